Context: an optimization exercise on an open-source flow, tuned for small area, a short achievable clock period and few clock cycles per item. The choices shown serve that exercise and are no tape-out recipe. Only simulation tests tie the RTL to the original design; equivalence was not proved. Runs are listed by start time; runs that overlapped did not see each other's results, and the first one shown may already differ from the original design. Some runs may be left out. An edit can pass the tests and still lose a function that they never use. Power is estimated from default activity; no workload was simulated.

==> design/flow/run.sh <==
#!/bin/bash
# synth_recipe.tcl (not shown) runs the flow's synth.tcl, then flattens the netlist and writes it again
# the make line also repeats each setting of config.mk as NAME=value (left out here)
make -C /OpenROAD-flow-scripts/flow DESIGN_CONFIG=/design/flow/config.mk WORK_HOME=/design/flow/orfs CLKGATE_MAP_FILE= SYNTH_SCRIPT=/design/flow/synth_recipe.tcl finish
==> design/flow/constraint.sdc <==
create_clock -name core_clock -period 5.5 [get_ports {clk}]
set_input_delay 1.1000 -clock core_clock [delete_from_list [all_inputs] [get_ports {clk}]]
set_output_delay 1.1000 -clock core_clock [all_outputs]
set_load 0.01 [all_outputs]
==> design/flow/config.mk <==
export PLATFORM = sky130hd
export DESIGN_NAME = connection_searcher
export DESIGN_NICKNAME = connection_searcher
export VERILOG_FILES = /design/flow/design.v
export SDC_FILE = /design/flow/constraint.sdc
export NUM_CORES = 4
export LEC_CHECK = 0
export CAP_MARGIN = 20
export CORE_MARGIN = 2
export CORE_UTILIZATION = 35
export SLEW_MARGIN = 20
==> design/flow/design.v <==
`default_nettype none
package conn_pkg;
	localparam logic [1:0] PKT_TAIL = 2'b10;  
	localparam logic [5:0] FLAG_FIN = 6'h01;
	localparam logic [5:0] FLAG_SYN = 6'h02;
	localparam logic [5:0] FLAG_RST = 6'h04;
	localparam logic [5:0] FLAG_ACK = 6'h10;
	typedef struct packed {
		logic [31:0] src_ip;
		logic [31:0] dst_ip;
		logic [15:0] src_port;
		logic [15:0] dst_port;
	} flow_key_t;  
	typedef logic [5:0] tcp_flags_t;
	typedef struct packed {
		flow_key_t  key;
		tcp_flags_t flags;
	} key_rec_t;  
	typedef struct packed {
		logic [1:0]  hd_tag;  
		logic [3:0]  spare;
		flow_key_t   flow_key;
		tcp_flags_t  tcp_flags;
		logic [25:0] rest;  
	} meta_t;  
	typedef logic [8:0]  conn_idx_t;  
	typedef logic [15:0] sim_key_t;
	typedef struct packed {
		logic      valid;
		sim_key_t  sim_key;
		logic [6:0] spare;
		conn_idx_t idx;
	} hash_entry_t;  
	typedef enum logic [1:0] {
		CLOSED      = 2'd0,
		REQUESTED   = 2'd1,
		ESTABLISHED = 2'd2
	} tcp_state_e;
	typedef struct packed {
		flow_key_t  flow_key;
		logic       dir;  
		tcp_state_e cli_state;
		tcp_state_e ser_state;
		conn_idx_t  next_idx;  
	} conn_entry_t;  
	typedef struct packed {
		logic        aging;  
		conn_entry_t entry;
	} conn_read_t;
	typedef struct packed {
		logic forward;  
		logic pkt_in;
		logic reserved;
		logic conn_start;
		logic conn_end;
		logic state_change;
		logic time_out;  
		logic conn_setup;
		logic new_flow;
		logic every_pkt;
	} event_map_t;
	typedef struct packed {
		logic [2:0] zero;
		logic       dir;
		tcp_state_e cli_state;
		tcp_state_e ser_state;
	} conn_state_t;
	typedef struct packed {
		logic [15:0] flow_id;  
		conn_state_t state;
		logic [7:0]  events;  
	} pkt_in_info_t;
endpackage
`default_nettype wire
`timescale 1ns/1ps
`default_nettype none
module connection_searcher (
	input  wire              clk,
	input  wire              reset,
	input  wire              meta_valid,
	input  conn_pkg::meta_t             meta,
	output logic             hash_valid,
	output conn_pkg::conn_idx_t        hash_1,
	output conn_pkg::conn_idx_t        hash_2,
	input  conn_pkg::hash_entry_t       hash_entry_1,
	input  conn_pkg::hash_entry_t       hash_entry_2,
	output logic             conn_rd,
	output logic             conn_wr,
	output logic             aging_wr,
	output conn_pkg::conn_idx_t        conn_idx,
	output conn_pkg::conn_entry_t      conn_wdata,
	input  conn_pkg::conn_read_t        conn_rdata,
	output logic             event_valid,
	output conn_pkg::event_map_t       events,
	output conn_pkg::pkt_in_info_t     pkt_in_info
);
	localparam int NW = 8;  
	localparam int WB = 3;
	localparam int QD = 32 - NW;  
	localparam int QB = 5;
	logic        hdr_skip;  
	logic        is_header;
	logic [15:0] fold_src;
	logic [15:0] fold_dst;
	logic        hv1, hv2;  
	logic [15:0] sk0, sk1, sk2;  
	logic        hit1, hit2;
	logic [8:0]  bidx;
	assign is_header = meta_valid && !hdr_skip;
	assign fold_src = meta.flow_key.src_ip[15:0] ^ meta.flow_key.src_port;
	assign fold_dst = meta.flow_key.dst_ip[15:0] ^ meta.flow_key.dst_port;
	assign hit1 = hash_entry_1.valid && (hash_entry_1.sim_key == sk2);
	assign hit2 = hash_entry_2.valid && (hash_entry_2.sim_key == sk2);
	assign bidx = hit1 ? hash_entry_1.idx : hit2 ? hash_entry_2.idx : 9'd0;  
	always_ff @(posedge clk or negedge reset) begin
		if (!reset) begin
			hdr_skip <= 1'b0;
			hash_valid <= 1'b0;
			hv1 <= 1'b0;
			hv2 <= 1'b0;
		end else begin
			if (meta_valid) hdr_skip <= (meta.hd_tag != conn_pkg::PKT_TAIL);
			hash_valid <= is_header;
			hv1 <= hash_valid;
			hv2 <= hv1;
		end
	end
	always_ff @(posedge clk) begin
		if (is_header) begin
			hash_1 <= fold_src[8:0];
			hash_2 <= fold_dst[8:0];
			sk0 <= fold_src ^ fold_dst;
		end
		sk1 <= sk0;
		sk2 <= sk1;
	end
	logic [101:0] kmem [QD];  
	logic [8:0]   imem [QD];  
	logic [QB-1:0] kwp, iwp, rp;
	logic [QB:0]   icnt;  
	logic          alloc;
	logic [101:0]  hrec;
	logic [8:0]    hidx;
	function automatic logic [QB-1:0] qnext(input logic [QB-1:0] p);
		qnext = (p == QB'(QD - 1)) ? '0 : p + 1'b1;
	endfunction
	assign hrec = kmem[rp];
	assign hidx = imem[rp];
	always_ff @(posedge clk or negedge reset) begin
		if (!reset) begin
			kwp <= '0;
			iwp <= '0;
			rp <= '0;
			icnt <= '0;
		end else begin
			if (is_header) kwp <= qnext(kwp);
			if (hv2) iwp <= qnext(iwp);
			if (alloc) rp <= qnext(rp);
			case ({hv2, alloc})
				2'b10: icnt <= icnt + 1'b1;
				2'b01: icnt <= icnt - 1'b1;
				default: ;
			endcase
		end
	end
	always_ff @(posedge clk) begin
		if (is_header) kmem[kwp] <= {meta.flow_key, meta.tcp_flags};
		if (hv2) imem[iwp] <= bidx;
	end
	logic [NW-1:0]        busy;
	logic [NW-1:0]        done;
	logic [NW-1:0]        pend;  
	logic [NW-1:0]        live;  
	logic [NW-1:0]        stale;  
	logic [NW-1:0][95:0]  wkey;
	logic [NW-1:0][5:0]   wflg;
	logic [NW-1:0][8:0]   wcur;  
	logic [NW-1:0][8:0]   wnxt;  
	logic [NW-1:0]        wfwd;
	logic [NW-1:0]        wdir;
	logic [NW-1:0][3:0]   wst;  
	logic [NW-1:0]        wovr;  
	logic [WB-1:0] ap;  
	logic [WB-1:0] cp;  
	assign alloc = (icnt != '0) && !busy[ap];
	logic          commit;
	logic          cwrite;
	logic [NW-1:0] need;
	logic          rd_any;
	logic [WB-1:0] rd_w;
	logic          issue;
	assign commit = busy[cp] && done[cp];
	assign cwrite = commit && live[cp];
	assign need = busy & ~done & ~pend;
	always_comb begin
		logic [WB-1:0] j;
		rd_any = 1'b0;
		rd_w = '0;
		for (int i = NW - 1; i >= 0; i--) begin
			j = cp + WB'(i);
			if (need[j]) begin
				rd_any = 1'b1;
				rd_w = j;
			end
		end
	end
	assign issue = rd_any && !cwrite;
	logic          t1v, t2v, t3v, t4v;
	logic [WB-1:0] t1w, t2w, t3w, t4w;
	logic [95:0]   ckey;  
	logic [95:0]   rkey;
	logic [95:0]   rswap;
	logic          fhit, rhit, mhit;
	logic [8:0]    rnext;
	assign rkey = conn_rdata.entry.flow_key;
	assign rswap = {ckey[63:32], ckey[95:64], ckey[15:0], ckey[31:16]};
	assign fhit = (rkey == ckey);
	assign rhit = (rkey == rswap);
	assign mhit = fhit || rhit;
	assign rnext = conn_rdata.entry.next_idx;
	always_ff @(posedge clk or negedge reset) begin
		if (!reset) begin
			t1v <= 1'b0;
			t2v <= 1'b0;
			t3v <= 1'b0;
			t4v <= 1'b0;
		end else begin
			t1v <= issue;
			t2v <= t1v;
			t3v <= t2v;
			t4v <= t3v;
		end
	end
	always_ff @(posedge clk) begin
		t1w <= rd_w;
		t2w <= t1w;
		t3w <= t2w;
		t4w <= t3w;
		ckey <= wkey[t3w];
	end
	logic [3:0] snp_st;
	assign snp_st = {conn_wdata.cli_state, conn_wdata.ser_state};
	always_ff @(posedge clk or negedge reset) begin
		if (!reset) begin
			busy <= '0;
			done <= '0;
			pend <= '0;
			live <= '0;
			stale <= '0;
			ap <= '0;
			cp <= '0;
		end else begin
			if (alloc) ap <= ap + 1'b1;
			if (commit) cp <= cp + 1'b1;
			for (int w = 0; w < NW; w++) begin
				if (alloc && ap == WB'(w)) begin
					busy[w] <= 1'b1;
					done[w] <= (hidx == '0);
					pend[w] <= 1'b0;
					live[w] <= 1'b0;
					stale[w] <= 1'b0;
				end else begin
					if (commit && cp == WB'(w)) busy[w] <= 1'b0;
					if (issue && rd_w == WB'(w)) pend[w] <= 1'b1;
					if (t4v && t4w == WB'(w)) begin
						pend[w] <= 1'b0;
						if (mhit) begin
							done[w] <= 1'b1;
							if (conn_rdata.aging) stale[w] <= 1'b1;
							else live[w] <= 1'b1;
						end else if (rnext == '0) begin
							done[w] <= 1'b1;  
						end
					end
				end
			end
		end
	end
	always_ff @(posedge clk) begin
		for (int w = 0; w < NW; w++) begin
			if (alloc && ap == WB'(w)) begin
				wkey[w] <= hrec[101:6];
				wflg[w] <= hrec[5:0];
				wcur[w] <= hidx;
				wovr[w] <= 1'b0;
			end else if (t4v && t4w == WB'(w)) begin
				if (mhit) begin
					wfwd[w] <= fhit;
					wdir[w] <= conn_rdata.entry.dir;
					wnxt[w] <= rnext;
					if (conn_wr && conn_idx == wcur[w]) wst[w] <= snp_st;
					else if (!wovr[w]) wst[w] <= {conn_rdata.entry.cli_state, conn_rdata.entry.ser_state};
				end else begin
					wcur[w] <= rnext;  
					wovr[w] <= 1'b0;
				end
			end else if (conn_wr && conn_idx == wcur[w]) begin
				wst[w] <= snp_st;
				wovr[w] <= 1'b1;
			end
		end
	end
	logic [95:0] c_key;
	logic [5:0]  c_flg;
	logic [3:0]  c_st;
	logic [8:0]  c_cur;
	logic        c_dir;
	logic        c_side;
	logic [3:0]  n_st;
	logic        chg, ev_start, ev_end, ev_setup;
	logic [9:0]  live_ev;
	assign c_key = wkey[cp];
	assign c_flg = wflg[cp];
	assign c_st = (conn_wr && conn_idx == c_cur) ? snp_st : wst[cp];  
	assign c_cur = wcur[cp];
	assign c_dir = wdir[cp];
	assign c_side = wdir[cp] ^ !wfwd[cp];
	always_comb begin
		n_st = c_st;
		chg = 1'b0;
		ev_start = 1'b0;
		ev_end = 1'b0;
		ev_setup = 1'b0;
		if (!c_side) begin
			case (c_st[3:2])
				2'd1: begin
					if (c_flg == conn_pkg::FLAG_ACK) begin
						n_st = {2'd2, 2'd2};
						chg = 1'b1;
						ev_setup = 1'b1;
					end else if (c_flg[2]) begin
						n_st = {2'd0, 2'd0};
						chg = 1'b1;
						ev_end = 1'b1;
					end
				end
				2'd2: begin
					if (c_flg[0] || c_flg[2]) begin
						n_st[3:2] = 2'd0;
						if (c_flg[2]) n_st[1:0] = 2'd0;
						chg = 1'b1;
						ev_end = 1'b1;
					end
				end
				default: ;
			endcase
		end else begin
			case (c_st[1:0])
				2'd0: begin
					if (c_flg == (conn_pkg::FLAG_SYN | conn_pkg::FLAG_ACK)) begin
						n_st[1:0] = 2'd1;
						chg = 1'b1;
						ev_start = 1'b1;
					end
				end
				2'd2: begin
					if (c_flg[0]) begin
						n_st[1:0] = 2'd0;
						chg = 1'b1;
						ev_end = 1'b1;
					end
				end
				default: ;
			endcase
		end
	end
	assign live_ev = {3'b000, ev_start, ev_end, chg, 1'b0, ev_setup, 1'b0, 1'b1};
	logic [8:0] nxt_idx;
	assign nxt_idx = cwrite ? c_cur : wcur[rd_w];
	always_ff @(posedge clk or negedge reset) begin
		if (!reset) begin
			conn_rd <= 1'b0;
			conn_wr <= 1'b0;
			aging_wr <= 1'b0;
			event_valid <= 1'b0;
		end else begin
			conn_rd <= issue;
			conn_wr <= cwrite && chg;
			aging_wr <= cwrite;
			event_valid <= commit;
		end
	end
	always_ff @(posedge clk) begin
		conn_idx <= nxt_idx;
		if (cwrite) begin
			conn_wdata <= {(wfwd[cp] ? c_key : {c_key[63:32], c_key[95:64], c_key[15:0], c_key[31:16]}),
				c_dir, n_st, wnxt[cp]};
		end
		if (commit) begin
			if (live[cp]) begin
				events <= live_ev;
				pkt_in_info <= {7'd0, c_cur, 3'd0, c_dir, n_st, live_ev[7:0]};
			end else begin
				events <= 10'h102;
				pkt_in_info <= {7'd0, (stale[cp] ? c_cur : 9'd0), 8'd0, 8'h02};
			end
		end
	end
endmodule
`default_nettype wire
==> results.txt, run 1 <==
* Status: complete, no violations
* CP Capture Type: flop
* Worst r2r dst: conn_idx[2]
* Largest vdd supply drop at 0.877 mV
* Routed WL at 463000 um
* Critical Path RT at 6.32 ns
* Clock-pin slew on the worst setup and hold paths at 0.06 ns
* Starting Density at 0.352
* Final min period at 4.54 ns
* Synth Register Bits at 4071
* Area share of the largest cell type after synthesis at 0.699
* Port Buffer Count at 438
* Post-synth EDFFs at 3836
* H-tree level count at 5
* Unrepaired setup endpoints after global routing: false
* Max-cap viol count at 0
* Syn Inst Count at 7722
* Crit Reg-Reg Startpoint: cp[1]
* Max Freq at 0.220 GHz
* Pwr per Cell Area at 547 mW/mm2
* Placed Cells at 14300
* Non-filler cells, final at 15100
* Relative slew slack at 0.160
* Crit Path Class: reg -> reg
* FF-to-FF setup slack at 0.96 ns
* Final #Nets at 8830
* Via Count at 82700
* Final Hold Fails at 0
* Cell Rows at 251
* # resized after CTS at 0
* Worst R2R Path Depth at 13
* Total GRT Usage at 0.189
* Top cells by area, synth: edfxtp_1 (70%), mux4_2 (17%), mux2i_1 (2.3%)
* Area leader, netlist: edfxtp_1
* Initial antenna violation count at 78
* Critical path arrival at 5.36 ns
* Seq/Total Area, Yosys at 0.730
* Remaining global-route overflow at 0
* Worst Skew at 0.0904 ns
* Startpoint types: flop
* Die width at 690 um
* Vias in the first global route at 84200
* Async SR Flop Fraction at 0.0192
* Largest net degree at the start of global routing at 103
* Share of post-route cells with drive strength above 1 at 0.280
* Num CTS Buffers at 419
* Synth cell types at 80
* Worst Hold Class: in -> async
* Die area at 0.476 mm2
* Fin. max-slew vios at 0
* Setup ws final at 0.962 ns
* Vias per inst at 5.49
* Hold WS at 0.169 ns
* CTS tree: done
* Slew @ Worst Pin at 1.26 ns
* Max FO, Critical Path at 51
* Fin crit share at 0.825
* GPL Wtd Cong at 0.854
* First-pass GRT wire length at 647000 um
* Synth Area per Inst at 21.3 um2
* Clock latency on the worst-skew pair at 1.00 ns
* I/O Pins at 498
* LEAKAGE at 60.5 nW
* Ys flop type: edfxtp_1
* Dpl hpwl at 288000 um
* Area of placed instances at 0.179 mm2
* Place WS at 0.574 ns
* DRC violations left at 0
* Die H at 690 um
* Clock Tree Buf Depth at 4
* YS warnings at 1
* Post-CTS setup buffers at 0
* Drt initial violations at 9562
* DR pass1 iterations at 7
* Routed len/inst at 30.8 um
* Post-route cell area at 0.193 mm2
* Clock root buffer: clkbuf_16
* Area delta synth->final at 17.1%
* Antenna viol nets, final at 0
* Hold buffers post-CTS at 0
* Final setup viols at 0
* Post-Synthesis Cell Area at 0.165 mm2
* Clock sinks at 4071
* Core area at 0.468 mm2
flip-flops by register name, summed over array words and instances (netlist names), 9 cells and up:
signal,flops
ckey,96
conn_idx,9
conn_wdata,110
hash_1,9
hash_2,9
imem,216
kmem,2448
pkt_in_info,17
sk0,16
sk1,16
sk2,16
wcur,72
wflg,48
wkey,768
wnxt,72
wst,32
layer usage:
layer / part of all wire / track usage
met2: 0.48 / 0.307
met5: 0.00068 / 0
met3: 0.085 / 0.0415
met1: 0.42 / 0.264
met4: 0.019 / 0.0361
Yosys cell counts, types with 4 or more instances:
cell type / number
buf_1: 92
nand4_1: 48
nand2_1: 175
o21a_1: 5
ha_1: 29
a2bb2oi_1: 7
o22ai_1: 4
nand2b_1: 10
nor3b_2: 6
nor2b_1: 8
and2_1: 18
mux4_2: 1236
a31o_1: 9
nor3_1: 33
and2_0: 4
a21o_1: 16
clkbuf_1: 233
dfrtp_1: 78
nand3_1: 13
dfxtp_1: 157
nor2_1: 246
a22oi_1: 19
buf_4: 32
edfxtp_1: 3836
mux2_2: 189
a31oi_1: 13
inv_1: 42
a211oi_1: 13
or3_1: 9
a221oi_1: 4
mux2i_1: 378
a21oi_1: 146
nor4_1: 60
or2_2: 6
buf_2: 76
o211ai_1: 6
o21ai_0: 34
xnor2_1: 148
and3_1: 5
buf_6: 5
xor2_1: 212
through the flow:
step	setup TNS, ns	util	power [W]
global placement	0	0.383	0.0775
CTS	0	0.412	0.106
floorplan	-1133.69	-	0.0641
detailed placement	0	0.383	0.0783
finish	0	0.412	0.106
global route	0	0.412	0.110
final cells by class:
type / count / area, um2
Clock inverter: 249 / 2410
Tap cell: 6198 / 7750
Sequential cell: 4071 / 120000
Clock buffer: 531 / 11200
Inverter: 44 / 189
Antenna cell: 13 / 32.5
Multi-Input combinational cell: 3182 / 42900
Fill cell: 40600 / 275000
Timing Repair Buffer: 768 / 8160
how the worst max path moves through the flow:
stage / startpoint / end / slack, ns / cells past startpoint
after floorplan: meta_valid / kmem[23][0] / -0.80 / 3
after global placement: conn_rdata[55] / wnxt[0] / 0.47 / 11
after detailed placement: conn_rdata[42] / wcur[28] / 0.57 / 10
after CTS: cp[0] / pkt_in_info[10] / 0.97 / 11
after global routing: cp[0] / pkt_in_info[8] / 0.65 / 11
final: cp[1] / conn_idx[2] / 0.96 / 13
logic make-up (layout without fill, tap and decap cells):
group | count (synthesis) | in the layout | synth area share
DFF | 4071 | 4071 | 0.730
muxes | 1806 | 1806 | 0.205
and+or+nand+nor | 665 | 665 | 0.0193
buffers and inverters | 483 | 1592 | 0.0126
xor gates and xnor gates | 360 | 360 | 0.0191
AOI/OAI and AO/OA | 306 | 306 | 0.0116
adders and majority gates | 30 | 30 | 0.00232
other | 1 | 28 | 0.0000228
where the power goes:
group          internal, W  switching, W  total [W]  leakage (nW)
sequential          0.0390       0.00253     0.0415          36.6
combinational       0.0154        0.0207     0.0360          17.3
clock               0.0161        0.0120     0.0281          6.62
total               0.0704        0.0352      0.106          60.5
critical path, cell delays in order, from the launching register on:
cell and delay [ns]:
dfrtp_4 0.60, buf_4 0.66, ha_1 0.30, ha_1 0.34, inv_1 0.19, mux4_2 0.35, o21ai_1 0.26, a2111oi_2 0.13
a311oi_4 0.55, inv_4 0.12, nor3_4 0.21, buf_4 0.26, a22oi_1 0.13, a31o_1 0.23
layout by cell type, fill, tap and decap left out, types with 48 or more instances in the layout:
cell,instances
edfxtp_1,3836
mux4_2,1236
clkdlybuf4s50_1,436
clkbuf_16,424
mux2i_1,377
buf_4,226
nor2_1,220
xor2_1,212
mux2_2,189
nand2_1,175
dfxtp_1,154
xnor2_1,147
a21oi_1,113
buf_12,104
clkbuf_1,88
clkinv_1,87
clkinv_2,73
dfrtp_1,70
nor4_1,55
nand4_1,48
Testbench counts, summed over its fixed seeds: cycles 12,617, items 4,800.
==> run 2: changes to the inputs <==
==> design/flow/design.v (replaced) <==
`default_nettype none
package conn_pkg;
	localparam logic [1:0] PKT_TAIL = 2'b10;  
	localparam logic [5:0] FLAG_FIN = 6'h01;
	localparam logic [5:0] FLAG_SYN = 6'h02;
	localparam logic [5:0] FLAG_RST = 6'h04;
	localparam logic [5:0] FLAG_ACK = 6'h10;
	typedef struct packed {
		logic [31:0] src_ip;
		logic [31:0] dst_ip;
		logic [15:0] src_port;
		logic [15:0] dst_port;
	} flow_key_t;  
	typedef logic [5:0] tcp_flags_t;
	typedef struct packed {
		flow_key_t  key;
		tcp_flags_t flags;
	} key_rec_t;  
	typedef struct packed {
		logic [1:0]  hd_tag;  
		logic [3:0]  spare;
		flow_key_t   flow_key;
		tcp_flags_t  tcp_flags;
		logic [25:0] rest;  
	} meta_t;  
	typedef logic [8:0]  conn_idx_t;  
	typedef logic [15:0] sim_key_t;
	typedef struct packed {
		logic      valid;
		sim_key_t  sim_key;
		logic [6:0] spare;
		conn_idx_t idx;
	} hash_entry_t;  
	typedef enum logic [1:0] {
		CLOSED      = 2'd0,
		REQUESTED   = 2'd1,
		ESTABLISHED = 2'd2
	} tcp_state_e;
	typedef struct packed {
		flow_key_t  flow_key;
		logic       dir;  
		tcp_state_e cli_state;
		tcp_state_e ser_state;
		conn_idx_t  next_idx;  
	} conn_entry_t;  
	typedef struct packed {
		logic        aging;  
		conn_entry_t entry;
	} conn_read_t;
	typedef struct packed {
		logic forward;  
		logic pkt_in;
		logic reserved;
		logic conn_start;
		logic conn_end;
		logic state_change;
		logic time_out;  
		logic conn_setup;
		logic new_flow;
		logic every_pkt;
	} event_map_t;
	typedef struct packed {
		logic [2:0] zero;
		logic       dir;
		tcp_state_e cli_state;
		tcp_state_e ser_state;
	} conn_state_t;
	typedef struct packed {
		logic [15:0] flow_id;  
		conn_state_t state;
		logic [7:0]  events;  
	} pkt_in_info_t;
endpackage
`default_nettype wire
`timescale 1ns/1ps
`default_nettype none
module connection_searcher (
	input  wire              clk,
	input  wire              reset,
	input  wire              meta_valid,
	input  conn_pkg::meta_t             meta,
	output logic             hash_valid,
	output conn_pkg::conn_idx_t        hash_1,
	output conn_pkg::conn_idx_t        hash_2,
	input  conn_pkg::hash_entry_t       hash_entry_1,
	input  conn_pkg::hash_entry_t       hash_entry_2,
	output logic             conn_rd,
	output logic             conn_wr,
	output logic             aging_wr,
	output conn_pkg::conn_idx_t        conn_idx,
	output conn_pkg::conn_entry_t      conn_wdata,
	input  conn_pkg::conn_read_t        conn_rdata,
	output logic             event_valid,
	output conn_pkg::event_map_t       events,
	output conn_pkg::pkt_in_info_t     pkt_in_info
);
	localparam int NW = 8;  
	localparam int WB = 3;  
	localparam int QD = 32 - NW;  
	localparam int QB = 5;
	logic          hdr_skip;  
	logic          is_header;
	logic [101:0]  kmem [QD];  
	logic [QB-1:0] kwp, rp;
	logic [QB:0]   kcnt;
	logic          kfull;
	logic          alloc;
	logic [95:0]   hkey;
	logic [5:0]    hflg;
	function automatic logic [QB-1:0] qnext(input logic [QB-1:0] p);
		qnext = (p == QB'(QD - 1)) ? '0 : p + 1'b1;
	endfunction
	assign is_header = meta_valid && !hdr_skip;
	assign kfull = (kcnt == (QB + 1)'(QD));
	assign hkey = kmem[rp][101:6];
	assign hflg = kmem[rp][5:0];
	always_ff @(posedge clk or negedge reset) begin
		if (!reset) begin
			hdr_skip <= 1'b0;
			kwp <= '0;
			rp <= '0;
			kcnt <= '0;
		end else begin
			if (meta_valid) hdr_skip <= (meta.hd_tag != conn_pkg::PKT_TAIL);
			if (is_header) kwp <= qnext(kwp);
			if (alloc) rp <= qnext(rp);
			case ({is_header, alloc})
				2'b10: kcnt <= kcnt + 1'b1;
				2'b01: kcnt <= kcnt - 1'b1;
				default: ;
			endcase
		end
	end
	always_ff @(posedge clk) begin
		if (!kfull) kmem[kwp] <= {meta.flow_key, meta.tcp_flags};
	end
	logic [NW-1:0]        busy;  
	logic [NW-1:0]        done;
	logic [NW-1:0]        pend;  
	logic [NW-1:0]        live;  
	logic [NW-1:0]        stale;  
	logic [NW-1:0][95:0]  wkey;
	logic [NW-1:0][5:0]   wflg;
	logic [NW-1:0][8:0]   wcur;  
	logic [NW-1:0][8:0]   wnxt;  
	logic [NW-1:0]        wfwd;
	logic [NW-1:0]        wdir;
	logic [NW-1:0][3:0]   wst;  
	logic [NW-1:0]        wovr;  
	logic          shift;  
	logic [NW-1:0] apos;  
	logic [WB-1:0] anum;
	assign shift = busy[0] && done[0];
	assign alloc = (kcnt != '0) && !busy[NW-1];
	always_comb begin
		apos = '0;
		anum = '0;
		for (int i = 0; i < NW; i++) begin
			if (!busy[i] && (i == 0 || busy[i-1])) begin
				apos[i] = 1'b1;
				anum = WB'(i);
			end
		end
	end
	logic [15:0]   fold_src;
	logic [15:0]   fold_dst;
	logic          hv1, hv2, bqv;  
	logic [15:0]   sk0, sk1, sk2;  
	logic [WB-1:0] hw0, hw1, hw2, bqw;  
	logic [8:0]    bqidx;  
	logic          bqzero;
	logic          hit1, hit2;
	assign fold_src = hkey[79:64] ^ hkey[31:16];
	assign fold_dst = hkey[47:32] ^ hkey[15:0];
	assign hit1 = hash_entry_1.valid && (hash_entry_1.sim_key == sk2);
	assign hit2 = hash_entry_2.valid && (hash_entry_2.sim_key == sk2);
	always_ff @(posedge clk or negedge reset) begin
		if (!reset) begin
			hash_valid <= 1'b0;
			hv1 <= 1'b0;
			hv2 <= 1'b0;
			bqv <= 1'b0;
		end else begin
			hash_valid <= alloc;
			hv1 <= hash_valid;
			hv2 <= hv1;
			bqv <= hv2;
		end
	end
	always_ff @(posedge clk) begin
		if (alloc) begin
			hash_1 <= fold_src[8:0];
			hash_2 <= fold_dst[8:0];
			sk0 <= fold_src ^ fold_dst;
		end
		hw0 <= anum - WB'(shift);
		sk1 <= sk0;
		sk2 <= sk1;
		hw1 <= hw0 - WB'(shift);
		hw2 <= hw1 - WB'(shift);
		bqw <= hw2 - WB'(shift);
		bqidx <= hit1 ? hash_entry_1.idx : hit2 ? hash_entry_2.idx : 9'd0;  
		bqzero <= !(hit1 ? (hash_entry_1.idx != '0) : hit2 && (hash_entry_2.idx != '0));
	end
	logic          t1v, t2v, t3v, t4v, rqv;
	logic [WB-1:0] t1w, t2w, t3w, t4w, rqw;  
	logic [95:0]   ckey;  
	logic [95:0]   rkey;
	logic [95:0]   cswap;
	logic          rq_hit, rq_fwd, rq_age, rq_dir, rq_end;
	logic [3:0]    rq_st;
	logic [8:0]    rq_nxt;
	assign rkey = conn_rdata.entry.flow_key;
	assign cswap = {ckey[63:32], ckey[95:64], ckey[15:0], ckey[31:16]};
	logic          cwrite;
	logic          rq_step;
	logic          bq_step;
	logic [NW-1:0] need;
	logic [NW-1:0] nsel;
	logic [WB-1:0] nnum;
	logic          rd_rq, rd_bq, rd_need;
	logic          issue;
	logic [WB-1:0] iss_w;
	logic [8:0]    iss_idx;
	assign cwrite = shift && live[0];
	assign rq_step = rqv && !rq_hit && !rq_end;
	assign bq_step = bqv && !bqzero;
	assign need = busy & ~done & ~pend;
	always_comb begin
		nsel = '0;
		nnum = '0;
		for (int i = NW - 1; i >= 0; i--) begin
			if (need[i]) begin
				nsel = '0;
				nsel[i] = 1'b1;
				nnum = WB'(i);
			end
		end
	end
	assign rd_rq = !cwrite && rq_step;
	assign rd_bq = !cwrite && !rq_step && bq_step;
	assign rd_need = !cwrite && !rq_step && !bq_step && (need != '0);
	assign issue = rd_rq || rd_bq || rd_need;
	always_comb begin
		iss_w = nnum;
		iss_idx = wcur[nnum];
		if (rq_step) begin
			iss_w = rqw;
			iss_idx = rq_nxt;
		end else if (bq_step) begin
			iss_w = bqw;
			iss_idx = bqidx;
		end
	end
	always_ff @(posedge clk or negedge reset) begin
		if (!reset) begin
			t1v <= 1'b0;
			t2v <= 1'b0;
			t3v <= 1'b0;
			t4v <= 1'b0;
			rqv <= 1'b0;
		end else begin
			t1v <= issue;
			t2v <= t1v;
			t3v <= t2v;
			t4v <= t3v;
			rqv <= t4v;
		end
	end
	always_ff @(posedge clk) begin
		t1w <= iss_w - WB'(shift);
		t2w <= t1w - WB'(shift);
		t3w <= t2w - WB'(shift);
		t4w <= t3w - WB'(shift);
		rqw <= t4w - WB'(shift);
		ckey <= wkey[t3w];
		rq_hit <= (rkey == ckey) || (rkey == cswap);
		rq_fwd <= (rkey == ckey);
		rq_age <= conn_rdata.aging;
		rq_dir <= conn_rdata.entry.dir;
		rq_st <= {conn_rdata.entry.cli_state, conn_rdata.entry.ser_state};
		rq_nxt <= conn_rdata.entry.next_idx;
		rq_end <= (conn_rdata.entry.next_idx == '0);
	end
	logic [3:0]    snp_st;  
	logic [NW-1:0] snp;
	assign snp_st = {conn_wdata.cli_state, conn_wdata.ser_state};
	always_comb begin
		for (int w = 0; w < NW; w++) snp[w] = conn_wr && (conn_idx == wcur[w]);
	end
	logic [NW:0]        u_busy, u_done, u_pend, u_live, u_stale, u_fwd, u_dir, u_ovr;
	logic [NW:0][95:0]  u_key;
	logic [NW:0][5:0]   u_flg;
	logic [NW:0][8:0]   u_cur, u_nxt;
	logic [NW:0][3:0]   u_st;
	always_comb begin
		for (int w = 0; w < NW; w++) begin
			u_busy[w] = busy[w];
			u_done[w] = done[w];
			u_pend[w] = pend[w];
			u_live[w] = live[w];
			u_stale[w] = stale[w];
			u_fwd[w] = wfwd[w];
			u_dir[w] = wdir[w];
			u_ovr[w] = wovr[w];
			u_key[w] = wkey[w];
			u_flg[w] = wflg[w];
			u_cur[w] = wcur[w];
			u_nxt[w] = wnxt[w];
			u_st[w] = wst[w];
			if (bqv && bqw == WB'(w)) begin
				u_cur[w] = bqidx;
				u_ovr[w] = 1'b0;
				u_done[w] = bqzero;  
				u_pend[w] = rd_bq;
			end else if (rqv && rqw == WB'(w)) begin
				if (rq_hit) begin
					u_done[w] = 1'b1;
					u_pend[w] = 1'b0;
					u_live[w] = !rq_age;
					u_stale[w] = rq_age;
					u_fwd[w] = rq_fwd;
					u_dir[w] = rq_dir;
					u_nxt[w] = rq_nxt;
					if (snp[w]) u_st[w] = snp_st;
					else if (!wovr[w]) u_st[w] = rq_st;
				end else if (rq_end) begin
					u_done[w] = 1'b1;  
					u_pend[w] = 1'b0;
				end else begin
					u_cur[w] = rq_nxt;  
					u_ovr[w] = 1'b0;
					u_pend[w] = rd_rq;
				end
			end else if (snp[w]) begin
				u_st[w] = snp_st;
				u_ovr[w] = 1'b1;
			end
			if (rd_need && nsel[w]) u_pend[w] = 1'b1;
			if (alloc && apos[w]) begin
				u_busy[w] = 1'b1;
				u_done[w] = 1'b0;
				u_pend[w] = 1'b1;  
				u_live[w] = 1'b0;
				u_stale[w] = 1'b0;
				u_key[w] = hkey;
				u_flg[w] = hflg;
			end
		end
		u_busy[NW] = 1'b0;
		u_done[NW] = 1'b0;
		u_pend[NW] = 1'b0;
		u_live[NW] = 1'b0;
		u_stale[NW] = 1'b0;
		u_fwd[NW] = 1'b0;
		u_dir[NW] = 1'b0;
		u_ovr[NW] = 1'b0;
		u_key[NW] = hkey;
		u_flg[NW] = hflg;
		u_cur[NW] = '0;
		u_nxt[NW] = '0;
		u_st[NW] = '0;
	end
	always_ff @(posedge clk or negedge reset) begin
		if (!reset) begin
			busy <= '0;
		end else begin
			for (int w = 0; w < NW; w++) busy[w] <= shift ? u_busy[w+1] : u_busy[w];
		end
	end
	always_ff @(posedge clk) begin
		for (int w = 0; w < NW; w++) begin
			done[w] <= shift ? u_done[w+1] : u_done[w];
			pend[w] <= shift ? u_pend[w+1] : u_pend[w];
			live[w] <= shift ? u_live[w+1] : u_live[w];
			stale[w] <= shift ? u_stale[w+1] : u_stale[w];
			wfwd[w] <= shift ? u_fwd[w+1] : u_fwd[w];
			wdir[w] <= shift ? u_dir[w+1] : u_dir[w];
			wovr[w] <= shift ? u_ovr[w+1] : u_ovr[w];
			wkey[w] <= shift ? u_key[w+1] : u_key[w];
			wflg[w] <= shift ? u_flg[w+1] : u_flg[w];
			wcur[w] <= shift ? u_cur[w+1] : u_cur[w];
			wnxt[w] <= shift ? u_nxt[w+1] : u_nxt[w];
			wst[w] <= shift ? u_st[w+1] : u_st[w];
		end
	end
	logic [3:0]  c_st;
	logic [5:0]  c_flg;
	logic        c_side;  
	logic [95:0] c_key;  
	logic [3:0]  n_st;
	logic        chg, ev_start, ev_end, ev_setup;
	logic [9:0]  live_ev;
	assign c_st = snp[0] ? snp_st : wst[0];  
	assign c_flg = wflg[0];
	assign c_side = wdir[0] ^ !wfwd[0];
	assign c_key = wfwd[0] ? wkey[0] : {wkey[0][63:32], wkey[0][95:64], wkey[0][15:0], wkey[0][31:16]};
	always_comb begin
		n_st = c_st;
		chg = 1'b0;
		ev_start = 1'b0;
		ev_end = 1'b0;
		ev_setup = 1'b0;
		if (!c_side) begin
			case (c_st[3:2])
				2'd1: begin
					if (c_flg == conn_pkg::FLAG_ACK) begin
						n_st = {2'd2, 2'd2};
						chg = 1'b1;
						ev_setup = 1'b1;
					end else if (c_flg[2]) begin
						n_st = {2'd0, 2'd0};
						chg = 1'b1;
						ev_end = 1'b1;
					end
				end
				2'd2: begin
					if (c_flg[0] || c_flg[2]) begin
						n_st[3:2] = 2'd0;
						if (c_flg[2]) n_st[1:0] = 2'd0;
						chg = 1'b1;
						ev_end = 1'b1;
					end
				end
				default: ;
			endcase
		end else begin
			case (c_st[1:0])
				2'd0: begin
					if (c_flg == (conn_pkg::FLAG_SYN | conn_pkg::FLAG_ACK)) begin
						n_st[1:0] = 2'd1;
						chg = 1'b1;
						ev_start = 1'b1;
					end
				end
				2'd2: begin
					if (c_flg[0]) begin
						n_st[1:0] = 2'd0;
						chg = 1'b1;
						ev_end = 1'b1;
					end
				end
				default: ;
			endcase
		end
	end
	assign live_ev = {3'b000, ev_start, ev_end, chg, 1'b0, ev_setup, 1'b0, 1'b1};
	always_ff @(posedge clk or negedge reset) begin
		if (!reset) begin
			conn_rd <= 1'b0;
			conn_wr <= 1'b0;
			aging_wr <= 1'b0;
			event_valid <= 1'b0;
		end else begin
			conn_rd <= issue;
			conn_wr <= cwrite && chg;
			aging_wr <= cwrite;
			event_valid <= shift;
		end
	end
	always_ff @(posedge clk) begin
		conn_idx <= cwrite ? wcur[0] : iss_idx;
		if (cwrite) conn_wdata <= {c_key, wdir[0], n_st, wnxt[0]};
		if (shift) begin
			if (live[0]) begin
				events <= live_ev;
				pkt_in_info <= {7'd0, wcur[0], 3'd0, wdir[0], n_st, live_ev[7:0]};
			end else begin
				events <= 10'h102;
				pkt_in_info <= {7'd0, (stale[0] ? wcur[0] : 9'd0), 8'd0, 8'h02};
			end
		end
	end
endmodule
`default_nettype wire
==> run 2 against run 1 <==
  * Largest cell class unchanged
  * Critical path depth is 6 lower
  * Largest power group is now combinational logic
  * Clock power is 2% lower
  * Die area decreased by 2.6%
  * Critical endpoint is now wkey[186]
  * Highest routed layer unchanged
==> results.txt, run 2 <==
* Status: complete, no violations
* FF/Latch Area at 0.106 mm2 (-12%)
* Largest net degree at the start of global routing at 158 (+53%)
* Max reg flops at 2448 (unchanged)
* Vias in the first global route at 91900 (+9.1%)
* Post-synth EDFFs at 2743 (-28%)
* H-tree level count at 5 (unchanged)
* Final min period at 4.08 ns (-0.454 ns)
* Synth Register Bits at 3889 (-4.5%)
* DR pass1 iterations at 7 (unchanged)
* Vias per inst at 5.40 (-1.7%)
* Final setup viols at 0 (unchanged)
* Final #Nets at 11500 (+30%)
* Ys flop type: edfxtp_1
* Slew @ Worst Pin at 1.20 ns (-0.0618 ns)
* Clock-pin slew on the worst setup and hold paths at 0.06 ns (about the same)
* Crit Reg-Reg Startpoint: rp[1]
* Post-synth top cells: edfxtp_1 (2743), dfxtp_1 (1109), nor2_1 (949)
* Hold buffers post-CTS at 0 (unchanged)
* I/O Pins at 498 (unchanged)
* Max-cap viol count at 0 (unchanged)
* Final Hold Fails at 0 (unchanged)
* CP Capture Type: flop
* Fin crit share at 0.743 (-0.0825)
* Hold Path Origin: t3v
* Fin. max-slew vios at 0 (unchanged)
* Pwr per Cell Area at 652 mW/mm2 (+19%)
* # resized after CTS at 0 (unchanged)
* Post-Synthesis Cell Area at 0.161 mm2 (-2.6%)
* Die area at 0.464 mm2 (-2.6%)
* Hold endpoint: t4v
* Area leader, netlist: edfxtp_1
* Seq/Total Area, Yosys at 0.657 (-0.0727)
* Routed WL at 468000 um (+1.1%)
* Worst R2R Path Depth at 7 (-6)
* Max FO, Critical Path at 69 (+35%)
* WHS Path Cells at 0
* Drt initial violations at 10000 (+4.9%)
* Syn Inst Count at 10800 (+40%)
* Relative slew slack at 0.201 (+0.0412)
* Worst r2r dst: wkey[186]
* Remaining global-route overflow at 0 (unchanged)
* Core area at 0.456 mm2 (-2.5%)
* Synth cell types at 79 (-1.3%)
* Setup TNS at 0 ns (unchanged)
* Hold WS at 0.323 ns (+0.154 ns)
* Area share of the largest cell type after synthesis at 0.513 (-0.186)
* Top cells by area, synth: edfxtp_1 (51%), dfxtp_1 (14%), mux4_2 (12%)
* Crit Path Class: reg -> reg
* Dpl hpwl at 292000 um (+1.5%)
* Share of post-route cells with drive strength above 1 at 0.186 (-0.0949)
* Starting Density at 0.352 (-0.000479)
* LEAKAGE at 62.7 nW (+3.6%)
* Clock root buffer: clkbuf_16
* CP most frequent cell: mux4_2
* FF-to-FF setup slack at 1.42 ns (+0.45 ns)
* Unrepaired setup endpoints after global routing: false
* Largest vdd supply drop at 0.634 mV (-28%)
* Crit path buf inv count at 1 (-3)
* Cell Rows at 248 (-1.2%)
* Port Buffer Count at 438 (unchanged)
* CTS tree: done
* Clock latency on the worst-skew pair at 1.02 ns (+0.02 ns)
* Place WS at 1.21 ns (+0.638 ns)
* Largest register by flop count: kmem
* Fillers at 41200 (+1.6%)
* Startpoint types: flop
* Max incr delay on CP at 0.99 ns (+0.33 ns)
* GPL Wtd Cong at 0.898 (+5.2%)
* Biggest regs: kmem x2448, wkey x768, conn_wdata x110
* Commonest non-fill, non-tap cell in the layout: edfxtp_1
* Max Freq at 0.245 GHz (+11%)
* Setup ws final at 1.42 ns (+0.454 ns)
* Critical-path cell list: buf_4 > mux4_2 > mux4_2 > o21ai_2 > nor2_1 > a211oi_1 > a21oi_1
* Slowest-stage cell, CP: dfrtp_4
* Top Family by Delay on Critical Path: flip-flops
* YS warnings at 2 (+1)
* Num CTS Buffers at 405 (-3.3%)
* Async SR Flop Fraction at 0.00951 (-0.00965)
* First-pass GRT wire length at 668000 um (+3.2%)
* Area delta synth->final at 16.1%
* Post-CTS setup buffers at 0 (unchanged)
* CP Launch Point: rp[1]
* Routed len/inst at 26.6 um (-14%)
* Worst Hold Class: reg -> reg
* Die H at 681 um (-1.3%)
* Worst Skew at 0.110 ns (+0.0195 ns)
* Die width at 681 um (-1.3%)
* Most common cell in the netlist: edfxtp_1
* DRC violations left at 0 (unchanged)
* Critical Path RT at 6.26 ns (-0.06 ns)
* Multi-input combinational cell area at 0.0519 mm2 (+21%)
* Antenna viol nets, final at 0 (unchanged)
* Initial antenna violation count at 83 (+6.4%)
* Via Count at 95200 (+15%)
* Synth Area per Inst at 14.9 um2 (-30%)
* Clock sinks at 3889 (-4.5%)
* Total GRT Usage at 0.196 (+0.00709)
* Commonest non-fill, non-tap cells in the layout: edfxtp_1 (2743), dfxtp_1 (1106), nor2_1 (919)
* Clock Tree Buf Depth at 4 (unchanged)
* Critical path arrival at 4.84 ns (-0.52 ns)
==> run 2: per-layer routing <==
metal | vias to the layer above | track usage | wire length [um]
met4 | 46 | 0.0462 | 11100
met5 | - | 0 | 272
met3 | 659 | 0.0379 | 35100
met1 | 48900 | 0.271 | 200000
li1 | 42100 | - | -
met2 | 3431 | 0.320 | 222000
==> run 2: worst max-delay path by stage <==
| stage | slack, ns | end | depth (start not counted) |
|---|---|---|---|
| 3_5_place_dp | 1.21 | kcnt[5] | 12 |
| 4_1_cts | 1.42 | wkey[86] | 9 |
| 5_1_grt | 1.22 | wflg[3] | 9 |
| 2_1_floorplan | -0.37 | kmem[16][0] | 3 |
| 6_report | 1.42 | wkey[186] | 7 |
| 3_3_place_gp | 1.19 | kcnt[5] | 12 |
==> run 2: kinds of logic after synthesis <==
kind of cell               after synthesis  share of synthesized area
and+or+nand+nor                       2121                     0.0571
muxes                                 1641                      0.170
DFF                                   3889                      0.657
buffers and inverters                  832                     0.0223
AOI/OAI and AO/OA                     1908                     0.0709
xor gates and xnor gates               358                     0.0202
other                                    1                  0.0000234
adders and majority gates               31                    0.00246
==> run 2: stage by stage <==
step           power [W]   util  area [um2]  instances
5_1_grt            0.127  0.408      186000      17600
3_5_place_dp      0.0944  0.379      173000      16900
2_1_floorplan     0.0757      -      161000      10800
4_1_cts            0.122  0.408      186000      17600
6_report           0.121  0.408      186000      17600
3_3_place_gp      0.0938  0.379      173000      16900
==> run 2: area by class of cell <==
class,instances,area share
flip-flops and latches,3889,0.566
multi-input cells,6074,0.278
clock buffers,552,0.0602
well taps,6125,0.0411
repair buffers,696,0.0402
clock inverters,210,0.0120
inverters,66,0.00140
diodes,26,0.000349
==> run 2: power by group <==
group	internal, W	switching, W
registers	0.0400	0.00535
logic	0.0195	0.0290
clock network	0.0159	0.0117
total	0.0754	0.0460
Testbench counts for the RTL of run 2, summed over its fixed seeds: cycles 14,064, items 4,800.
==> run 3: changes to the inputs <==
--- a/design/flow/design.v
+++ b/design/flow/design.v
@@ -95,44 +95,90 @@
 	output conn_pkg::pkt_in_info_t     pkt_in_info
 );
 	localparam int NW = 8;  
-	localparam int WB = 3;  
+	localparam int WB = 4;  
 	localparam int QD = 32 - NW;  
 	localparam int QB = 5;
-	logic          hdr_skip;  
-	logic          is_header;
+	logic        hdr_skip;  
+	logic        is_header;
+	logic [15:0] fold_src;
+	logic [15:0] fold_dst;
+	logic        hv1, hv2;  
+	logic [15:0] sk0, sk1, sk2;  
+	logic        hit1, hit2;
+	logic [8:0]  bidx;
+	assign is_header = meta_valid && !hdr_skip;
+	assign fold_src = meta.flow_key.src_ip[15:0] ^ meta.flow_key.src_port;
+	assign fold_dst = meta.flow_key.dst_ip[15:0] ^ meta.flow_key.dst_port;
+	assign hit1 = hash_entry_1.valid && (hash_entry_1.sim_key == sk2);
+	assign hit2 = hash_entry_2.valid && (hash_entry_2.sim_key == sk2);
+	assign bidx = hit1 ? hash_entry_1.idx : hit2 ? hash_entry_2.idx : 9'd0;  
+	always_ff @(posedge clk or negedge reset) begin
+		if (!reset) begin
+			hdr_skip <= 1'b0;
+			hash_valid <= 1'b0;
+			hv1 <= 1'b0;
+			hv2 <= 1'b0;
+		end else begin
+			if (meta_valid) hdr_skip <= (meta.hd_tag != conn_pkg::PKT_TAIL);
+			hash_valid <= is_header;
+			hv1 <= hash_valid;
+			hv2 <= hv1;
+		end
+	end
+	always_ff @(posedge clk) begin
+		if (is_header) begin
+			hash_1 <= fold_src[8:0];
+			hash_2 <= fold_dst[8:0];
+			sk0 <= fold_src ^ fold_dst;
+		end
+		sk1 <= sk0;
+		sk2 <= sk1;
+	end
 	logic [101:0]  kmem [QD];  
-	logic [QB-1:0] kwp, rp;
-	logic [QB:0]   kcnt;
+	logic [9:0]    imem [QD];  
+	logic [QB-1:0] kwp, iwp, rp;
+	logic [QB:0]   kcnt;  
+	logic [QB:0]   icnt;  
 	logic          kfull;
 	logic          alloc;
 	logic [95:0]   hkey;
 	logic [5:0]    hflg;
+	logic [8:0]    hidx;
+	logic          hzero;
 	function automatic logic [QB-1:0] qnext(input logic [QB-1:0] p);
 		qnext = (p == QB'(QD - 1)) ? '0 : p + 1'b1;
 	endfunction
-	assign is_header = meta_valid && !hdr_skip;
 	assign kfull = (kcnt == (QB + 1)'(QD));
 	assign hkey = kmem[rp][101:6];
 	assign hflg = kmem[rp][5:0];
+	assign hzero = imem[rp][9];
+	assign hidx = imem[rp][8:0];
 	always_ff @(posedge clk or negedge reset) begin
 		if (!reset) begin
-			hdr_skip <= 1'b0;
 			kwp <= '0;
+			iwp <= '0;
 			rp <= '0;
 			kcnt <= '0;
+			icnt <= '0;
 		end else begin
-			if (meta_valid) hdr_skip <= (meta.hd_tag != conn_pkg::PKT_TAIL);
 			if (is_header) kwp <= qnext(kwp);
+			if (hv2) iwp <= qnext(iwp);
 			if (alloc) rp <= qnext(rp);
 			case ({is_header, alloc})
 				2'b10: kcnt <= kcnt + 1'b1;
 				2'b01: kcnt <= kcnt - 1'b1;
 				default: ;
 			endcase
+			case ({hv2, alloc})
+				2'b10: icnt <= icnt + 1'b1;
+				2'b01: icnt <= icnt - 1'b1;
+				default: ;
+			endcase
 		end
 	end
 	always_ff @(posedge clk) begin
 		if (!kfull) kmem[kwp] <= {meta.flow_key, meta.tcp_flags};
+		if (hv2) imem[iwp] <= {(bidx == '0), bidx};
 	end
 	logic [NW-1:0]        busy;  
 	logic [NW-1:0]        done;
@@ -148,83 +194,44 @@
 	logic [NW-1:0][3:0]   wst;  
 	logic [NW-1:0]        wovr;  
 	logic          shift;  
-	logic [NW-1:0] apos;  
+	logic [NW:0]   apos;  
 	logic [WB-1:0] anum;
 	assign shift = busy[0] && done[0];
-	assign alloc = (kcnt != '0) && !busy[NW-1];
+	assign alloc = (icnt != '0) && (!busy[NW-1] || shift);
 	always_comb begin
 		apos = '0;
 		anum = '0;
-		for (int i = 0; i < NW; i++) begin
-			if (!busy[i] && (i == 0 || busy[i-1])) begin
+		for (int i = 0; i <= NW; i++) begin
+			if ((i == NW || !busy[i]) && (i == 0 || busy[i-1])) begin
 				apos[i] = 1'b1;
 				anum = WB'(i);
 			end
 		end
 	end
-	logic [15:0]   fold_src;
-	logic [15:0]   fold_dst;
-	logic          hv1, hv2, bqv;  
-	logic [15:0]   sk0, sk1, sk2;  
-	logic [WB-1:0] hw0, hw1, hw2, bqw;  
-	logic [8:0]    bqidx;  
-	logic          bqzero;
-	logic          hit1, hit2;
-	assign fold_src = hkey[79:64] ^ hkey[31:16];
-	assign fold_dst = hkey[47:32] ^ hkey[15:0];
-	assign hit1 = hash_entry_1.valid && (hash_entry_1.sim_key == sk2);
-	assign hit2 = hash_entry_2.valid && (hash_entry_2.sim_key == sk2);
-	always_ff @(posedge clk or negedge reset) begin
-		if (!reset) begin
-			hash_valid <= 1'b0;
-			hv1 <= 1'b0;
-			hv2 <= 1'b0;
-			bqv <= 1'b0;
-		end else begin
-			hash_valid <= alloc;
-			hv1 <= hash_valid;
-			hv2 <= hv1;
-			bqv <= hv2;
-		end
-	end
-	always_ff @(posedge clk) begin
-		if (alloc) begin
-			hash_1 <= fold_src[8:0];
-			hash_2 <= fold_dst[8:0];
-			sk0 <= fold_src ^ fold_dst;
-		end
-		hw0 <= anum - WB'(shift);
-		sk1 <= sk0;
-		sk2 <= sk1;
-		hw1 <= hw0 - WB'(shift);
-		hw2 <= hw1 - WB'(shift);
-		bqw <= hw2 - WB'(shift);
-		bqidx <= hit1 ? hash_entry_1.idx : hit2 ? hash_entry_2.idx : 9'd0;  
-		bqzero <= !(hit1 ? (hash_entry_1.idx != '0) : hit2 && (hash_entry_2.idx != '0));
-	end
-	logic          t1v, t2v, t3v, t4v, rqv;
-	logic [WB-1:0] t1w, t2w, t3w, t4w, rqw;  
+	logic          t1v, t2v, t3v, t4v;
+	logic [WB-1:0] t1w, t2w, t3w, t4w;  
 	logic [95:0]   ckey;  
 	logic [95:0]   rkey;
 	logic [95:0]   cswap;
-	logic          rq_hit, rq_fwd, rq_age, rq_dir, rq_end;
-	logic [3:0]    rq_st;
-	logic [8:0]    rq_nxt;
+	logic          r_hit, r_fwd, r_end;
+	logic [8:0]    rnext;
 	assign rkey = conn_rdata.entry.flow_key;
 	assign cswap = {ckey[63:32], ckey[95:64], ckey[15:0], ckey[31:16]};
+	assign r_fwd = (rkey == ckey);
+	assign r_hit = r_fwd || (rkey == cswap);
+	assign rnext = conn_rdata.entry.next_idx;
+	assign r_end = (rnext == '0);
 	logic          cwrite;
-	logic          rq_step;
-	logic          bq_step;
+	logic          step;
 	logic [NW-1:0] need;
 	logic [NW-1:0] nsel;
 	logic [WB-1:0] nnum;
-	logic          rd_rq, rd_bq, rd_need;
+	logic          rd_step, rd_al, rd_need;
 	logic          issue;
 	logic [WB-1:0] iss_w;
 	logic [8:0]    iss_idx;
 	assign cwrite = shift && live[0];
-	assign rq_step = rqv && !rq_hit && !rq_end;
-	assign bq_step = bqv && !bqzero;
+	assign step = t4v && !r_hit && !r_end;
 	assign need = busy & ~done & ~pend;
 	always_comb begin
 		nsel = '0;
@@ -237,19 +244,19 @@
 			end
 		end
 	end
-	assign rd_rq = !cwrite && rq_step;
-	assign rd_bq = !cwrite && !rq_step && bq_step;
-	assign rd_need = !cwrite && !rq_step && !bq_step && (need != '0);
-	assign issue = rd_rq || rd_bq || rd_need;
+	assign rd_step = !cwrite && step;
+	assign rd_al = !cwrite && !step && alloc && !hzero;
+	assign rd_need = !cwrite && !step && !(alloc && !hzero) && (need != '0);
+	assign issue = rd_step || rd_al || rd_need;
 	always_comb begin
 		iss_w = nnum;
 		iss_idx = wcur[nnum];
-		if (rq_step) begin
-			iss_w = rqw;
-			iss_idx = rq_nxt;
-		end else if (bq_step) begin
-			iss_w = bqw;
-			iss_idx = bqidx;
+		if (step) begin
+			iss_w = t4w;
+			iss_idx = rnext;
+		end else if (alloc && !hzero) begin
+			iss_w = anum;
+			iss_idx = hidx;
 		end
 	end
 	always_ff @(posedge clk or negedge reset) begin
@@ -258,13 +265,11 @@
 			t2v <= 1'b0;
 			t3v <= 1'b0;
 			t4v <= 1'b0;
-			rqv <= 1'b0;
 		end else begin
 			t1v <= issue;
 			t2v <= t1v;
 			t3v <= t2v;
 			t4v <= t3v;
-			rqv <= t4v;
 		end
 	end
 	always_ff @(posedge clk) begin
@@ -272,15 +277,7 @@
 		t2w <= t1w - WB'(shift);
 		t3w <= t2w - WB'(shift);
 		t4w <= t3w - WB'(shift);
-		rqw <= t4w - WB'(shift);
 		ckey <= wkey[t3w];
-		rq_hit <= (rkey == ckey) || (rkey == cswap);
-		rq_fwd <= (rkey == ckey);
-		rq_age <= conn_rdata.aging;
-		rq_dir <= conn_rdata.entry.dir;
-		rq_st <= {conn_rdata.entry.cli_state, conn_rdata.entry.ser_state};
-		rq_nxt <= conn_rdata.entry.next_idx;
-		rq_end <= (conn_rdata.entry.next_idx == '0);
 	end
 	logic [3:0]    snp_st;  
 	logic [NW-1:0] snp;
@@ -294,72 +291,72 @@
 	logic [NW:0][8:0]   u_cur, u_nxt;
 	logic [NW:0][3:0]   u_st;
 	always_comb begin
-		for (int w = 0; w < NW; w++) begin
-			u_busy[w] = busy[w];
-			u_done[w] = done[w];
-			u_pend[w] = pend[w];
-			u_live[w] = live[w];
-			u_stale[w] = stale[w];
-			u_fwd[w] = wfwd[w];
-			u_dir[w] = wdir[w];
-			u_ovr[w] = wovr[w];
-			u_key[w] = wkey[w];
-			u_flg[w] = wflg[w];
-			u_cur[w] = wcur[w];
-			u_nxt[w] = wnxt[w];
-			u_st[w] = wst[w];
-			if (bqv && bqw == WB'(w)) begin
-				u_cur[w] = bqidx;
-				u_ovr[w] = 1'b0;
-				u_done[w] = bqzero;  
-				u_pend[w] = rd_bq;
-			end else if (rqv && rqw == WB'(w)) begin
-				if (rq_hit) begin
-					u_done[w] = 1'b1;
-					u_pend[w] = 1'b0;
-					u_live[w] = !rq_age;
-					u_stale[w] = rq_age;
-					u_fwd[w] = rq_fwd;
-					u_dir[w] = rq_dir;
-					u_nxt[w] = rq_nxt;
-					if (snp[w]) u_st[w] = snp_st;
-					else if (!wovr[w]) u_st[w] = rq_st;
-				end else if (rq_end) begin
-					u_done[w] = 1'b1;  
-					u_pend[w] = 1'b0;
-				end else begin
-					u_cur[w] = rq_nxt;  
-					u_ovr[w] = 1'b0;
-					u_pend[w] = rd_rq;
+		for (int w = 0; w <= NW; w++) begin
+			if (w < NW) begin
+				u_busy[w] = busy[w];
+				u_done[w] = done[w];
+				u_pend[w] = pend[w];
+				u_live[w] = live[w];
+				u_stale[w] = stale[w];
+				u_fwd[w] = wfwd[w];
+				u_dir[w] = wdir[w];
+				u_ovr[w] = wovr[w];
+				u_key[w] = wkey[w];
+				u_flg[w] = wflg[w];
+				u_cur[w] = wcur[w];
+				u_nxt[w] = wnxt[w];
+				u_st[w] = wst[w];
+				if (t4v && t4w == WB'(w)) begin
+					if (r_hit) begin
+						u_done[w] = 1'b1;
+						u_pend[w] = 1'b0;
+						u_live[w] = !conn_rdata.aging;
+						u_stale[w] = conn_rdata.aging;
+						u_fwd[w] = r_fwd;
+						u_dir[w] = conn_rdata.entry.dir;
+						u_nxt[w] = rnext;
+						if (snp[w]) u_st[w] = snp_st;
+						else if (!wovr[w]) u_st[w] = {conn_rdata.entry.cli_state, conn_rdata.entry.ser_state};
+					end else if (r_end) begin
+						u_done[w] = 1'b1;  
+						u_pend[w] = 1'b0;
+					end else begin
+						u_cur[w] = rnext;  
+						u_ovr[w] = 1'b0;
+						u_pend[w] = rd_step;
+					end
+				end else if (snp[w]) begin
+					u_st[w] = snp_st;
+					u_ovr[w] = 1'b1;
 				end
-			end else if (snp[w]) begin
-				u_st[w] = snp_st;
-				u_ovr[w] = 1'b1;
+				if (rd_need && nsel[w]) u_pend[w] = 1'b1;
+			end else begin
+				u_busy[w] = 1'b0;
+				u_done[w] = 1'b0;
+				u_pend[w] = 1'b0;
+				u_live[w] = 1'b0;
+				u_stale[w] = 1'b0;
+				u_fwd[w] = 1'b0;
+				u_dir[w] = 1'b0;
+				u_ovr[w] = 1'b0;
+				u_key[w] = hkey;
+				u_flg[w] = hflg;
+				u_cur[w] = hidx;
+				u_nxt[w] = '0;
+				u_st[w] = '0;
 			end
-			if (rd_need && nsel[w]) u_pend[w] = 1'b1;
 			if (alloc && apos[w]) begin
 				u_busy[w] = 1'b1;
-				u_done[w] = 1'b0;
-				u_pend[w] = 1'b1;  
+				u_done[w] = hzero;  
+				u_pend[w] = rd_al;
 				u_live[w] = 1'b0;
 				u_stale[w] = 1'b0;
+				u_ovr[w] = 1'b0;
 				u_key[w] = hkey;
 				u_flg[w] = hflg;
+				u_cur[w] = hidx;
 			end
 		end
-		u_busy[NW] = 1'b0;
-		u_done[NW] = 1'b0;
-		u_pend[NW] = 1'b0;
-		u_live[NW] = 1'b0;
-		u_stale[NW] = 1'b0;
-		u_fwd[NW] = 1'b0;
-		u_dir[NW] = 1'b0;
-		u_ovr[NW] = 1'b0;
-		u_key[NW] = hkey;
-		u_flg[NW] = hflg;
-		u_cur[NW] = '0;
-		u_nxt[NW] = '0;
-		u_st[NW] = '0;
 	end
 	always_ff @(posedge clk or negedge reset) begin
 		if (!reset) begin
==> run 3 against run 2 <==
  * Still clean on timing, DRC and antenna
  * Core utilization decreased by 0.30 points
  * Non-clock buffer count decreased by 13
  * Flip-flop and latch count increased by 210
  * Wire length up 2.9%
  * Synthesized area increased by 5.5%
  * Critical path depth is 2 higher
  * Clock skew decreased by 0.041 ns
  * Sequential share of layout area rose by 0.80 points
  * Sequential power is 0.9% higher
  * Highest routed layer unchanged
==> results.txt, run 3 <==
* Status: complete, no violations
* Cell Rows at 255 (+2.8%)
* Crit path buf inv count at 2 (+1)
* Total GRT Usage at 0.191 (-0.00502)
* Crit Path Class: reg -> reg
* Synth Register Bits at 4099 (+5.4%)
* Largest register by flop count: kmem
* Commonest non-fill, non-tap cell in the layout: edfxtp_1
* Commonest non-fill, non-tap cells in the layout: edfxtp_1 (2983), dfxtp_1 (1066), mux4_2 (974)
* Num CTS Buffers at 425 (+4.9%)
* Top cells by area, synth: edfxtp_1 (53%), mux4_2 (13%), dfxtp_1 (13%)
* Clock Tree Buf Depth at 4 (unchanged)
* Slew @ Worst Pin at 1.19 ns (-0.0127 ns)
* Clock root buffer: clkbuf_16
* DRC violations left at 0 (unchanged)
* Clock-pin slew on the worst setup and hold paths at 0.06 ns (about the same)
* Max reg flops at 2448 (unchanged)
* Max FO, Critical Path at 54 (-22%)
* Antenna viol nets, final at 0 (unchanged)
* Clock sinks at 4099 (+5.4%)
* Drt initial violations at 11300 (+13%)
* Final Power at 0.118 W (-2.6%)
* Seq/Total Area, Yosys at 0.662 (+0.00515)
* Dpl hpwl at 290000 um (-0.65%)
* Post-route cell area at 0.195 mm2 (+4.8%)
* Syn Inst Count at 11100 (+3.3%)
* Worst Skew at 0.0684 ns (-0.0414 ns)
* Critical Path RT at 6.35 ns (+0.09 ns)
* GPL Wtd Cong at 0.896 (-0.19%)
* Placed Cells at 17500 (+3.7%)
* Most common cell in the netlist: edfxtp_1
* Worst Hold Class: in -> async
* Top Family by Delay on Critical Path: simple AND/OR/NAND/NOR gates
* Fin crit share at 0.801 (+0.0584)
* Initial antenna violation count at 69 (-17%)
* Vias in the first global route at 95500 (+3.9%)
* Largest net degree at the start of global routing at 199 (+26%)
* Starting Density at 0.351 (-0.000469)
* Ys flop type: edfxtp_1
* Relative slew slack at 0.207 (+0.00597)
* Post-synth top cells: edfxtp_1 (2983), dfxtp_1 (1070), nor2_1 (975)
* CP Capture Type: flop
* Synth Area per Inst at 15.2 um2 (+2.1%)
* Via Count at 99100 (+4.1%)
* First-pass GRT wire length at 691000 um (+3.5%)
* Startpoint types: flop
* Biggest regs: kmem x2448, wkey x768, imem x240
* Vias per inst at 5.42 (+0.32%)
* Synth cell types at 80 (+1.3%)
* Die H at 700 um (+2.7%)
* Area delta synth->final at 15.4%
* Final min period at 4.41 ns (+0.321 ns)
* Area leader, netlist: edfxtp_1
* Core area at 0.482 mm2 (+5.6%)
* Max-cap viol count at 0 (unchanged)
* Unrepaired setup endpoints after global routing: false
* Hold buffers post-CTS at 0 (unchanged)
* Final Hold Fails at 0 (unchanged)
* CP most frequent cell: nand2_1
* LEAKAGE at 65.0 nW (+3.6%)
* DR pass1 iterations at 5 (-2)
* Max incr delay on CP at 0.94 ns (-0.05 ns)
* Largest vdd supply drop at 0.869 mV (+37%)
* Share of post-route cells with drive strength above 1 at 0.180 (-0.00561)
* Post-CTS setup buffers at 0 (unchanged)
* Max Freq at 0.227 GHz (-7.3%)
* Pwr per Cell Area at 606 mW/mm2 (-7.1%)
* Slowest-stage cell, CP: nand2_4
* Critical-path cell list: nor4_1 > nand2_1 > nand2_1 > clkinv_1 > nand2_4 > buf_4 > nor2_1 > a21oi_1 > mux2i_1
* Remaining global-route overflow at 0 (unchanged)
* Fin. max-slew vios at 0 (unchanged)
* Final setup viols at 0 (unchanged)
* Routed WL at 482000 um (+2.9%)
* I/O Pins at 498 (unchanged)
* Critical path arrival at 5.25 ns (+0.41 ns)
* Non-filler cells, final at 18300 (+3.8%)
* CTS tree: done
* Multi-input combinational cell area at 0.0539 mm2 (+4.0%)
* Area share of the largest cell type after synthesis at 0.529 (+0.0159)
* FF/Latch Area at 0.112 mm2 (+6.3%)
* Post-Synthesis Cell Area at 0.169 mm2 (+5.5%)
* # resized after CTS at 0 (unchanged)
* Final #Nets at 11800 (+3.1%)
* Clock latency on the worst-skew pair at 1.02 ns (about the same)
* Async SR Flop Fraction at 0.0112 (+0.00171)
* Die area at 0.489 mm2 (+5.4%)
* Area of placed instances at 0.182 mm2 (+5.1%)
* Die width at 700 um (+2.7%)
* Fillers at 43600 (+5.6%)
* Routed len/inst at 26.4 um (-0.78%)
* Post-synth EDFFs at 2983 (+8.7%)
* YS warnings at 3 (+1)
* Port Buffer Count at 438 (unchanged)
* H-tree level count at 5 (unchanged)
[run 3: changes by cell type after synthesis, sizes merged, moves of 110 or more]
cell	delta
a211oi	+155
mux2i	-123
o211ai	-125
mux4	+132
mux2	-110
o21ai	+253
edfxtp	+240
nand2	+160
[run 3: worst register-to-register path, stage by stage (launching register included)]
cell and delay (ns):
dfrtp_1 0.40, nor4_1 0.44, nand2_1 0.35, nand2_1 0.35, clkinv_1 0.78, nand2_4 0.95, buf_4 0.58, nor2_1 0.11
a21oi_1 0.21, mux2i_1 0.11
[run 3: per-layer routing]
| metal | GRT usage | up-vias | part of all wire |
|---|---|---|---|
| met4 | 0.0504 | 34 | 0.025 |
| met5 | 0 | - | 0.00050 |
| met1 | 0.272 | 50900 | 0.44 |
| met2 | 0.305 | 3668 | 0.46 |
| li1 | - | 43800 | - |
| met3 | 0.0316 | 715 | 0.073 |
[run 3: worst paths after layout]
path | endpoint | depth (start not counted) | slack, ns | start
setup / recovery | wkey[543] | 9 | 1.09 | icnt[2]
hold / removal | hdr_skip | 2 | 0.20 | reset
setup reg to reg | wkey[543] | 9 | 1.09 | icnt[2]
hold reg to reg | sk2[4] | 0 | 0.33 | sk1[4]
max in group asynchronous | rp[2] | 2 | 4.69 | reset
min in group core_clock | sk2[4] | 0 | 0.33 | sk1[4]
[run 3: logic make-up (layout without fill, tap and decap cells)]
kind of cell | after synthesis | after routing | synth area share
multiplexers | 1540 | 1540 | 0.164
flip-flops | 4099 | 4099 | 0.662
XOR/XNOR | 368 | 368 | 0.0190
other | 1 | 45 | 0.0000221
buffers and inverters | 862 | 1552 | 0.0214
adder cells (fa/ha/maj) | 31 | 31 | 0.00238
AO/OA/AOI/OAI | 2130 | 2130 | 0.0794
AND/OR/NAND/NOR | 2110 | 2110 | 0.0515
[run 3: cell type report]
type / count / area share
multi-input combinational: 6194 / 0.276
clock buffer: 572 / 0.0601
sequential: 4099 / 0.574
clock inverter: 216 / 0.00978
inverter: 81 / 0.00165
timing repair buffer: 683 / 0.0365
antenna: 30 / 0.000384
tap: 6425 / 0.0412
[run 3: per-stage QoR]
stage                     setup WS (ns)  hold WS, ns  utilization  TNS, ns
after floorplan                  -0.309        0.310            -  -291.99
after global placement            0.552        0.311        0.377        0
after detailed placement          0.533        0.312        0.377        0
after CTS                          1.08        0.166        0.405        0
after global routing              0.774        0.238        0.405        0
final                              1.09        0.203        0.405        0
[run 3: power by group]
group          internal (W)  switching, W
registers            0.0411       0.00470
clock network        0.0160        0.0123
logic                0.0178        0.0264
total                0.0749        0.0434
Testbench counts for the RTL of run 3, summed over its fixed seeds: cycles 12,530, items 4,800.
==> run 4: changes to the inputs <==
--- a/design/flow/design.v
+++ b/design/flow/design.v
@@ -97,7 +97,6 @@
 	localparam int NW = 8;  
 	localparam int WB = 4;  
 	localparam int QD = 32 - NW;  
-	localparam int QB = 5;
 	logic        hdr_skip;  
 	logic        is_header;
 	logic [15:0] fold_src;
@@ -126,59 +125,64 @@
 		end
 	end
 	always_ff @(posedge clk) begin
-		if (is_header) begin
-			hash_1 <= fold_src[8:0];
-			hash_2 <= fold_dst[8:0];
-			sk0 <= fold_src ^ fold_dst;
-		end
+		hash_1 <= fold_src[8:0];  
+		hash_2 <= fold_dst[8:0];
+		sk0 <= fold_src ^ fold_dst;
 		sk1 <= sk0;
 		sk2 <= sk1;
 	end
-	logic [101:0]  kmem [QD];  
+	logic [99:0]   kmem [QD];  
 	logic [9:0]    imem [QD];  
-	logic [QB-1:0] kwp, iwp, rp;
-	logic [QB:0]   kcnt;  
-	logic [QB:0]   icnt;  
+	logic [QD-1:0] kwp, iwp, rp;
+	logic [QD-1:0] kth;  
+	logic [QD-1:0] ith;  
 	logic          kfull;
+	logic          iready;
 	logic          alloc;
 	logic [95:0]   hkey;
-	logic [5:0]    hflg;
+	logic [3:0]    hflg;
 	logic [8:0]    hidx;
 	logic          hzero;
-	function automatic logic [QB-1:0] qnext(input logic [QB-1:0] p);
-		qnext = (p == QB'(QD - 1)) ? '0 : p + 1'b1;
+	function automatic logic [QD-1:0] therm(input logic [QD-1:0] t, input logic up, input logic dn);
+		therm = (up && !dn) ? {t[QD-2:0], 1'b1} : (dn && !up) ? {1'b0, t[QD-1:1]} : t;
 	endfunction
-	assign kfull = (kcnt == (QB + 1)'(QD));
-	assign hkey = kmem[rp][101:6];
-	assign hflg = kmem[rp][5:0];
-	assign hzero = imem[rp][9];
-	assign hidx = imem[rp][8:0];
+	assign kfull = kth[QD-1];
+	assign iready = ith[0];
+	always_comb begin
+		logic [99:0]  k;
+		logic [9:0]   x;
+		k = '0;
+		x = '0;
+		for (int i = 0; i < QD; i++) begin
+			k = k | (kmem[i] & {100{rp[i]}});
+			x = x | (imem[i] & {10{rp[i]}});
+		end
+		hkey = k[99:4];
+		hflg = k[3:0];
+		hzero = x[9];
+		hidx = x[8:0];
+	end
 	always_ff @(posedge clk or negedge reset) begin
 		if (!reset) begin
-			kwp <= '0;
-			iwp <= '0;
-			rp <= '0;
-			kcnt <= '0;
-			icnt <= '0;
+			kwp <= QD'(1);
+			iwp <= QD'(1);
+			rp <= QD'(1);
+			kth <= '0;
+			ith <= '0;
 		end else begin
-			if (is_header) kwp <= qnext(kwp);
-			if (hv2) iwp <= qnext(iwp);
-			if (alloc) rp <= qnext(rp);
-			case ({is_header, alloc})
-				2'b10: kcnt <= kcnt + 1'b1;
-				2'b01: kcnt <= kcnt - 1'b1;
-				default: ;
-			endcase
-			case ({hv2, alloc})
-				2'b10: icnt <= icnt + 1'b1;
-				2'b01: icnt <= icnt - 1'b1;
-				default: ;
-			endcase
+			if (is_header) kwp <= {kwp[QD-2:0], kwp[QD-1]};
+			if (hv2) iwp <= {iwp[QD-2:0], iwp[QD-1]};
+			if (alloc) rp <= {rp[QD-2:0], rp[QD-1]};
+			kth <= therm(kth, is_header, alloc);
+			ith <= therm(ith, hv2, alloc);
 		end
 	end
 	always_ff @(posedge clk) begin
-		if (!kfull) kmem[kwp] <= {meta.flow_key, meta.tcp_flags};
-		if (hv2) imem[iwp] <= {(bidx == '0), bidx};
+		for (int i = 0; i < QD; i++) begin
+			if (kwp[i] && !kfull) kmem[i] <= {meta.flow_key, (meta.tcp_flags == conn_pkg::FLAG_ACK),
+				(meta.tcp_flags == (conn_pkg::FLAG_SYN | conn_pkg::FLAG_ACK)), meta.tcp_flags[2], meta.tcp_flags[0]};
+			if (hv2 && iwp[i]) imem[i] <= {(bidx == '0), bidx};
+		end
 	end
 	logic [NW-1:0]        busy;  
 	logic [NW-1:0]        done;
@@ -186,9 +190,9 @@
 	logic [NW-1:0]        live;  
 	logic [NW-1:0]        stale;  
 	logic [NW-1:0][95:0]  wkey;
-	logic [NW-1:0][5:0]   wflg;
+	logic [NW-1:0][3:0]   wflg;  
 	logic [NW-1:0][8:0]   wcur;  
-	logic [NW-1:0][8:0]   wnxt;  
+	logic [NW-1:0][8:0]   widx;  
 	logic [NW-1:0]        wfwd;
 	logic [NW-1:0]        wdir;
 	logic [NW-1:0][3:0]   wst;  
@@ -197,7 +201,7 @@
 	logic [NW:0]   apos;  
 	logic [WB-1:0] anum;
 	assign shift = busy[0] && done[0];
-	assign alloc = (icnt != '0) && (!busy[NW-1] || shift);
+	assign alloc = iready && (!busy[NW-1] || shift);
 	always_comb begin
 		apos = '0;
 		anum = '0;
@@ -283,12 +287,12 @@
 	logic [NW-1:0] snp;
 	assign snp_st = {conn_wdata.cli_state, conn_wdata.ser_state};
 	always_comb begin
-		for (int w = 0; w < NW; w++) snp[w] = conn_wr && (conn_idx == wcur[w]);
+		for (int w = 0; w < NW; w++) snp[w] = conn_wr && (conn_idx == (done[w] ? widx[w] : wcur[w]));
 	end
 	logic [NW:0]        u_busy, u_done, u_pend, u_live, u_stale, u_fwd, u_dir, u_ovr;
 	logic [NW:0][95:0]  u_key;
-	logic [NW:0][5:0]   u_flg;
-	logic [NW:0][8:0]   u_cur, u_nxt;
+	logic [NW:0][3:0]   u_flg;
+	logic [NW:0][8:0]   u_cur, u_idx;
 	logic [NW:0][3:0]   u_st;
 	always_comb begin
 		for (int w = 0; w <= NW; w++) begin
@@ -304,27 +308,20 @@
 				u_key[w] = wkey[w];
 				u_flg[w] = wflg[w];
 				u_cur[w] = wcur[w];
-				u_nxt[w] = wnxt[w];
+				u_idx[w] = widx[w];
 				u_st[w] = wst[w];
 				if (t4v && t4w == WB'(w)) begin
-					if (r_hit) begin
-						u_done[w] = 1'b1;
-						u_pend[w] = 1'b0;
-						u_live[w] = !conn_rdata.aging;
-						u_stale[w] = conn_rdata.aging;
-						u_fwd[w] = r_fwd;
-						u_dir[w] = conn_rdata.entry.dir;
-						u_nxt[w] = rnext;
-						if (snp[w]) u_st[w] = snp_st;
-						else if (!wovr[w]) u_st[w] = {conn_rdata.entry.cli_state, conn_rdata.entry.ser_state};
-					end else if (r_end) begin
-						u_done[w] = 1'b1;  
-						u_pend[w] = 1'b0;
-					end else begin
-						u_cur[w] = rnext;  
-						u_ovr[w] = 1'b0;
-						u_pend[w] = rd_step;
-					end
+					u_idx[w] = wcur[w];
+					u_cur[w] = rnext;
+					u_dir[w] = conn_rdata.entry.dir;
+					u_fwd[w] = r_fwd;
+					u_ovr[w] = 1'b0;
+					if (snp[w]) u_st[w] = snp_st;
+					else if (!wovr[w]) u_st[w] = {conn_rdata.entry.cli_state, conn_rdata.entry.ser_state};
+					u_done[w] = r_hit || r_end;  
+					u_live[w] = r_hit && !conn_rdata.aging;
+					u_stale[w] = r_hit && conn_rdata.aging;
+					u_pend[w] = rd_step;  
 				end else if (snp[w]) begin
 					u_st[w] = snp_st;
 					u_ovr[w] = 1'b1;
@@ -342,7 +339,7 @@
 				u_key[w] = hkey;
 				u_flg[w] = hflg;
 				u_cur[w] = hidx;
-				u_nxt[w] = '0;
+				u_idx[w] = '0;
 				u_st[w] = '0;
 			end
 			if (alloc && apos[w]) begin
@@ -377,18 +374,18 @@
 			wkey[w] <= shift ? u_key[w+1] : u_key[w];
 			wflg[w] <= shift ? u_flg[w+1] : u_flg[w];
 			wcur[w] <= shift ? u_cur[w+1] : u_cur[w];
-			wnxt[w] <= shift ? u_nxt[w+1] : u_nxt[w];
+			widx[w] <= shift ? u_idx[w+1] : u_idx[w];
 			wst[w] <= shift ? u_st[w+1] : u_st[w];
 		end
 	end
 	logic [3:0]  c_st;
-	logic [5:0]  c_flg;
+	logic [3:0]  c_flg;
 	logic        c_side;  
 	logic [95:0] c_key;  
 	logic [3:0]  n_st;
 	logic        chg, ev_start, ev_end, ev_setup;
 	logic [9:0]  live_ev;
-	assign c_st = snp[0] ? snp_st : wst[0];  
+	assign c_st = (conn_wr && conn_idx == widx[0]) ? snp_st : wst[0];  
 	assign c_flg = wflg[0];
 	assign c_side = wdir[0] ^ !wfwd[0];
 	assign c_key = wfwd[0] ? wkey[0] : {wkey[0][63:32], wkey[0][95:64], wkey[0][15:0], wkey[0][31:16]};
@@ -401,20 +398,20 @@
 		if (!c_side) begin
 			case (c_st[3:2])
 				2'd1: begin
-					if (c_flg == conn_pkg::FLAG_ACK) begin
+					if (c_flg[3]) begin
 						n_st = {2'd2, 2'd2};
 						chg = 1'b1;
 						ev_setup = 1'b1;
-					end else if (c_flg[2]) begin
+					end else if (c_flg[1]) begin
 						n_st = {2'd0, 2'd0};
 						chg = 1'b1;
 						ev_end = 1'b1;
 					end
 				end
 				2'd2: begin
-					if (c_flg[0] || c_flg[2]) begin
+					if (c_flg[0] || c_flg[1]) begin
 						n_st[3:2] = 2'd0;
-						if (c_flg[2]) n_st[1:0] = 2'd0;
+						if (c_flg[1]) n_st[1:0] = 2'd0;
 						chg = 1'b1;
 						ev_end = 1'b1;
 					end
@@ -424,7 +421,7 @@
 		end else begin
 			case (c_st[1:0])
 				2'd0: begin
-					if (c_flg == (conn_pkg::FLAG_SYN | conn_pkg::FLAG_ACK)) begin
+					if (c_flg[2]) begin
 						n_st[1:0] = 2'd1;
 						chg = 1'b1;
 						ev_start = 1'b1;
@@ -456,16 +453,14 @@
 		end
 	end
 	always_ff @(posedge clk) begin
-		conn_idx <= cwrite ? wcur[0] : iss_idx;
-		if (cwrite) conn_wdata <= {c_key, wdir[0], n_st, wnxt[0]};
-		if (shift) begin
-			if (live[0]) begin
-				events <= live_ev;
-				pkt_in_info <= {7'd0, wcur[0], 3'd0, wdir[0], n_st, live_ev[7:0]};
-			end else begin
-				events <= 10'h102;
-				pkt_in_info <= {7'd0, (stale[0] ? wcur[0] : 9'd0), 8'd0, 8'h02};
-			end
+		conn_idx <= cwrite ? widx[0] : iss_idx;
+		conn_wdata <= {c_key, wdir[0], n_st, wcur[0]};
+		if (live[0]) begin
+			events <= live_ev;
+			pkt_in_info <= {7'd0, widx[0], 3'd0, wdir[0], n_st, live_ev[7:0]};
+		end else begin
+			events <= 10'h102;
+			pkt_in_info <= {7'd0, (stale[0] ? widx[0] : 9'd0), 8'd0, 8'h02};
 		end
 	end
 endmodule
--- a/design/flow/config.mk
+++ b/design/flow/config.mk
@@ -7,5 +7,6 @@
 export LEC_CHECK = 0
 export CAP_MARGIN = 20
 export CORE_MARGIN = 2
-export CORE_UTILIZATION = 35
+export CORE_UTILIZATION = 70
+export SETUP_SLACK_MARGIN = 2.6
 export SLEW_MARGIN = 20
==> run 4 against run 3 <==
  * Core utilization increased by 41 points
  * Cell area down 3.6%
  * Hold slack improved by 0.048 ns
  * Clock power hardly changed
  * Power down 24%
  * Sequential power shrank 9.8%
  * Global-route usage rose by 27 points
  * Flip-flop and latch count up 29
  * Combinational power down 55%
  * Wire length grew 18%
  * Register-to-register slack improved by 1.3 ns
  * Critical path type unchanged
  * Critical endpoint is now t1w[1]
  * Largest cell class unchanged
  * Highest routed layer unchanged
==> results.txt, run 4 <==
* Status: complete, no violations
* Biggest regs: kmem x2400, wkey x768, imem x240
* Clock sinks at 4128 (+0.71%)
* Post-synth top cells: edfxtp_1 (2769), nand2_1 (2349), dfxtp_1 (1220)
* Final min period at 3.10 ns (-1.30 ns)
* CTS tree: done
* Total GRT Usage at 0.460 (+0.269)
* First-pass GRT wire length at 784000 um (+13%)
* Initial antenna violation count at 51 (-26%)
* Clock Tree Buf Depth at 4 (unchanged)
* Via Count at 121000 (+22%)
* FF-to-FF setup slack at 2.40 ns (+1.30 ns)
* Worst Skew at 0.112 ns (+0.0438 ns)
* Die H at 486 um (-31%)
* Worst R2R Path Depth at 12 (+3)
* Clock latency on the worst-skew pair at 1.06 ns (+0.04 ns)
* Most common cell in the netlist: edfxtp_1
* Final setup viols at 0 (unchanged)
* Die width at 486 um (-31%)
* Starting Density at 0.706 (+0.354)
* Fin crit share at 0.564 (-0.237)
* CP endpoint: t1w[1]
* Clock root buffer: clkbuf_16
* Cell internal pwr at 0.0619 W (-17%)
* Place WS at 0.356 ns (-0.177 ns)
* Largest vdd supply drop at 0.460 mV (-47%)
* Unrepaired setup endpoints after global routing: true
* Syn Inst Count at 12800 (+15%)
* Clk pwr share at 0.314 (+0.075)
* Area share of the largest cell type after synthesis at 0.511 (-0.0179)
* Worst Hold Class: in -> async
* Setup ws final at 2.40 ns (+1.30 ns)
* Max Freq at 0.322 GHz (+42%)
* Synth cell types at 76 (-5.0%)
* Pwr per Cell Area at 475 mW/mm2 (-22%)
* Placed Cells at 15700 (-10%)
* Commonest non-fill, non-tap cell in the layout: edfxtp_1
* Synth Register Bits at 4128 (+0.71%)
* Dpl hpwl at 291000 um (+0.20%)
* Switching Fraction at 0.307 (-0.0598)
* Commonest non-fill, non-tap cells in the layout: edfxtp_1 (2769), nand2_1 (2342), dfxtp_1 (1156)
* Routed WL at 570000 um (+18%)
* Top cells by area, synth: edfxtp_1 (51%), dfxtp_1 (15%), nand2_1 (5.4%)
* Max-cap viol count at 0 (unchanged)
* YS warnings at 5 (+2)
* Max reg flops at 2400 (-2.0%)
* Slew @ Worst Pin at 1.30 ns (+0.110 ns)
* Area delta synth->final at 15.7%
* Fin. max-slew vios at 0 (unchanged)
* I/O Pins at 498 (unchanged)
* DRC violations left at 0 (unchanged)
* CP Capture Type: flop
* Area leader, netlist: edfxtp_1
* Seq/Total Area, Yosys at 0.683 (+0.0203)
* Startpoint types: flop
* Fillers at 11800 (-73%)
* Vias in the first global route at 115000 (+21%)
* Ys flop type: edfxtp_1
* Combinational Power Share at 0.225 (-0.149)
* CP Launch Point: rp[20]
* Critical Path RT at 6.37 ns (+0.02 ns)
* Port Buffer Count at 438 (unchanged)
* GPL Wtd Cong at 0.936 (+4.4%)
* Drt initial violations at 22700 (+100%)
* Crit Reg-Reg Startpoint: rp[20]
* DR pass1 iterations at 10 (+5)
* Crit Path Class: reg -> reg
* Post-route cell area at 0.188 mm2 (-3.6%)
* Share of post-route cells with drive strength above 1 at 0.131 (-0.0489)
* Antenna viol nets, final at 0 (unchanged)
* Largest register by flop count: kmem
* LEAKAGE at 67.9 nW (+4.4%)
* Remaining global-route overflow at 0 (unchanged)
* Synth Area per Inst at 12.7 um2 (-17%)
* Num CTS Buffers at 407 (-4.2%)
* Sequential share of power at 0.462 (+0.075)
* Vias per inst at 7.23 (+34%)
* Worst r2r dst: t1w[1]
* Routed len/inst at 34.1 um (+29%)
* Post-Synthesis Cell Area at 0.163 mm2 (-3.9%)
* Cell Rows at 176 (-31%)
* Relative slew slack at 0.137 (-0.0708)
* Hold buffers post-CTS at 0 (unchanged)
* Setup TNS at 0 ns (unchanged)
* Critical path arrival at 3.97 ns (-1.28 ns)
* Final Hold Fails at 0 (unchanged)
* Async SR Flop Fraction at 0.0337 (+0.0225)
* Final #Nets at 13600 (+15%)
* Die area at 0.236 mm2 (-52%)
* Clock-pin slew on the worst setup and hold paths at 0.07 ns (about the same)
* Largest net degree at the start of global routing at 224 (+13%)
* Hold WS at 0.251 ns (+0.0483 ns)
* Non-filler cells, final at 16700 (-8.7%)
* Core area at 0.231 mm2 (-52%)
* Max FO, Critical Path at 13 (-76%)
* Area of placed instances at 0.171 mm2 (-5.8%)
* H-tree level count at 5 (unchanged)
* Sw Pwr at 0.0275 W (-37%)
* Post-synth EDFFs at 2769 (-7.2%)
run 4: cell type report:
cell class / count / area (um2) / share of cell area
Antenna cell: 39 / 97.6 / 0.000519
Clock buffer: 546 / 11200 / 0.0595
Clock inverter: 188 / 1870 / 0.00996
Inverter: 43 / 183 / 0.000971
Multi-Input combinational cell: 7800 / 49600 / 0.264
Sequential cell: 4128 / 111000 / 0.591
Tap cell: 3026 / 3790 / 0.0201
Timing Repair Buffer: 938 / 10100 / 0.0539
run 4: repair_timing:
action	in CTS	in global routing
pin swaps	75	62
cloned	13	11
setup buffers	112	93
setup endpoints to repair	1282	654
resized for setup	464	181
run 4: metal layers:
| metal | wire length, um | vias up | track usage |
|---|---|---|---|
| met3 | 99400 | 2673 | 0.155 |
| met1 | 179000 | 57500 | 0.582 |
| met2 | 252000 | 12000 | 0.698 |
| met4 | 39700 | 22 | 0.269 |
| met5 | 253 | - | 0 |
| li1 | - | 48700 | - |
run 4: logic make-up (layout without fill, tap and decap cells):
| family | after synthesis | in the layout | share of synthesized area |
|---|---|---|---|
| compound gates | 2810 | 2811 | 0.111 |
| buf+inv | 938 | 1715 | 0.0226 |
| simple gates | 3776 | 3777 | 0.0972 |
| fa+ha+maj | 12 | 12 | 0.000923 |
| xor+xnor | 363 | 363 | 0.0195 |
| flops | 4128 | 4128 | 0.683 |
| mux | 815 | 822 | 0.0663 |
| other cells | 1 | 54 | 0.0000231 |
run 4: how the worst min path moves through the flow:
stage,slack (ns),end,start,depth (start not counted)
6_report,0.25,kth[0],reset,1
5_1_grt,0.30,hdr_skip,reset,1
4_1_cts,0.21,hdr_skip,reset,1
3_5_place_dp,0.31,sk1[5],sk0[5],0
3_3_place_gp,0.31,sk1[2],sk0[2],0
2_1_floorplan,0.31,sk1[0],sk0[0],0
run 4: power groups by stage:
stage,combinational (W),sequential [W],clock (W)
final,0.0201,0.0413,0.0280
after global routing,0.0218,0.0416,0.0290
after CTS,0.0194,0.0411,0.0275
after detailed placement,0.0191,0.0417,0
after global placement,0.0185,0.0414,0
after floorplan,0.0138,0.0400,0
run 4: worst max-delay path: stages, from the launching register on:
cell	delay [ns]
dfrtp_4	0.68
a22oi_1	0.38
nand4_1	0.30
nor4_4	0.35
buf_6	0.19
o211ai_1	0.12
o211ai_1	0.14
o21ai_2	0.09
ha_2	0.20
buf_6	0.11
buf_6	0.11
ha_4	0.25
inv_2	0.02
run 4: per-stage QoR:
stage               power, W   util
floorplan             0.0538      -
global placement      0.0599  0.742
detailed placement    0.0609  0.742
CTS                   0.0881  0.808
global route          0.0924  0.816
finish                0.0894  0.816
Testbench counts for the RTL of run 4, summed over its fixed seeds: cycles 12,530, items 4,800.
==> run 5: changes to the inputs <==
--- a/design/flow/design.v
+++ b/design/flow/design.v
@@ -159,7 +159,6 @@
 		end
 		hkey = k[99:4];
 		hflg = k[3:0];
-		hzero = x[9];
 		hidx = x[8:0];
 	end
 	always_ff @(posedge clk or negedge reset) begin
@@ -177,6 +176,13 @@
 			ith <= therm(ith, hv2, alloc);
 		end
 	end
+	logic [QD-1:0] zn;
+	always_comb begin
+		for (int i = 0; i < QD; i++) zn[i] = (hv2 && iwp[i]) ? (bidx == '0) : imem[i][9];
+	end
+	always_ff @(posedge clk) begin
+		hzero <= alloc ? |(zn & {rp[QD-2:0], rp[QD-1]}) : |(zn & rp);
+	end
 	always_ff @(posedge clk) begin
 		for (int i = 0; i < QD; i++) begin
 			if (kwp[i] && !kfull) kmem[i] <= {meta.flow_key, (meta.tcp_flags == conn_pkg::FLAG_ACK),
--- a/design/flow/config.mk
+++ b/design/flow/config.mk
@@ -7,6 +7,8 @@
 export LEC_CHECK = 0
 export CAP_MARGIN = 20
 export CORE_MARGIN = 2
-export CORE_UTILIZATION = 70
+export CORE_UTILIZATION = 60
+export CTS_CLUSTER_DIAMETER = 60
+export CTS_CLUSTER_SIZE = 28
 export SETUP_SLACK_MARGIN = 2.6
 export SLEW_MARGIN = 20
==> run 5 against run 4 <==
  * Combinational power rose by 32%
  * Register-to-register slack lost 0.11 ns
  * Highest routed layer unchanged
  * Critical path type is now in -> reg
  * Clock skew decreased by 0.036 ns
  * Non-clock buffer count is 74 higher
  * Setup slack worse by 0.12 ns
==> results.txt, run 5 <==
* Status: complete, no violations
* Async SR Flop Fraction at 0.0337 (about the same)
* Relative slew slack at 0.207 (+0.0703)
* Biggest regs: kmem x2400, wkey x768, imem x240
* Cell internal pwr at 0.0573 W (-7.4%)
* Post-synth top cells: edfxtp_1 (2769), nand2_1 (2081), dfxtp_1 (1221)
* Synth Register Bits at 4129 (+0.024%)
* Initial antenna violation count at 57 (+12%)
* Final setup viols at 0 (unchanged)
* Setup ws final at 2.28 ns (-0.120 ns)
* Setup TNS at 0 ns (unchanged)
* Routed len/inst at 32.7 um (-4.3%)
* Ys flop type: edfxtp_1
* Max-cap viol count at 0 (unchanged)
* Critical path arrival at 4.02 ns (+0.05 ns)
* Place WS at 0.534 ns (+0.178 ns)
* CTS tree: done
* Hold WS at 0.156 ns (-0.0954 ns)
* Uppermost routed layer: met5
* DR pass1 iterations at 11 (+1)
* First-pass GRT wire length at 775000 um (-1.2%)
* I/O Pins at 498 (unchanged)
* Final min period at 3.22 ns (+0.120 ns)
* Clock latency on the worst-skew pair at 0.99 ns (-0.07 ns)
* Clock sinks at 4129 (+0.024%)
* Slew @ Worst Pin at 1.19 ns (-0.109 ns)
* Post-Synthesis Cell Area at 0.163 mm2 (+0.28%)
* Cell Rows at 191 (+8.5%)
* Synth cell types at 75 (-1.3%)
* Max Freq at 0.310 GHz (-3.7%)
* Met1 Wirelength at 205000 um (+14%)
* Area leader, netlist: edfxtp_1
* Synth Area per Inst at 12.6 um2 (-0.86%)
* Top cells by area, synth: edfxtp_1 (51%), dfxtp_1 (15%), a22oi_1 (5.1%)
* Die width at 525 um (+8.1%)
* Remaining global-route overflow at 0 (unchanged)
* Share of post-route cells with drive strength above 1 at 0.129 (-0.00209)
* Drt initial violations at 18500 (-18%)
* Port Buffer Count at 438 (unchanged)
* Dpl hpwl at 321000 um (+10%)
* Vias in the first global route at 107000 (-7.3%)
* Num CTS Buffers at 235 (-42%)
* Clock Tree Buf Depth at 4 (unchanged)
* Unrepaired setup endpoints after global routing: true
* Fin. max-slew vios at 0 (unchanged)
* Startpoint types: primary input
* Final Hold Fails at 0 (unchanged)
* Max reg flops at 2400 (unchanged)
* Routed wl met3 at 77200 um (-22%)
* CP Capture Type: flop
* LEAKAGE at 66.2 nW (-2.4%)
* Final #Nets at 13700 (+0.23%)
* Die area at 0.276 mm2 (+17%)
* DRC violations left at 0 (unchanged)
* Worst Hold Class: in -> async
* Vias per inst at 6.74 (-6.8%)
* Seq/Total Area, Yosys at 0.681 (-0.00177)
* Crit Path Class: in -> reg
* Fin crit share at 0.586 (+0.0217)
* Commonest non-fill, non-tap cells in the layout: edfxtp_1 (2769), nand2_1 (2068), dfxtp_1 (1166)
* Clk pwr share at 0.234 (-0.080)
* Post-synth EDFFs at 2769 (unchanged)
* Clock root buffer: clkbuf_16
* Switching Fraction at 0.354 (+0.0464)
* Die H at 525 um (+8.1%)
* Sequential share of power at 0.467 (+0.005)
* Max FO, Critical Path at 4 (-9)
* Routed WL at 560000 um (-1.7%)
* Pwr per Cell Area at 478 mW/mm2 (+0.62%)
* YS warnings at 5 (unchanged)
* Commonest non-fill, non-tap cell in the layout: edfxtp_1
* Area share of the largest cell type after synthesis at 0.510 (-0.00142)
* Most common cell in the netlist: edfxtp_1
* Starting Density at 0.603 (-0.103)
* Simple logic cell fraction of the synthesized area at 0.0972 (about the same)
* Total GRT Usage at 0.391 (-0.0692)
* Core area at 0.271 mm2 (+17%)
* Combinational Power Share at 0.299 (+0.074)
* XOR/XNOR share of the synthesized area at 0.0191 (-0.000484)
* Mux contribution to synthesized area at 0.0651 (-0.00116)
* Critical Path RT at 6.30 ns (-0.07 ns)
* Largest family of logic cells by synthesized area: compound AO/OA/AOI/OAI gates
* Sw Pwr at 0.0314 W (+14%)
* Syn Inst Count at 13000 (+1.2%)
* Antenna viol nets, final at 0 (unchanged)
* Complex-gate fraction of the synthesized area at 0.113 (+0.00204)
* Area delta synth->final at 13.8%
* Via Count at 116000 (-4.3%)
* Met2 WL at 254000 um (+1.2%)
* Post-layout util at 0.686 (-0.130)
* GPL Wtd Cong at 0.919 (-1.8%)
* Largest net degree at the start of global routing at 241 (+7.6%)
* Adder-cell share of the synthesized area at 0.000920 (-0.00000256)
* Clock-pin slew on the worst setup and hold paths at 0.10 ns (+0.03 ns)
* Largest vdd supply drop at 0.518 mV (+13%)
* H-tree level count at 4 (-1)
* Hold buffers post-CTS at 0 (unchanged)
* Largest register by flop count: kmem
* Worst Skew at 0.0761 ns (-0.0361 ns)
[run 5: cell types whose count changed in the layout (fill, tap and decap cells not counted), moves of 53 or more]
| cell | change |
|---|---|
| nand2_1 | -274 |
| o21ai_0 | -244 |
| inv_1 | +53 |
| buf_4 | +61 |
| clkinv_1 | -53 |
| clkbuf_1 | -82 |
| clkbuf_16 | -172 |
| a21oi_1 | +257 |
| clkinv_2 | -63 |
| nor2_1 | +264 |
[run 5: area by class of cell]
cell class                      instances  area (um2)
Sequential cell                      4129      111000
Fill cell                           18900       84900
Multi-Input combinational cell       7875       50300
Timing Repair Buffer                 1012       10600
Clock buffer                          259        6170
Tap cell                             3570        4470
Clock inverter                        182        2280
Inverter                               96         389
Antenna cell                           39        97.6
Timing Repair inverter                  1        7.51
[run 5: metrics by stage]
stage                     total power, W  instance area, um2  instances
after CTS                         0.0876              184000      17000
after global placement            0.0657              173000      16500
after global routing              0.0924              186000      17100
final                             0.0887              186000      17200
after floorplan                   0.0575              163000      13000
after detailed placement          0.0666              173000      16500
[run 5: critical path, stage by stage]
cell           delay, ns
dlygate4sd2_1       0.27
xnor2_1             0.15
nand4_1             0.18
nor4_2              0.33
buf_4               0.17
nand2_2             0.05
or4_4               0.61
buf_6               0.17
nand4_4             0.08
buf_6               0.14
buf_6               0.12
buf_12              0.10
buf_16              0.10
buf_6               0.10
a31oi_4             0.08
a221oi_2            0.27
[run 5: power by group through the flow]
stage / Combinational (W) / Sequential, W / Clock (W)
final: 0.0266 / 0.0414 / 0.0207
after global placement: 0.0239 / 0.0418 / 0
after detailed placement: 0.0246 / 0.0420 / 0
after global routing: 0.0288 / 0.0417 / 0.0218
after floorplan: 0.0173 / 0.0402 / 0
after CTS: 0.0256 / 0.0413 / 0.0207
[run 5: per-layer routing]
| metal | vias to the layer above | global-route usage |
|---|---|---|
| li1 | 48900 | - |
| met2 | 8021 | 0.608 |
| met3 | 1118 | 0.0881 |
| met1 | 57600 | 0.542 |
| met4 | 28 | 0.144 |
| met5 | - | 0 |
[run 5: cells by family (layout without fill, tap and decap cells)]
kind of cell,Yosys count,count (layout)
AOI/OAI and AO/OA,2879,2879
buffers and inverters,1011,1550
other,1,54
and+or+nand+nor,3803,3813
adders and majority gates,12,12
DFF,4129,4129
xor gates and xnor gates,355,355
muxes,801,801
[run 5: final timing paths]
kind / startpoint / slack (ns) / cells after the start / endpoint
hold reg to reg: t2v / 0.33 / 0 / t3v
hold / removal: reset / 0.16 / 1 / iwp[13]
min in group core_clock: t2v / 0.33 / 0 / t3v
max in group asynchronous: reset / 4.04 / 2 / rp[2]
setup reg to reg: ckey[25] / 2.29 / 15 / pend[0]
setup / recovery: conn_rdata[47] / 2.28 / 16 / pend[0]
[run 5: what timing repair did]
| item | in CTS | in global routing |
|---|---|---|
| setup endpoints to repair | 1336 | 788 |
| cloned | 10 | 14 |
| pin swaps | 97 | 80 |
| setup buffers | 105 | 101 |
| resized for setup | 596 | 137 |
Testbench counts for the RTL of run 5, summed over its fixed seeds: cycles 12,530, items 4,800.
==> run 6: changes to the inputs <==
--- a/design/flow/design.v
+++ b/design/flow/design.v
@@ -159,6 +159,7 @@
 		end
 		hkey = k[99:4];
 		hflg = k[3:0];
+		hzero = x[9];
 		hidx = x[8:0];
 	end
 	always_ff @(posedge clk or negedge reset) begin
@@ -176,13 +177,6 @@
 			ith <= therm(ith, hv2, alloc);
 		end
 	end
-	logic [QD-1:0] zn;
-	always_comb begin
-		for (int i = 0; i < QD; i++) zn[i] = (hv2 && iwp[i]) ? (bidx == '0) : imem[i][9];
-	end
-	always_ff @(posedge clk) begin
-		hzero <= alloc ? |(zn & {rp[QD-2:0], rp[QD-1]}) : |(zn & rp);
-	end
 	always_ff @(posedge clk) begin
 		for (int i = 0; i < QD; i++) begin
 			if (kwp[i] && !kfull) kmem[i] <= {meta.flow_key, (meta.tcp_flags == conn_pkg::FLAG_ACK),
--- a/design/flow/config.mk
+++ b/design/flow/config.mk
@@ -7,8 +7,8 @@
 export LEC_CHECK = 0
 export CAP_MARGIN = 20
 export CORE_MARGIN = 2
-export CORE_UTILIZATION = 60
+export CORE_UTILIZATION = 65
 export CTS_CLUSTER_DIAMETER = 60
 export CTS_CLUSTER_SIZE = 28
 export SETUP_SLACK_MARGIN = 2.6
-export SLEW_MARGIN = 20
+export SLEW_MARGIN = 40
==> run 6 against run 5 <==
  * Clock skew up 0.0064 ns
  * Hold slack improved by 0.0038 ns
  * Power shrank 8.9%
  * Largest power group unchanged
==> results.txt, run 6 <==
* Status: complete, no violations
* Vias per inst at 6.84 (+1.5%)
* YS warnings at 5 (unchanged)
* Starting Density at 0.654 (+0.0512)
* Max-cap viol count at 0 (unchanged)
* Final min period at 3.07 ns (-0.146 ns)
* Max incr delay on CP at 0.39 ns (-0.22 ns)
* Remaining global-route overflow at 0 (unchanged)
* Num CTS Buffers at 212 (-9.8%)
* Sequential share of power at 0.509 (+0.042)
* Critical path arrival at 3.85 ns (-0.17 ns)
* Final setup viols at 0 (unchanged)
* Clock Tree Buf Depth at 3 (-1)
* Top cells by area, synth: edfxtp_1 (51%), dfxtp_1 (15%), nand2_1 (5.4%)
* Most common cell in the netlist: edfxtp_1
* Largest net degree at the start of global routing at 231 (-4.1%)
* Async SR Flop Fraction at 0.0337 (about the same)
* Cell internal pwr at 0.0546 W (-4.7%)
* Hold buffers post-CTS at 0 (unchanged)
* DRC violations left at 0 (unchanged)
* H-tree level count at 4 (unchanged)
* Clock-pin slew on the worst setup and hold paths at 0.10 ns (about the same)
* Die width at 504 um (-4.0%)
* Clock root buffer: clkbuf_16
* Switching Fraction at 0.324 (-0.0295)
* Seq/Total Area, Yosys at 0.683 (+0.00177)
* Final #Nets at 13500 (-1.3%)
* GPL Wtd Cong at 0.910 (-0.93%)
* Post-synth EDFFs at 2769 (unchanged)
* Die area at 0.254 mm2 (-7.9%)
* Crit Path Class: reg -> reg
* Startpoint types: flop
* Worst r2r dst: t1w[3]
* Commonest non-fill, non-tap cells in the layout: edfxtp_1 (2769), nand2_1 (2341), dfxtp_1 (1170)
* Fin. max-slew vios at 0 (unchanged)
* Fillers at 15800 (-17%)
* Slew @ Worst Pin at 0.993 ns (-0.193 ns)
* Max Freq at 0.325 GHz (+4.8%)
* DR pass1 iterations at 9 (-2)
* CP most frequent cell: nand4_1
* Hold WS at 0.159 ns (+0.00385 ns)
* Vias in the first global route at 108000 (+1.5%)
* Setup ws final at 2.43 ns (+0.146 ns)
* Max reg flops at 2400 (unchanged)
* Worst Hold Class: in -> async
* Sw Pwr at 0.0262 W (-16%)
* Final Hold Fails at 0 (unchanged)
* Critical Path RT at 6.28 ns (-0.02 ns)
* Clock sinks at 4128 (-0.024%)
* Relative slew slack at 0.338 (+0.131)
* First-pass GRT wire length at 752000 um (-3.0%)
* Slowest-stage cell, CP: dfxtp_4
* Synth Area per Inst at 12.7 um2 (+0.87%)
* Biggest regs: kmem x2400, wkey x768, imem x240
* Post-route cell area at 0.184 mm2 (-0.86%)
* Synth Register Bits at 4128 (-0.024%)
* Commonest non-fill, non-tap cell in the layout: edfxtp_1
* Combinational Power Share at 0.256 (-0.043)
* Routed len/inst at 32.0 um (-2.0%)
* Crit Reg-Reg Startpoint: ckey[70]
* Largest register by flop count: kmem
* Antenna viol nets, final at 0 (unchanged)
* Post-synth top cells: edfxtp_1 (2769), nand2_1 (2349), dfxtp_1 (1220)
* Fin crit share at 0.559 (-0.0266)
* Critical-path cell list: xnor2_4 > nand4_1 > nor4_2 > nand4_1 > nor3_4 > buf_6 > or4_4 > o211ai_1 > o21ai_2 > ha_4 > nand2_2 > xnor2_2 > nor2_1 > a21oi_1
* Largest vdd supply drop at 0.335 mV (-35%)
* Post-Synthesis Cell Area at 0.163 mm2 (-0.28%)
* Ys flop type: edfxtp_1
* Clock latency on the worst-skew pair at 0.92 ns (-0.07 ns)
* Post-layout util at 0.740 (+0.0539)
* Share of post-route cells with drive strength above 1 at 0.128 (-0.000472)
* Area share of the largest cell type after synthesis at 0.511 (+0.00142)
* Syn Inst Count at 12800 (-1.1%)
* Pwr per Cell Area at 439 mW/mm2 (-8.1%)
* LEAKAGE at 65.5 nW (-1.2%)
* CP Launch Point: ckey[70]
* CP endpoint: t1w[3]
* I/O Pins at 498 (unchanged)
* Die H at 504 um (-4.0%)
* Max FO, Critical Path at 5 (+1)
* Cell Rows at 183 (-4.2%)
* FF-to-FF setup slack at 2.43 ns (+0.14 ns)
* Total GRT Usage at 0.408 (+0.0169)
* Drt initial violations at 19200 (+3.5%)
* Initial antenna violation count at 48 (-16%)
* Area of placed instances at 0.173 mm2 (-0.11%)
* Place WS at 0.475 ns (-0.0589 ns)
* Routed WL at 535000 um (-4.6%)
* Dpl hpwl at 303000 um (-5.5%)
* Unrepaired setup endpoints after global routing: true
* Clk pwr share at 0.236 (+0.002)
* Worst R2R Path Depth at 14 (-1)
* Via Count at 114000 (-1.2%)
* Synth cell types at 76 (+1.3%)
* Core area at 0.249 mm2 (-8.1%)
* Worst Skew at 0.0825 ns (+0.00638 ns)
* Area delta synth->final at 13.2%
* Setup TNS at 0 ns (unchanged)
* Area leader, netlist: edfxtp_1
* CP Capture Type: flop
* Port Buffer Count at 438 (unchanged)
* CTS tree: done
-- run 6: logic make-up after synthesis --
family	Yosys count	synth area share
flops	4128	0.683
simple gates	3776	0.0972
compound gates	2810	0.111
buf+inv	938	0.0226
mux	815	0.0663
xor+xnor	363	0.0195
fa+ha+maj	12	0.000923
other cells	1	0.0000231
-- run 6: per-layer routing --
metal,track usage,up-vias,share of wire
li1,-,48200,-
met1,0.553,56200,0.35
met2,0.640,8475,0.46
met3,0.0928,1340,0.14
met4,0.173,16,0.047
met5,0,-,0.00021
-- run 6: how the worst min path moves through the flow --
stage              to  slack, ns  depth (start not counted)
2_1_floorplan  sk1[0]       0.31                          0
3_3_place_gp   sk1[5]       0.31                          0
3_5_place_dp   sk2[8]       0.31                          0
4_1_cts         rp[9]       0.15                          1
5_1_grt         rp[9]       0.17                          1
6_report       kth[0]       0.16                          1
-- run 6: what timing repair did --
item                                    in CTS  in global routing
gates cloned                                13                  6
resized for setup                          459                154
endpoints found under the setup margin    1243                601
setup buffers                              106                112
pin swaps                                  115                 83
-- run 6: power groups by stage --
stage / registers (W) / clock network, W / logic [W]
5_1_grt: 0.0415 / 0.0201 / 0.0225
3_3_place_gp: 0.0416 / 0 / 0.0185
3_5_place_dp: 0.0417 / 0 / 0.0194
4_1_cts: 0.0410 / 0.0190 / 0.0199
2_1_floorplan: 0.0400 / 0 / 0.0138
6_report: 0.0411 / 0.0190 / 0.0207
-- run 6: area by class of cell --
class                           instances  area [um2]  area share
Sequential cell                      4128      111000       0.605
Multi-Input combinational cell       7798       50100       0.272
Timing Repair Buffer                  984       10900      0.0591
Clock buffer                          240        5500      0.0299
Tap cell                             3330        4170      0.0226
Clock inverter                        154        1910      0.0104
Inverter                               43         190     0.00103
Antenna cell                           29        72.6    0.000394
-- run 6: metrics by stage --
| stage | power, W | std cells |
|---|---|---|
| 6_report | 0.0808 | 16700 |
| 4_1_cts | 0.0799 | 16600 |
| 5_1_grt | 0.0840 | 16700 |
| 3_5_place_dp | 0.0611 | 16000 |
| 3_3_place_gp | 0.0601 | 16000 |
| 2_1_floorplan | 0.0538 | 12900 |
-- run 6: worst max-delay path, delay by kind of cell (launching register included) --
family	cells	cell delay, ns
and+or+nand+nor	7	1.57
DFF	1	0.39
xor gates and xnor gates	2	0.34
AOI/OAI and AO/OA	3	0.26
buffers and inverters	1	0.18
adders and majority gates	1	0.18
Testbench counts for the RTL of run 6, summed over its fixed seeds: cycles 12,530, items 4,800.
==> run 7: changes to the inputs <==
--- a/design/flow/config.mk
+++ b/design/flow/config.mk
@@ -7,7 +7,7 @@
 export LEC_CHECK = 0
 export CAP_MARGIN = 20
 export CORE_MARGIN = 2
-export CORE_UTILIZATION = 65
+export CORE_UTILIZATION = 70
 export CTS_CLUSTER_DIAMETER = 60
 export CTS_CLUSTER_SIZE = 28
 export SETUP_SLACK_MARGIN = 2.6
==> run 7 against run 6 <==
  * Core utilization grew 5.1 points
  * Synthesized cell count is the same
  * Hold slack gained 0.056 ns
  * Highest routed layer unchanged
==> results.txt, run 7 <==
* Routed WL at 534000 um (-0.17%)
* Biggest regs: kmem x2400, wkey x768, imem x240
* Final #Nets at 13500 (-0.18%)
* Final min period at 3.03 ns (-0.0483 ns)
* Pwr per Cell Area at 438 mW/mm2 (-0.35%)
* Dpl hpwl at 298000 um (-1.5%)
* Critical path arrival at 3.85 ns (about the same)
* Switching Fraction at 0.324 (about the same)
* Clock-pin slew on the worst setup and hold paths at 0.11 ns (about the same)
* Area leader, netlist: edfxtp_1
* Cell internal pwr at 0.0540 W (-1.2%)
* Synth cell types at 76 (unchanged)
* Combinational Power Share at 0.254 (-0.002)
* Drt initial violations at 20800 (+8.3%)
* Setup TNS at 0 ns (unchanged)
* Worst Skew at 0.0647 ns (-0.0179 ns)
* Fin. max-slew vios at 0 (unchanged)
* DRC violations left at 0 (unchanged)
* Clock Tree Buf Depth at 3 (unchanged)
* CTS tree: done
* Seq/Total Area, Yosys at 0.683 (unchanged)
* Post-synth EDFFs at 2769 (unchanged)
* CP Capture Type: flop
* Status: complete, no violations
* DR pass1 iterations at 9 (unchanged)
* Max FO, Critical Path at 7 (+2)
* Die H at 486 um (-3.6%)
* Vias in the first global route at 110000 (+1.2%)
* Ys flop type: edfxtp_1
* Synth Register Bits at 4128 (unchanged)
* Share of post-route cells with drive strength above 1 at 0.124 (-0.00497)
* Via Count at 116000 (+1.5%)
* Critical Path RT at 6.33 ns (+0.05 ns)
* Die width at 486 um (-3.6%)
* Relative slew slack at 0.352 (+0.0138)
* Max reg flops at 2400 (unchanged)
* Core area at 0.231 mm2 (-7.3%)
* H-tree level count at 4 (unchanged)
* Final setup viols at 0 (unchanged)
* Synth Area per Inst at 12.7 um2 (unchanged)
* Total GRT Usage at 0.437 (+0.0295)
* Top cells by area, synth: edfxtp_1 (51%), dfxtp_1 (15%), nand2_1 (5.4%)
* Largest register by flop count: kmem
* Worst Hold Class: in -> async
* Commonest non-fill, non-tap cells in the layout: edfxtp_1 (2769), nand2_1 (2341), dfxtp_1 (1154)
* Die area at 0.236 mm2 (-7.1%)
* Initial antenna violation count at 49 (+2.1%)
* Slowest-stage cell, CP: dfxtp_4
* Place WS at 0.390 ns (-0.0852 ns)
* Clk pwr share at 0.231 (-0.005)
* Max Freq at 0.330 GHz (+1.6%)
* Num CTS Buffers at 201 (-5.2%)
* Setup ws final at 2.47 ns (+0.0483 ns)
* Starting Density at 0.706 (+0.0514)
* Async SR Flop Fraction at 0.0337 (unchanged)
* Crit Path Class: reg -> reg
* Routed len/inst at 32.6 um (+1.8%)
* Syn Inst Count at 12800 (unchanged)
* Area delta synth->final at 12.2%
* Most common cell in the netlist: edfxtp_1
* GPL Wtd Cong at 0.936 (+2.8%)
* Slew @ Worst Pin at 0.972 ns (-0.0206 ns)
* Post-Synthesis Cell Area at 0.163 mm2 (unchanged)
* Fillers at 12900 (-18%)
* Area share of the largest cell type after synthesis at 0.511 (unchanged)
* Antenna viol nets, final at 0 (unchanged)
* Final Hold Fails at 0 (unchanged)
* FF/Latch Area at 0.111 mm2 (about the same)
* Commonest non-fill, non-tap cell in the layout: edfxtp_1
* First-pass GRT wire length at 745000 um (-0.83%)
* Clock root buffer: clkbuf_16
* Startpoint types: flop
* Sw Pwr at 0.0259 W (-1.1%)
* Post-layout util at 0.792 (+0.0514)
* Max incr delay on CP at 0.38 ns (about the same)
* Largest vdd supply drop at 0.349 mV (+4.4%)
* I/O Pins at 498 (unchanged)
* Critical-path cell list: xnor2_4 > nand4_1 > nor4_2 > nand4_1 > nor3_4 > buf_6 > or4_4 > o211ai_1 > o21ai_4 > ha_4 > o2111ai_2 > xnor2_1 > a21oi_1
* YS warnings at 5 (unchanged)
* Vias per inst at 7.08 (+3.6%)
* Hold buffers post-CTS at 0 (unchanged)
* Port Buffer Count at 438 (unchanged)
* Clock latency on the worst-skew pair at 0.95 ns (+0.03 ns)
* Fin crit share at 0.550 (-0.00878)
* Unrepaired setup endpoints after global routing: true
* Post-synth top cells: edfxtp_1 (2769), nand2_1 (2349), dfxtp_1 (1220)
* Max-cap viol count at 0 (unchanged)
* Clock sinks at 4128 (unchanged)
* Remaining global-route overflow at 0 (unchanged)
* Sequential share of power at 0.515 (+0.006)
* Largest net degree at the start of global routing at 221 (-4.3%)
* CP most frequent cell: nand4_1
* Multi-input combinational cell area at 0.0497 mm2 (-0.61%)
* LEAKAGE at 65.1 nW (-0.58%)
* Cell Rows at 176 (-3.8%)
[run 7: what timing repair did]
item                                    4_1_cts  5_1_grt
setup buffers                               101      110
pin swaps                                    72       75
endpoints found under the setup margin     1106      632
cloned                                       14       11
gates resized for setup                     418      184
[run 7: worst paths after layout]
kind                       cells past startpoint     start  slack [ns]      end
min in group core_clock                        0    sk1[8]        0.33   sk2[8]
max in group asynchronous                      2     reset        4.03  busy[0]
setup reg to reg                              13  ckey[70]        2.47   t1w[3]
hold / removal                                 1     reset        0.22   kth[1]
hold reg to reg                                0    sk1[8]        0.33   sk2[8]
setup / recovery                              13  ckey[70]        2.47   t1w[3]
[run 7: cell families after synthesis]
| group | share of synthesized area |
|---|---|
| AO/OA/AOI/OAI | 0.111 |
| XOR/XNOR | 0.0195 |
| adder cells (fa/ha/maj) | 0.000923 |
| buffers and inverters | 0.0226 |
| flip-flops | 0.683 |
| multiplexers | 0.0663 |
| other | 0.0000231 |
| AND/OR/NAND/NOR | 0.0972 |
[run 7: layer usage]
metal,part of all wire,track usage
met1,0.33,0.580
met4,0.056,0.202
met5,0.00031,0
met2,0.45,0.684
met3,0.16,0.114
[run 7: stage by stage]
step	hold slack (ns)	total power [W]	area [um2]	cells
6_report	0.216	0.0799	183000	16400
5_1_grt	0.260	0.0829	182000	16400
4_1_cts	0.209	0.0788	181000	16200
3_5_place_dp	0.315	0.0609	172000	15700
3_3_place_gp	0.312	0.0599	171000	15700
2_1_floorplan	0.310	0.0538	163000	12900
[run 7: worst max-delay path, delay by kind of cell, from the launching register on]
family | cells | cell delay (ns)
xor+xnor | 2 | 0.37
fa+ha+maj | 1 | 0.18
simple gates | 5 | 1.34
compound gates | 4 | 0.45
buf+inv | 1 | 0.18
flops | 1 | 0.38
[run 7: layout make-up]
type	count	area share
clock inverter	126	0.00933
sequential	4128	0.610
inverter	43	0.00100
multi-input combinational	7800	0.273
timing repair buffer	969	0.0570
clock buffer	243	0.0290
antenna	39	0.000535
tap	3026	0.0207
[run 7: power by group through the flow]
stage               Sequential (W)  Clock, W  Combinational [W]
finish                      0.0411    0.0185             0.0203
global route                0.0414    0.0194             0.0221
CTS                         0.0409    0.0183             0.0196
detailed placement          0.0417         0             0.0193
global placement            0.0414         0             0.0185
floorplan                   0.0400         0             0.0138

## separate check: timing with driven ports
Ports are ideal in the flow. The routed layouts listed here were re-timed in OpenROAD.
Step 1 sets driving cells, clkbuf_16 on the clock port and buf_2 on the other inputs (assumed; they add their load-dependent delay and slew).
Step 2 also shifts input and output timing later by t, the mid clock arrival at the registers, as if the neighbouring blocks saw the same clock.
a / b / c = no drivers / after step 1 / after step 2; a / b = the first two.
| run | shift t [ns] | setup slack, ns | pins driven straight from the clock port |
|---|---|---|---|
| run 1 | 1.074 | 0.962 / 0.962 / 0.441 | 1 |
| run 2 | 1.071 | 1.415 / 1.415 / 1.350 | 1 |
| run 3 | 1.107 | 1.094 / 1.094 / 0.317 | 1 |
| run 4 | 1.117 | 2.399 / 2.399 / 1.380 | 1 |
| run 5 | 1.066 | 2.279 / 2.291 / 1.299 | 1 |
| run 6 | 0.991 | 2.425 / 2.425 / 1.525 | 1 |
| run 7 | 1.031 | 2.474 / 2.474 / 1.478 | 1 |
After both steps every run listed still meets setup and hold. The setup slack of run 4, which loses most, moves by 0.000 ns with the drivers and by -1.019 ns with both steps.
